Source: an optimization exercise on an open RTL-to-GDS flow (aim: small area, a short achievable clock period and few clock cycles per item). Production flows keep margins and buffers that such runs may drop. The RTL was checked by simulation tests, not by an equivalence proof against the original design. The runs stand in the order in which they began. Some may have run side by side, so a run need not build on the results above it, and the first need not be the original design. The series may have gaps, and a smaller design here may also do less where the tests do not look.

===== design/flow/run.sh =====
#!/bin/bash
# synth_recipe.tcl (not shown) runs the flow's synth.tcl, then flattens the netlist and writes it again
# the make line also repeats each setting of config.mk as NAME=value (left out here)
make -C /OpenROAD-flow-scripts/flow DESIGN_CONFIG=/design/flow/config.mk WORK_HOME=/design/flow/orfs CLKGATE_MAP_FILE= SYNTH_SCRIPT=/design/flow/synth_recipe.tcl finish

===== design/flow/config.mk =====
export PLATFORM = sky130hd
export DESIGN_NAME = sobel_stream_filter
export DESIGN_NICKNAME = sobel_stream_filter
export VERILOG_FILES = /design/flow/design.v
export SDC_FILE = /design/flow/constraint.sdc
export NUM_CORES = 4
export LEC_CHECK = 0
export CAP_MARGIN = 20
export CORE_MARGIN = 2
export CORE_UTILIZATION = 40
export SLEW_MARGIN = 20

===== design/flow/constraint.sdc =====
create_clock -name core_clock -period 10.0 [get_ports {fclk}]
set_input_delay 2.0000 -clock core_clock [delete_from_list [all_inputs] [get_ports {fclk}]]
set_output_delay 2.0000 -clock core_clock [all_outputs]
set_load 0.01 [all_outputs]

===== design/flow/design.v =====
module sobel_stream_filter #(
  parameter int IMG_W = 224,
  parameter int IMG_H = 224,
  parameter int PIX_W = 8,
  parameter int SHIFT = 3
) (
  input  logic             fclk,
  input  logic             rst_n,
  input  logic             in_valid,
  output logic             in_ready,
  input  logic [PIX_W-1:0] in_pixel,
  input  logic             in_sof,
  output logic             out_valid,
  input  logic             out_ready,
  output logic [PIX_W-1:0] out_pixel,
  output logic             out_last,
  input  logic [1:0]       mode,
  input  logic [PIX_W+2:0] threshold
);
  localparam int CW = (IMG_W > 1) ? $clog2(IMG_W) : 1;
  localparam int RW = (IMG_H > 1) ? $clog2(IMG_H) : 1;
  localparam int GW = PIX_W + 4;
  localparam logic [GW-1:0] MAXV = GW'((1 << PIX_W) - 1);
  logic [RW-1:0]    row_q, row_d, row_cur;
  logic [CW-1:0]    col_q, col_d, col_cur;
  logic [1:0]       mode_q;
  logic [PIX_W-1:0] lb0_q [0:IMG_W-1];
  logic [PIX_W-1:0] lb1_q [0:IMG_W-1];
  logic [PIX_W-1:0] t0_q, m0_q, b0_q, t1_q, m1_q, b1_q;
  logic [PIX_W-1:0] top2, mid2, bot2;
  logic                 s1_valid_q, s1_last_q;
  logic [1:0]           s1_mode_q;
  logic signed [GW-1:0] s1_gx_q, s1_gy_q, gx_d, gy_d;
  logic [GW-1:0]        gx_pos, gx_neg, gy_pos, gy_neg;
  logic [GW-1:0]        ax, ay, mag, sel, scaled;
  logic [PIX_W-1:0]     out_d;
  logic             out_valid_q, out_last_q;
  logic [PIX_W-1:0] out_pixel_q;
  logic             en, acc, emit, last_pix;
  assign en       = out_ready;
  assign in_ready = out_ready && rst_n;
  assign acc      = in_valid && in_ready;
  assign row_cur  = in_sof ? '0 : row_q;
  assign col_cur  = in_sof ? '0 : col_q;
  assign emit     = (row_cur >= RW'(2)) && (col_cur >= CW'(2));
  assign last_pix = (row_cur == RW'(IMG_H - 1)) && (col_cur == CW'(IMG_W - 1));
  always_comb begin
    row_d = row_q;
    col_d = col_q;
    if (acc) begin
      if (col_cur == CW'(IMG_W - 1)) begin
        col_d = '0;
        row_d = (row_cur == RW'(IMG_H - 1)) ? '0 : row_cur + RW'(1);
      end else begin
        col_d = col_cur + CW'(1);
        row_d = row_cur;
      end
    end
  end
  assign top2 = lb1_q[col_cur];
  assign mid2 = lb0_q[col_cur];
  assign bot2 = in_pixel;
  assign gx_pos = GW'(top2) + (GW'(mid2) << 1) + GW'(bot2);
  assign gx_neg = GW'(t0_q) + (GW'(m0_q) << 1) + GW'(b0_q);
  assign gy_pos = GW'(b0_q) + (GW'(b1_q) << 1) + GW'(bot2);
  assign gy_neg = GW'(t0_q) + (GW'(t1_q) << 1) + GW'(top2);
  assign gx_d   = gx_pos - gx_neg;
  assign gy_d   = gy_pos - gy_neg;
  assign ax     = s1_gx_q[GW-1] ? (~s1_gx_q + 1'b1) : s1_gx_q;
  assign ay     = s1_gy_q[GW-1] ? (~s1_gy_q + 1'b1) : s1_gy_q;
  assign mag    = ax + ay;
  always_comb begin
    sel = mag;
    case (s1_mode_q)
      2'd2:    sel = ax;
      2'd3:    sel = ay;
      default: sel = mag;
    endcase
    scaled = sel >> SHIFT;
    out_d  = (scaled > MAXV) ? '1 : scaled[PIX_W-1:0];
    if (s1_mode_q == 2'd1) begin
      out_d = (mag >= GW'(threshold)) ? '1 : '0;
    end
  end
  always_ff @(posedge fclk) begin
    if (!rst_n) begin
      row_q       <= '0;
      col_q       <= '0;
      mode_q      <= '0;
      s1_valid_q  <= 1'b0;
      s1_last_q   <= 1'b0;
      s1_mode_q   <= '0;
      out_valid_q <= 1'b0;
      out_pixel_q <= '0;
      out_last_q  <= 1'b0;
    end else begin
      row_q <= row_d;
      col_q <= col_d;
      if (acc && in_sof) begin
        mode_q <= mode;
      end
      if (en) begin
        s1_valid_q  <= acc && emit;
        s1_last_q   <= acc && emit && last_pix;
        s1_mode_q   <= mode_q;
        out_valid_q <= s1_valid_q;
        out_last_q  <= s1_valid_q && s1_last_q;
        if (s1_valid_q) begin
          out_pixel_q <= out_d;
        end
      end
    end
  end
  always_ff @(posedge fclk) begin
    if (acc) begin
      lb1_q[col_cur] <= lb0_q[col_cur];
      lb0_q[col_cur] <= in_pixel;
      t0_q    <= t1_q;
      m0_q    <= m1_q;
      b0_q    <= b1_q;
      t1_q    <= top2;
      m1_q    <= mid2;
      b1_q    <= bot2;
      s1_gx_q <= gx_d;
      s1_gy_q <= gy_d;
    end
  end
  assign out_valid = out_valid_q;
  assign out_pixel = out_pixel_q;
  assign out_last  = out_last_q;
endmodule

==> results of run 1 <==
-- critical path, delay by kind of cell --
family / cells / cell delay, ps
fa+ha+maj: 4 / 1850
xor+xnor: 1 / 170
compound gates: 9 / 2490
buf+inv: 5 / 1160
simple gates: 5 / 1730
-- logic make-up after synthesis --
logic type / share of synthesized area
flops: 0.747
fa+ha+maj: 0.0131
mux: 0.0344
compound gates: 0.0952
simple gates: 0.0816
buf+inv: 0.0261
xor+xnor: 0.00261
-- per-stage QoR --
stage / TNS [ps] / std cells / hold WS (ps) / cell area (um^2)
after global routing: 0 / 15257 / 422 / 169000
after floorplan: -6320 / 9792 / 400 / 148000
after detailed placement: 0 / 14555 / 406 / 156000
final: 0 / 15270 / 417 / 169000
after CTS: 0 / 15252 / 419 / 169000
after global placement: 0 / 14554 / 401 / 156000
-- per-layer routing --
| layer | vias up | wire, um | share of wire |
|---|---|---|---|
| met5 | - | 46 | 0.000094 |
| met4 | 8 | 26600 | 0.054 |
| met3 | 1122 | 58000 | 0.12 |
| met2 | 5903 | 219000 | 0.45 |
| met1 | 47893 | 188000 | 0.38 |
| li1 | 38734 | - | - |
-- registers in the layout (all words and copies together) (netlist names), 8 cells and up --
name / cells
s1_gy_q: 12
out_pixel_q: 8
col_q: 8
lb0_q: 1792
m1_q: 8
row_q: 8
s1_gx_q: 12
t1_q: 8
m0_q: 8
b0_q: 8
b1_q: 8
lb1_q: 1792
t0_q: 8
-- area by class of cell --
cell class,instances,share of cell area
inverters,94,0.00234
repair buffers,609,0.0332
multi-input cells,5329,0.202
diodes,16,0.000237
flip-flops and latches,3688,0.654
well taps,4837,0.0358
clock inverters,211,0.0128
clock buffers,486,0.0599
-- worst min path at each step --
stage,startpoint,end,cells after the start
after floorplan,m1_q[0]$_DFFE_PP_,m0_q[0]$_DFFE_PP_,0
after global placement,m1_q[3]$_DFFE_PP_,m0_q[3]$_DFFE_PP_,0
after detailed placement,m1_q[5]$_DFFE_PP_,m0_q[5]$_DFFE_PP_,0
after CTS,m1_q[5]$_DFFE_PP_,m0_q[5]$_DFFE_PP_,0
after global routing,m1_q[6]$_DFFE_PP_,m0_q[6]$_DFFE_PP_,0
final,m1_q[5]$_DFFE_PP_,m0_q[5]$_DFFE_PP_,0
-- cell usage in the layout, fill, tap and decap left out, types with 52 or more instances in the layout --
cell type,synthesis,routed
a2111oi_0,178,178
a211oi_1,351,350
a21oi_1,300,295
a221oi_1,124,124
a31oi_1,463,462
and2_1,183,183
buf_12,0,71
buf_4,102,498
clkbuf_1,150,96
clkbuf_16,0,389
clkinv_1,1,73
clkinv_2,0,57
edfxtp_1,3656,3656
fa_1,63,62
ha_1,54,53
inv_1,91,88
mux2i_1,422,422
nand2_1,1361,1360
nand3_1,251,239
nand4_1,52,52
nor2_1,303,257
nor2b_1,335,332
o21ai_0,175,168
o221ai_1,79,78
o22ai_1,181,181
==> run summary, run 1 <==
* Setup crit end: s1_gy_q[9]$_DFFE_PP_
* Gp weighted congestion at 0.972
* Setup Skew at approximately 50 ps
* Share of cells above drive strength 1 at 0.122
* Clock period minus worst slack at 8810 ps
* GR Layer Usage met2 at 0.390
* Worst r2r path cells at 21
* Layout Utilization at 0.458
* Post-Synthesis Cells at 9792
* Largest stage delay, worst path at 810 ps
* Place WS at ~560 ps
* Post-CTS Repair Setup Buffers at 0
* Most Crowded Layer GR: met2
* Worst slew pin tran at ~1400 ps
* Seq cells post-synth at 3688
* Area of the core at approximately 370000 um^2
* Crit path max-delay cell type: nor3_1
* Area Overhead vs Synth at 14.2%
* Vias per inst at just over 6
* Number of fill cells at about 32k
* Worst-path cell chain: buf_2, nor2b_4, inv_16, nand2_2, buf_4, o22ai_1, o22ai_1, a31oi_1, nor3_1, a311oi_1, buf_4, a221oi_1, fa_1, fa_1, inv_1, fa_1, ha_1, a21oi_1, nor2_1, nor2_1, o21bai_1, a21oi_1, o21ai_0, xor2_1
* Worst hold path type: reg -> reg
* Post-Syn Area per Cell at around 15 um^2
* Initial DRT Pass Iterations at 7
* Yosys top cell area share at 0.743
* Final setup violation count at 0
* Via count at around 94k
* Wire per inst at 32.2 um
* Synth cell count leaders: edfxtp_1 (3656), nand2_1 (1361), a31oi_1 (463), mux2i_1 (422), buf_2 (387)
* Final net count at 10.2k
* CP startpoint: in_sof
* Hold Buf Count CTS at 0
* Reg2reg end: s1_gy_q[9]$_DFFE_PP_
* Max-slew violations at 0
* Slew headroom at 0.0765
* Register area at between 100000 and 150000 um^2
* Final ANT Viol Nets at 0
* Fmax at 114 MHz
* Critical path required time at 10680 ps
* CTS Buffer Depth at 4
* Reg2reg start: col_q[1]$_SDFFE_PN0P_
* Clk latency of the worst-skew pair at 980 ps
* Initial Util at 0.401
* Area of the multi-input gates at 34000 um^2
* DRT iter0 DRCs at 14.3k
* Status: timing/DRC/antenna clean
* Most Frequent Cell on Critical Path: fa_1
* Number of synthesized flops with an enable pin at 3656
* Cell chosen for the clock root: clkbuf_16
* FP Rows at 223
* TritonCTS clock tree: done
* Synth area leaders: edfxtp_1 (74%), nand2_1 (3.5%), mux2i_1 (2.9%)
* CP Class: in -> reg
* Flop2flop setup slack at around 1600 ps
* Number of H-tree levels at 5
* Synth Flop Type: edfxtp_1
* GR Overflow Total at 0
* Chip Height at 612 um
* Final WL at 492000 um
* Met3 Track Usage GR at 0.0645
* Critical Path AT at between 9000 and 10000 ps
* Worst-path clk slew at around 60 ps
* DRC viols at 0
* Global-route wire length before repair at approximately 690000 um
* Port bufs at 36
* Post-synth ARST share at 0
* Final Cycle Share at 0.881
* Largest net degree at the start of global routing at 169
* GRT Overall Usage at 0.257
* Count leader, synth: edfxtp_1
* Leading area contributor after synthesis: edfxtp_1
* Synth warn at 1
* Crit start category: input pin
* Sequential cell area fraction in the yosys report at 0.747
* RSZ-0062 raised after global routing: false
* IO Pins at 37
* HPWL Detailed at 297000 um
* Die area at 374000 um^2
* Post-CTS sizing at 0
* CP endpoint kind: register
* Total clock sinks at 3688
* DIE WIDTH at just over 600 um
* Synth cell types at 87
* Crit-path max FO at between 80 and 90
* Met1 Use GR at 0.345
* Number of global-route vias before repair at 89.2k
* CTS buffer count at 382
* Synth Cell Area at 148000 um^2
* PnR worst setup slack at 1190 ps
* Max-cap violations at 0
* Initial antenna violation count at 47
* Final Hold Fails at 0
Testbench counts, summed over its fixed seeds: cycles 401,420, pixels 394,272.
Power of run 1 is not shown: the default activity estimate is doubtful for this run.
==> inputs of run 2 (changes only) <==
==> design/flow/design.v (replaced) <==
module sobel_stream_filter #(
  parameter int IMG_W = 224,
  parameter int IMG_H = 224,
  parameter int PIX_W = 8,
  parameter int SHIFT = 3
) (
  input  logic             fclk,
  input  logic             rst_n,
  input  logic             in_valid,
  output logic             in_ready,
  input  logic [PIX_W-1:0] in_pixel,
  input  logic             in_sof,
  output logic             out_valid,
  input  logic             out_ready,
  output logic [PIX_W-1:0] out_pixel,
  output logic             out_last,
  input  logic [1:0]       mode,
  input  logic [PIX_W+2:0] threshold
);
  localparam int CW  = (IMG_W > 1) ? $clog2(IMG_W) : 1;
  localparam int RW  = (IMG_H > 1) ? $clog2(IMG_H) : 1;
  localparam int XW  = PIX_W + 2;            
  localparam int YW  = PIX_W + 1;            
  localparam int GW  = PIX_W + 3;            
  localparam int AW  = PIX_W + 2;            
  localparam int MW  = PIX_W + 3;            
  localparam int LBN = 2 * IMG_W;            
  localparam int QN  = 6;                    
  logic             in_ready_q;
  logic             v0;
  logic [PIX_W-1:0] pix0;
  logic             sof0;
  logic [1:0]       mode0;
  logic [PIX_W+2:0] thr_q;
  assign in_ready = in_ready_q;
  always_ff @(posedge fclk) begin
    v0    <= in_valid && in_ready_q && rst_n;
    pix0  <= in_pixel;
    sof0  <= in_sof;
    mode0 <= mode;
    thr_q <= threshold;
  end
  logic [CW-1:0] col_q, col_cur;
  logic [RW-1:0] row_q, row_cur;
  logic [1:0]    mode_q;
  logic          emit, last_pix;
  assign col_cur  = sof0 ? '0 : col_q;
  assign row_cur  = sof0 ? '0 : row_q;
  assign emit     = (row_cur >= RW'(2)) && (col_cur >= CW'(2));
  assign last_pix = (row_cur == RW'(IMG_H - 1)) && (col_cur == CW'(IMG_W - 1));
  always_ff @(posedge fclk) begin
    if (!rst_n) begin
      col_q  <= '0;
      row_q  <= '0;
      mode_q <= '0;
    end else if (v0) begin
      if (sof0) mode_q <= mode0;
      if (col_cur == CW'(IMG_W - 1)) begin
        col_q <= '0;
        row_q <= (row_cur == RW'(IMG_H - 1)) ? '0 : row_cur + RW'(1);
      end else begin
        col_q <= col_cur + CW'(1);
        row_q <= row_cur;
      end
    end
  end
  logic [LBN*PIX_W-1:0] lb;
  logic [PIX_W-1:0]     pa, pb, pc;    
  assign pc = pix0;
  assign pb = lb[(IMG_W-1)*PIX_W +: PIX_W];
  assign pa = lb[(LBN-1)*PIX_W +: PIX_W];
  always_ff @(posedge fclk) begin
    if (v0) lb <= {lb[(LBN-1)*PIX_W-1:0], pix0};
  end
  logic        [XW-1:0] x0, x1, x2;
  logic signed [YW-1:0] y0, y1, y2;
  always_ff @(posedge fclk) begin
    if (v0) begin
      x0 <= XW'(pa) + (XW'(pb) << 1) + XW'(pc);
      y0 <= {1'b0, pc} - {1'b0, pa};
      x1 <= x0;
      x2 <= x1;
      y1 <= y0;
      y2 <= y1;
    end
  end
  logic       vA, lastA;
  logic [1:0] modeA;
  always_ff @(posedge fclk) begin
    if (!rst_n) begin
      vA <= 1'b0;
    end else begin
      vA <= v0 && emit;
    end
    lastA <= last_pix;
    modeA <= mode_q;
  end
  logic signed [GW-1:0] gxB, gyB;
  logic                 vB, lastB;
  logic [1:0]           modeB;
  always_ff @(posedge fclk) begin
    if (!rst_n) begin
      vB <= 1'b0;
    end else begin
      vB <= vA;
    end
    gxB   <= {1'b0, x0} - {1'b0, x2};
    gyB   <= {{2{y0[YW-1]}}, y0} + {y1[YW-1], y1, 1'b0} + {{2{y2[YW-1]}}, y2};
    lastB <= lastA;
    modeB <= modeA;
  end
  logic [AW-1:0]    ax, ay;
  logic [MW-1:0]    mag, sel;
  logic [PIX_W-1:0] res;
  assign ax  = AW'(gxB[GW-1] ? -gxB : gxB);
  assign ay  = AW'(gyB[GW-1] ? -gyB : gyB);
  assign mag = MW'(ax) + MW'(ay);
  always_comb begin
    case (modeB)
      2'd2:    sel = MW'(ax);
      2'd3:    sel = MW'(ay);
      default: sel = mag;
    endcase
    if (modeB == 2'd1)
      res = (mag >= MW'(thr_q)) ? '1 : '0;
    else
      res = ((sel >> SHIFT) > MW'((1 << PIX_W) - 1)) ? '1 : sel[SHIFT +: PIX_W];
  end
  logic [QN-1:0] qv;                  
  logic [PIX_W:0] qd [0:QN-1];
  logic          pop;
  assign pop = qv[0] && out_ready;
  always_ff @(posedge fclk) begin
    if (!rst_n) begin
      qv <= '0;
    end else begin
      for (int i = 0; i < QN; i++) begin
        if (pop) begin
          if (i + 1 < QN && qv[i + 1]) qv[i] <= 1'b1;
          else if (vB && qv[i])        qv[i] <= 1'b1;
          else                         qv[i] <= 1'b0;
        end else begin
          if (vB && !qv[i] && (i == 0 || qv[i - 1])) qv[i] <= 1'b1;
        end
      end
    end
  end
  always_ff @(posedge fclk) begin
    for (int i = 0; i < QN; i++) begin
      if (pop) begin
        if (i + 1 < QN && qv[i + 1]) qd[i] <= qd[i + 1];
        else if (qv[i])              qd[i] <= {lastB, res};
      end else begin
        if (!qv[i] && (i == 0 || qv[i - 1])) qd[i] <= {lastB, res};
      end
    end
  end
  assign out_valid = qv[0];
  assign out_pixel = qd[0][PIX_W-1:0];
  assign out_last  = qd[0][PIX_W];
  logic [2:0] k;
  assign k = 3'(v0) + 3'(vA) + 3'(vB) + 3'(in_ready_q);
  always_ff @(posedge fclk) begin
    if (!rst_n) in_ready_q <= 1'b1;
    else        in_ready_q <= (k <= 3'(QN - 1)) && !qv[QN - 1 - k];
  end
endmodule
--- a/design/flow/config.mk
+++ b/design/flow/config.mk
@@ -5,7 +5,9 @@
 export SDC_FILE = /design/flow/constraint.sdc
 export NUM_CORES = 4
 export LEC_CHECK = 0
+export ABC_CLOCK_PERIOD_IN_PS = 2500
 export CAP_MARGIN = 20
 export CORE_MARGIN = 2
-export CORE_UTILIZATION = 40
+export CORE_UTILIZATION = 50
+export SETUP_SLACK_MARGIN = 5
 export SLEW_MARGIN = 20
==> run 2 against run 1 <==
  * Still clean on timing, DRC and antenna
  * Global-route usage is 14 points lower
  * Die area is 36% lower
  * Via count is 57% lower
  * Utilization is 11 points higher
  * Setup slack better by 4100 ps
  * Synthesized area is 21% lower
  * Clock skew is 2.5 ps higher
  * Largest cell class unchanged
==> run summary, run 2 <==
* Die area at ~240000 um^2
* Critical Path AT at 5390 ps
* GR Overflow Total at 0
* Leading area contributor after synthesis: edfxtp_1
* DRC viols at 0
* Share of cells above drive strength 1 at 0.121
* Largest net degree at the start of global routing at 209
* Crit-path max FO at 7
* GR Layer Usage met2 at 0.143
* CP endpoint kind: register
* RSZ-0062 raised after global routing: false
* CTS Buffer Depth at 4
* Synth cell types at 57
* Chip Height at 488 um
* Worst-path cell chain: inv_1, ha_1, or4b_4, o41ai_4, xor2_2, inv_1, ha_1, a21oi_1, nand2_1, xor2_1, ha_1, or4_1, o21ai_4, buf_4, o211ai_1, mux2_2
* CP Class: reg -> reg
* Setup TNS at 0 ps
* Most Frequent Cell on Critical Path: ha_1
* Number of fill cells at ~16k
* Number of global-route vias before repair at 39.4k
* TritonCTS clock tree: done
* Synth cell count leaders: edfxtp_1 (3692), dfxtp_1 (77), inv_1 (77), ha_1 (65), nor2_1 (56)
* Clk latency of the worst-skew pair at roughly 950 ps
* Number of H-tree levels at 5
* Worst-path clk slew at 60 ps
* Synth area leaders: edfxtp_1 (95%), dfxtp_1 (1.3%), ha_1 (0.69%)
* Setup Skew at 52.6 ps
* Status: timing/DRC/antenna clean
* Synth Flop Type: edfxtp_1
* Cell chosen for the clock root: clkbuf_16
* Seq cells post-synth at 3769
* Final Hold Fails at 0
* DIE WIDTH at 488 um
* HPWL Detailed at 65200 um
* Post-Syn Area per Cell at around 27 um^2
* Via count at approximately 40k
* Crit path max-delay cell type: or4_1
* Met3 Track Usage GR at 0.0296
* FP Rows at 177
* Gp weighted congestion at 0.752
* Fmax at 212 MHz
* Worst slew pin tran at 1130 ps
* Final ANT Viol Nets at 0
* Largest stage delay, worst path at 540 ps
* Final net count at 4966
* Slew headroom at 0.247
* CTS buffer count at 374
* Commonest non-fill, non-tap cell in the layout: edfxtp_1
* Synth warn at 6
* Total clock sinks at 3769
* Max-cap violations at 0
* Yosys top cell area share at 0.947
* CP top delay family: simple AND/OR/NAND/NOR gates
* Post-Synthesis Cells at 4416
* Initial Util at 0.503
* Wire per inst at between 15 and 20 um
* GRT Overall Usage at 0.118
* Largest regs: lb x3584, qd x54
* Count leader, synth: edfxtp_1
* IO Pins at 37
* WP buf/inv at 3
* Hold Buf Count CTS at 0
* Max FFs per register at 3584
* Met1 Use GR at 0.201
* Vias per inst at 4.89
* Area Overhead vs Synth at 13.9%
* Worst hold path type: reg -> reg
* Most frequent cells in the layout: edfxtp_1 (3692), clkbuf_16 (378), inv_1 (77)
* Crit start category: register
* Global-route wire length before repair at 223000 um
* Sequential cell area fraction in the yosys report at 0.960
* Final setup violation count at 0
* Most flops, register: lb
* Clock period minus worst slack at about 4700 ps
* Critical path required time at approximately 11000 ps
* Final Cycle Share at 0.471
* Initial DRT Pass Iterations at 4
* Port bufs at 36
* Initial antenna violation count at 12
* Max-slew violations at 0
* Area of the core at 233000 um^2
* Final WL at 142000 um
* Number of synthesized flops with an enable pin at 3692
* DRT iter0 DRCs at 3895
* Most Crowded Layer GR: met1
* Synth Cell Area at 117000 um^2
* Post-synth ARST share at 0
==> run 2: routing by layer <==
metal | wire length [um] | part of all wire | vias up
met3 | 6960 | 0.049 | 305
met5 | 13 | 0.000092 | -
li1 | - | - | 18540
met2 | 55800 | 0.39 | 720
met1 | 75400 | 0.53 | 20805
met4 | 3870 | 0.027 | 2
==> run 2: kinds of logic (layout without fill, tap and decap cells) <==
family	count (synthesis)	count (layout)	synth area share
and+or+nand+nor	196	196	0.00827
buffers and inverters	101	810	0.00324
DFF	3769	3769	0.960
muxes	49	49	0.00472
adders and majority gates	87	87	0.0107
AOI/OAI and AO/OA	167	167	0.00938
xor gates and xnor gates	47	47	0.00364
other	0	2	0
==> run 2: timing repair <==
item,4_1_cts,5_1_grt
setup buffers,1,4
gates cloned,0,0
gates resized for setup,5,10
endpoints found under the setup margin,48,45
pin swaps,1,2
==> run 2: cell type report <==
class / instances / area, um^2 / area share
Clock buffer: 446 / 9730 / 0.0730
Inverter: 77 / 289 / 0.00217
Multi-Input combinational cell: 546 / 4370 / 0.0328
Antenna cell: 2 / 5.00 / 0.0000375
Sequential cell: 3769 / 112000 / 0.843
Clock inverter: 202 / 1770 / 0.0132
Tap cell: 3132 / 3920 / 0.0294
Timing Repair Buffer: 85 / 881 / 0.00660
==> run 2: path summary, 6_finish.rpt <==
kind / from / cells past startpoint / slack, ps / to
setup reg to reg: gxB[0]$_DFF_P_ / 16 / 5290 / qd[0][0]$_DFFE_PP_
setup / recovery: gxB[0]$_DFF_P_ / 16 / 5290 / qd[0][0]$_DFFE_PP_
hold / removal: lastA$_DFF_P_ / 0 / 330 / lastB$_DFF_P_
hold reg to reg: lastA$_DFF_P_ / 0 / 330 / lastB$_DFF_P_
==> run 2: metrics by stage <==
stage / area [um^2] / worst slack, ps / util / hold slack, ps / std cells
final: 133000 / 5290 / 0.573 / 329 / 8259
after global routing: 133000 / 5050 / 0.573 / 342 / 8258
after CTS: 133000 / 5050 / 0.573 / 332 / 8252
after detailed placement: 122000 / 4610 / 0.523 / 319 / 7603
after global placement: 122000 / 4730 / 0.523 / 315 / 7603
after floorplan: 117000 / -18250 / - / 310 / 4416
Testbench counts for the RTL of run 2, summed over its fixed seeds: cycles 401,428, pixels 394,272.
Power of run 2 is not shown: the default activity estimate is doubtful for this run.
==> inputs of run 3 (changes only) <==
==> design/flow/design.v (replaced) <==
module sobel_stream_filter #(
  parameter int IMG_W = 224,
  parameter int IMG_H = 224,
  parameter int PIX_W = 8,
  parameter int SHIFT = 3
) (
  input  logic             fclk,
  input  logic             rst_n,
  input  logic             in_valid,
  output logic             in_ready,
  input  logic [PIX_W-1:0] in_pixel,
  input  logic             in_sof,
  output logic             out_valid,
  input  logic             out_ready,
  output logic [PIX_W-1:0] out_pixel,
  output logic             out_last,
  input  logic [1:0]       mode,
  input  logic [PIX_W+2:0] threshold
);
  localparam int RW   = (IMG_H > 1) ? $clog2(IMG_H) : 1;
  localparam int NTAP = 4;                   
  localparam int TSP  = IMG_W / NTAP;        
  localparam int FW   = $clog2(TSP);         
  localparam int TW   = $clog2(NTAP);        
  localparam int SW   = 2 * PIX_W;           
  localparam int XW   = PIX_W + 2;           
  localparam int YW   = PIX_W + 1;           
  localparam int GW   = PIX_W + 3;           
  localparam int AW   = PIX_W + 2;           
  localparam int MW   = PIX_W + 3;           
  localparam int IQN  = 4;                   
  localparam int IW   = PIX_W + 3;           
  localparam int QN   = 5;                   
  logic             in_ready_q;
  logic [IQN-1:0]   iv;                      
  logic [IW-1:0]    id [0:IQN-1];
  logic [IW-1:0]    inw;
  logic             acc, go;
  logic [PIX_W+2:0] thr_q;
  assign in_ready = in_ready_q;
  assign acc      = in_valid && in_ready_q && rst_n;
  assign inw      = {mode, in_sof, in_pixel};
  always_ff @(posedge fclk) begin
    if (!rst_n) begin
      iv <= '0;
    end else begin
      for (int i = 0; i < IQN; i++) begin
        if (go) begin
          if (i + 1 < IQN && iv[i + 1]) iv[i] <= 1'b1;
          else if (acc && iv[i])        iv[i] <= 1'b1;
          else                          iv[i] <= 1'b0;
        end else begin
          if (acc && !iv[i] && (i == 0 || iv[i - 1])) iv[i] <= 1'b1;
        end
      end
    end
  end
  always_ff @(posedge fclk) begin
    for (int i = 0; i < IQN; i++) begin
      if (go) begin
        if (i + 1 < IQN && iv[i + 1]) id[i] <= id[i + 1];
        else if (iv[i])               id[i] <= inw;
      end else begin
        if (!iv[i] && (i == 0 || iv[i - 1])) id[i] <= inw;
      end
    end
    thr_q <= threshold;
  end
  always_ff @(posedge fclk) begin
    if (!rst_n)    in_ready_q <= 1'b1;
    else if (go)   in_ready_q <= !(in_ready_q && iv[IQN - 1]);
    else           in_ready_q <= in_ready_q ? !iv[IQN - 2] : !iv[IQN - 1];
  end
  logic [PIX_W-1:0] hpix;
  logic             hsof;
  logic [1:0]       hmode;
  assign {hmode, hsof, hpix} = id[0];
  logic [FW-1:0] cf_q, cf_cur, pf_q;         
  logic [TW-1:0] ct_q, ct_cur, pt_q;         
  logic [RW-1:0] row_q, row_cur;
  logic [1:0]    mode_q;
  logic          at00, emit, last_pix, col_end, room;
  logic [TW-1:0] tap;
  assign cf_cur   = hsof ? '0 : cf_q;
  assign ct_cur   = hsof ? '0 : ct_q;
  assign row_cur  = hsof ? '0 : row_q;
  assign at00     = hsof || (cf_q == '0 && ct_q == '0 && row_q == '0);
  assign col_end  = (cf_cur == FW'(TSP - 1)) && (ct_cur == TW'(NTAP - 1));
  assign emit     = (row_cur >= RW'(2)) && (ct_cur != '0 || cf_cur >= FW'(2));
  assign last_pix = (row_cur == RW'(IMG_H - 1)) && col_end;
  assign go       = iv[0] && room && (at00 || cf_q == pf_q);
  assign tap      = at00 ? '0 : TW'(pt_q - ct_q);
  always_ff @(posedge fclk) begin
    if (!rst_n) begin
      cf_q   <= '0;
      ct_q   <= '0;
      row_q  <= '0;
      mode_q <= '0;
      pf_q   <= '0;
      pt_q   <= '0;
    end else begin
      if (go && at00) begin
        pf_q <= FW'(1);
        pt_q <= '0;
      end else if (pf_q == FW'(TSP - 1)) begin
        pf_q <= '0;
        pt_q <= pt_q + TW'(1);
      end else begin
        pf_q <= pf_q + FW'(1);
      end
      if (go) begin
        if (hsof) mode_q <= hmode;
        if (cf_cur == FW'(TSP - 1)) begin
          cf_q <= '0;
          ct_q <= ct_cur + TW'(1);
        end else begin
          cf_q <= cf_cur + FW'(1);
          ct_q <= ct_cur;
        end
        if (col_end) row_q <= (row_cur == RW'(IMG_H - 1)) ? '0 : row_cur + RW'(1);
        else         row_q <= row_cur;
      end
    end
  end
  logic [SW-1:0] ring [0:IMG_W-1];
  logic [SW-1:0] rd;
  logic [PIX_W-1:0] pa, pb, pc;              
  assign rd = ring[tap * TSP];
  assign pa = rd[PIX_W-1:0];
  assign pb = rd[SW-1:PIX_W];
  assign pc = hpix;
  always_ff @(posedge fclk) begin
    for (int k = 0; k < IMG_W; k++) begin
      if (k % TSP == 1 % TSP && go && tap == TW'(k / TSP))
        ring[k] <= {hpix, ring[k - 1][SW-1:PIX_W]};
      else
        ring[k] <= ring[(k + IMG_W - 1) % IMG_W];
    end
  end
  logic        [XW-1:0] x0, x1, x2;
  logic signed [YW-1:0] y0, y1, y2;
  always_ff @(posedge fclk) begin
    if (go) begin
      x0 <= XW'(pa) + (XW'(pb) << 1) + XW'(pc);
      y0 <= {1'b0, pc} - {1'b0, pa};
      x1 <= x0;
      x2 <= x1;
      y1 <= y0;
      y2 <= y1;
    end
  end
  logic       vA, lastA, vB, lastB, vC, lastC;
  logic [1:0] modeA, modeB, modeC;
  always_ff @(posedge fclk) begin
    if (!rst_n) begin
      vA <= 1'b0;
      vB <= 1'b0;
      vC <= 1'b0;
    end else begin
      vA <= go && emit;
      vB <= vA;
      vC <= vB;
    end
    lastA <= last_pix;
    modeA <= mode_q;
    lastB <= lastA;
    modeB <= modeA;
    lastC <= lastB;
    modeC <= modeB;
  end
  logic signed [GW-1:0] gxB, gyB;
  always_ff @(posedge fclk) begin
    gxB <= {1'b0, x0} - {1'b0, x2};
    gyB <= {{2{y0[YW-1]}}, y0} + {y1[YW-1], y1, 1'b0} + {{2{y2[YW-1]}}, y2};
  end
  logic [AW-1:0] axC, ayC;
  always_ff @(posedge fclk) begin
    axC <= AW'(gxB[GW-1] ? -gxB : gxB);
    ayC <= AW'(gyB[GW-1] ? -gyB : gyB);
  end
  logic [MW-1:0]    mag, sel;
  logic [PIX_W-1:0] res;
  assign mag = MW'(axC) + MW'(ayC);
  always_comb begin
    case (modeC)
      2'd2:    sel = MW'(axC);
      2'd3:    sel = MW'(ayC);
      default: sel = mag;
    endcase
    if (modeC == 2'd1) res = (mag >= MW'(thr_q)) ? '1 : '0;
    else               res = sel[SHIFT +: PIX_W];
  end
  logic [QN-1:0]  qv;                        
  logic [PIX_W:0] qd [0:QN-1];
  logic           pop;
  assign pop = qv[0] && out_ready;
  always_ff @(posedge fclk) begin
    if (!rst_n) begin
      qv <= '0;
    end else begin
      for (int i = 0; i < QN; i++) begin
        if (pop) begin
          if (i + 1 < QN && qv[i + 1]) qv[i] <= 1'b1;
          else if (vC && qv[i])        qv[i] <= 1'b1;
          else                         qv[i] <= 1'b0;
        end else begin
          if (vC && !qv[i] && (i == 0 || qv[i - 1])) qv[i] <= 1'b1;
        end
      end
    end
  end
  always_ff @(posedge fclk) begin
    for (int i = 0; i < QN; i++) begin
      if (pop) begin
        if (i + 1 < QN && qv[i + 1]) qd[i] <= qd[i + 1];
        else if (qv[i])              qd[i] <= {lastC, res};
      end else begin
        if (!qv[i] && (i == 0 || qv[i - 1])) qd[i] <= {lastC, res};
      end
    end
  end
  assign out_valid = qv[0];
  assign out_pixel = qd[0][PIX_W-1:0];
  assign out_last  = qd[0][PIX_W];
  logic [2:0] k;
  assign k    = 3'(vA) + 3'(vB) + 3'(vC);
  assign room = !qv[QN - 1 - k];
endmodule
--- a/design/flow/config.mk
+++ b/design/flow/config.mk
@@ -5,7 +5,7 @@
 export SDC_FILE = /design/flow/constraint.sdc
 export NUM_CORES = 4
 export LEC_CHECK = 0
-export ABC_CLOCK_PERIOD_IN_PS = 2500
+export ABC_CLOCK_PERIOD_IN_PS = 2000
 export CAP_MARGIN = 20
 export CORE_MARGIN = 2
 export CORE_UTILIZATION = 50
==> run 3 against run 2 <==
  * Still clean
  * Final cell count shrank 8.4%
  * Synthesized cell count grew 7.4%
  * Fmax grew 3.3%
  * Via count shrank 22%
  * Clock-buffer cell count grew 54
==> run summary, run 3 <==
* Status: timing/DRC/antenna clean
* Largest regs: ring x3584, qd x45, id x44
* Crit-path max FO at 6
* Largest stage delay, worst path at between 500 and 600 ps
* Worst-path clk slew at roughly 60 ps
* Initial DRT Pass Iterations at 5
* Clk latency of the worst-skew pair at 920 ps
* Synth warn at 12
* Count leader, synth: dfxtp_1
* GRT Overall Usage at 0.125
* Area of the core at 168000 um^2
* Share of cells above drive strength 1 at 0.127
* Synth area leaders: dfxtp_1 (87%), edfxtp_1 (5.1%), mux2_2 (1.4%)
* Leading area contributor after synthesis: dfxtp_1
* Worst slew pin tran at about 1100 ps
* Setup TNS at 0 ps
* Largest net degree at the start of global routing at 59
* Cell chosen for the clock root: clkbuf_16
* Fmax at 220 MHz
* Total clock sinks at 3826
* CTS buffer count at 353
* Initial antenna violation count at 7
* RSZ-0062 raised after global routing: false
* Final net count at 5213
* Gp weighted congestion at 0.790
* Post-synth ARST share at 0
* Synth cell types at 66
* Area Overhead vs Synth at 17.5%
* HPWL Detailed at 59100 um
* Final Hold Fails at 0
* Final WL at 106000 um
* Post-Syn Area per Cell at between 15 and 20 um^2
* CP endpoint kind: register
* Critical Path AT at 5160 ps
* Initial Util at 0.504
* Max FFs per register at between 3k and 4k
* Worst hold path type: reg -> reg
* GR Overflow Total at 0
* TritonCTS clock tree: done
* FP Rows at 150
* Yosys top cell area share at 0.872
* Sequential cell area fraction in the yosys report at 0.923
* Number of fill cells at 12.3k
* Synth Flop Type: dfxtp_1
* Via count at 31.6k
* IO Pins at 37
* Post-Synthesis Cells at approximately 4.7k
* Layout Utilization at 0.593
* Port bufs at 36
* Crit path max-delay cell type: a41oi_1
* Hold_ws at 257 ps
* Final setup violation count at 0
* DIE WIDTH at 415 um
* Most frequent cells in the layout: dfxtp_1 (3683), clkbuf_16 (363), edfxtp_1 (143)
* Max-slew violations at 0
* Chip Height at just over 400 um
* Crit start category: register
* Number of H-tree levels at 5
* Synth cell count leaders: dfxtp_1 (3683), edfxtp_1 (143), mux2_2 (103), nand2_1 (95), nor2_1 (81)
* Final Cycle Share at 0.455
* Max-cap violations at 0
* Slew headroom at 0.297
* Setup Skew at 68.0 ps
* Clock period minus worst slack at 4550 ps
* Number of synthesized flops with an enable pin at 143
* Final ANT Viol Nets at 0
* Vias per inst at about 4.2
* Most flops, register: ring
* Number of global-route vias before repair at between 30k and 40k
* Hold Buf Count CTS at 0
* Die area at 172000 um^2
* Most Frequent Cell on Critical Path: a21oi_1
* DRC viols at 0
* Synth Cell Area at 84500 um^2
* DRT iter0 DRCs at 1585
* CTS Buffer Depth at 4
* Seq cells post-synth at 3826
* Commonest non-fill, non-tap cell in the layout: dfxtp_1
* Critical path required time at 10600 ps
* CP Class: reg -> reg
* Wire per inst at 14.0 um
* Post-CTS Repair Setup Buffers at 0
* Post-CTS sizing at 0
* Global-route wire length before repair at 170000 um
* Worst-path cell chain: fa_1, a21o_1, a21oi_1, nor2b_1, o31ai_1, a21oi_1, xor2_1, ha_1, a21o_1, a21o_1, a21oi_1, a21oi_1, a41oi_1, a31oi_1, mux2_2
## run 3: logic make-up after synthesis
logic type                 share of synthesized area
AOI/OAI and AO/OA                             0.0164
xor gates and xnor gates                     0.00679
adders and majority gates                     0.0150
buffers and inverters                        0.00567
DFF                                            0.923
muxes                                         0.0175
and+or+nand+nor                               0.0157
## run 3: critical path, delay by kind of cell, from the launching register on
family / cells / cell delay, ps
simple gates: 1 / 100
mux: 1 / 340
compound gates: 10 / 2570
fa+ha+maj: 2 / 770
flops: 1 / 330
xor+xnor: 1 / 180
## run 3: per-stage QoR
stage	instances	setup slack, ps	instance area [um^2]
detailed placement	6947	5450	87500
CTS	7562	5420	99300
global route	7562	5070	99300
finish	7567	5450	99300
global placement	6947	5470	87500
floorplan	4743	5460	84500
## run 3: cell type report
type | instances | area, um^2 | area share
antenna | 5 | 12.5 | 0.000126
clock buffer | 500 | 10300 | 0.104
clock inverter | 115 | 1450 | 0.0145
inverter | 75 | 282 | 0.00283
multi-input combinational | 796 | 6050 | 0.0609
sequential | 3826 | 78000 | 0.786
tap | 2204 | 2760 | 0.0278
timing repair buffer | 46 | 435 | 0.00438
## run 3: path summary, 6_finish.rpt
kind / from / endpoint / slack (ps) / cells past startpoint
worst max-delay path: ayC[0]$_DFF_P_ / qd[0][1]$_DFFE_PP_ / 5450 / 15
worst min-delay path: ring[21][3]$_DFF_P_ / ring[22][3]$_DFF_P_ / 260 / 0
worst min register to register: ring[21][3]$_DFF_P_ / ring[22][3]$_DFF_P_ / 260 / 0
worst max register to register: ayC[0]$_DFF_P_ / qd[0][1]$_DFFE_PP_ / 5450 / 15
## run 3: routing by layer
layer / vias to the layer above / part of all wire / global-route usage / wire length (um)
li1: 15932 / - / - / -
met1: 14935 / 0.50 / 0.174 / 53100
met2: 486 / 0.42 / 0.181 / 44400
met3: 292 / 0.042 / 0.0315 / 4420
met4: 0 / 0.036 / 0.0604 / 3780
met5: - / 0 / 0 / 0
Testbench counts for the RTL of run 3, summed over its fixed seeds: cycles 401,432, pixels 394,272.
Power of run 3 is not shown: the default activity estimate is doubtful for this run.
==> inputs of run 4 (changes only) <==
--- a/design/flow/config.mk
+++ b/design/flow/config.mk
@@ -9,5 +9,7 @@
 export CAP_MARGIN = 20
 export CORE_MARGIN = 2
 export CORE_UTILIZATION = 50
+export CTS_BUF_LIST = sky130_fd_sc_hd__clkbuf_8 sky130_fd_sc_hd__clkbuf_4
+export CTS_CLUSTER_SIZE = 30
 export SETUP_SLACK_MARGIN = 5
 export SLEW_MARGIN = 20
==> run 4 against run 3 <==
  * The layout now fails its checks (antenna rules)
  * Synthesized cell count did not move
  * Setup slack better by 23 ps
  * Critical path depth is the same
  * Die area unchanged
  * Worst hold slack improved by 9.2 ps
  * Utilization is 0.27 points lower
  * Global-route usage rose by 0.15 points
  * Synthesized area stayed put
  * First-iteration DRC count is 13% lower
  * Fmax grew 0.51%
==> run summary, run 4 <==
* Number of global-route vias before repair at around 33k
* Initial antenna violation count at 10
* RSZ-0062 raised after global routing: false
* Most flops, register: ring
* CP startpoint: ayC[0]$_DFF_P_
* Number of synthesized flops with an enable pin at 143
* Worst slew pin tran at 1090 ps
* Final Cycle Share at 0.453
* DIE WIDTH at ~420 um
* Number of H-tree levels at 6
* Clock period minus worst slack at ~4500 ps
* Count leader, synth: dfxtp_1
* Share of cells above drive strength 1 at 0.187
* Post-CTS sizing at 0
* TritonCTS clock tree: done
* GRT Overall Usage at 0.126
* Commonest non-fill, non-tap cell in the layout: dfxtp_1
* CP Class: reg -> reg
* GR Overflow Total at 0
* IO Pins at 37
* Initial DRT Pass Iterations at 4
* Via count at 32.7k
* DRC viols at 0
* CTS buffer count at ~560
* Synth cell types at 66
* Worst r2r path cells at 15
* Port bufs at 36
* Seq cells post-synth at 3826
* Flop2flop setup slack at 5470 ps
* Status: finished with violations
* Final Hold Fails at 0
* Largest net degree at the start of global routing at 59
* Synth warn at 12
* Synth area leaders: dfxtp_1 (87%), edfxtp_1 (5.1%), mux2_2 (1.4%)
* Setup crit end: qd[0][1]$_DFFE_PP_
* Total clock sinks at 3826
* Crit start category: register
* DRT iter0 DRCs at 1372
* Sequential cell area fraction in the yosys report at 0.923
* Area Overhead vs Synth at 17.0%
* HPWL Detailed at 59100 um
* Gp weighted congestion at 0.790
* Max-cap violations at 0
* Final setup violation count at 0
* Max FFs per register at 3584
* Synth Cell Area at 84500 um^2
* CP endpoint kind: register
* Clk latency of the worst-skew pair at 1020 ps
* CTS Buffer Depth at 4
* Global-route wire length before repair at around 170000 um
* Final net count at ~5.4k
* Hold Buf Count CTS at 0
* Reg2reg start: ayC[0]$_DFF_P_
* Fmax at about 220 MHz
* Chip Height at 415 um
* Reg2reg end: qd[0][1]$_DFFE_PP_
* Final ANT Viol Nets at 1
* Yosys top cell area share at 0.872
* Synth cell count leaders: dfxtp_1 (3683), edfxtp_1 (143), mux2_2 (103), nand2_1 (95), nor2_1 (81)
* Post-synth ARST share at 0
* Crit-path max FO at 6
* Worst hold path type: reg -> reg
* Most frequent cells in the layout: dfxtp_1 (3683), clkbuf_8 (690), clkbuf_4 (178)
* Post-Synthesis Cells at 4743
* Critical path required time at 10730 ps
* Cell chosen for the clock root: clkbuf_8
* Setup Skew at about 74 ps
* Leading area contributor after synthesis: dfxtp_1
* Die area at 172000 um^2
* Largest regs: ring x3584, qd x45, id x44
* Area of the core at around 170000 um^2
* Synth Flop Type: dfxtp_1
* Slew headroom at 0.274
* Initial Util at 0.504
* Setup TNS at 0 ps
* Post-Syn Area per Cell at 17.8 um^2
* Vias per inst at between 4 and 5
* Critical Path AT at roughly 5300 ps
* Worst-path clk slew at ~60 ps
* Blocking Checks: antenna rules
* Wire per inst at 13.6 um
* Final WL at approximately 110000 um
* FP Rows at 150
* Post-CTS Repair Setup Buffers at 0
* Max-slew violations at 0
## run 4: cell counts after synthesis
No cell type changed its count.
## run 4: per-layer routing
metal	wire length [um]	track usage	vias to the layer above
met1	53400	0.171	15407
met2	44400	0.177	618
li1	-	-	16409
met3	5330	0.0429	285
met5	0	0	-
met4	3790	0.0693	0
## run 4: metrics by stage
| stage | utilization | hold WS [ps] | worst slack (ps) | instances | instance area (um^2) |
|---|---|---|---|---|---|
| finish | 0.590 | 266 | 5470 | 7890 | 98900 |
| floorplan | - | 310 | 5460 | 4743 | 84500 |
| detailed placement | 0.522 | 312 | 5450 | 6947 | 87500 |
| global placement | 0.522 | 310 | 5470 | 6947 | 87500 |
| global route | 0.590 | 257 | 5110 | 7881 | 98900 |
| CTS | 0.590 | 260 | 5430 | 7879 | 98900 |
## run 4: final cells by class
class | instances | area [um^2]
Inverter | 75 | 282
Fill cell | 12449 | 68700
Timing Repair Buffer | 46 | 435
Tap cell | 2204 | 2760
Sequential cell | 3826 | 78000
Multi-Input combinational cell | 796 | 6050
Antenna cell | 11 | 27.5
Clock inverter | 64 | 470
Clock buffer | 868 | 10800
## run 4: kinds of logic after synthesis
group,Yosys count,share of synthesized area
xor+xnor,64,0.00679
simple gates,281,0.0157
fa+ha+maj,90,0.0150
compound gates,230,0.0164
buf+inv,121,0.00567
flops,3826,0.923
mux,131,0.0175
## run 4: critical path, cell delays in order, from the launching register on
cell     delay [ps]
dfxtp_1         330
fa_1            460
a21o_1          200
a21oi_1         220
nor2b_1         100
o31ai_1         320
a21oi_1         220
xor2_1          180
ha_1            310
a21o_1          160
a21o_1          170
a21oi_1         280
a21oi_1         110
a41oi_1         570
a31oi_1         320
mux2_2          340
## run 4: how the worst min path moves through the flow
stage,startpoint,end,slack [ps],cells past startpoint
after floorplan,lastA$_DFF_P_,lastB$_DFF_P_,310,0
after global placement,ring[14][14]$_DFF_P_,ring[15][14]$_DFF_P_,310,0
after detailed placement,ring[121][14]$_DFF_P_,ring[122][14]$_DFF_P_,310,0
after CTS,ring[2][3]$_DFF_P_,ring[3][3]$_DFF_P_,260,0
after global routing,ring[2][3]$_DFF_P_,ring[3][3]$_DFF_P_,260,0
final,ring[3][2]$_DFF_P_,ring[4][2]$_DFF_P_,270,0
Power of run 4 is not shown: the default activity estimate is doubtful for this run.
==> inputs of run 5 (changes only) <==
==> design/flow/design.v (replaced) <==
module sobel_stream_filter #(
  parameter int IMG_W = 224,
  parameter int IMG_H = 224,
  parameter int PIX_W = 8,
  parameter int SHIFT = 3
) (
  input  logic             fclk,
  input  logic             rst_n,
  input  logic             in_valid,
  output logic             in_ready,
  input  logic [PIX_W-1:0] in_pixel,
  input  logic             in_sof,
  output logic             out_valid,
  input  logic             out_ready,
  output logic [PIX_W-1:0] out_pixel,
  output logic             out_last,
  input  logic [1:0]       mode,
  input  logic [PIX_W+2:0] threshold
);
  localparam int CW   = (IMG_W > 1) ? $clog2(IMG_W) : 1;
  localparam int RW   = (IMG_H > 1) ? $clog2(IMG_H) : 1;
  localparam int NTAP = 4;                   
  localparam int TSP  = IMG_W / NTAP;        
  localparam int FW   = $clog2(TSP);         
  localparam int TW   = $clog2(NTAP);        
  localparam int SW   = 2 * PIX_W;           
  localparam int XW   = PIX_W + 2;           
  localparam int YW   = PIX_W + 1;           
  localparam int GW   = PIX_W + 3;           
  localparam int AW   = PIX_W + 2;           
  localparam int MW   = PIX_W + 3;           
  localparam int TH   = PIX_W + 3;           
  localparam int IQN  = 3;                   
  localparam int IW   = PIX_W + 3;           
  localparam int QN   = 4;                   
  localparam int KW = 12;
  function automatic logic [KW-1:0] ksadd(input logic [KW-1:0] a, input logic [KW-1:0] b,
                                          input logic cin);
    logic [KW-1:0] g, p, gn, pn;
    g    = a & b;
    p    = a ^ b;
    g[0] = g[0] | (p[0] & cin);
    for (int d = 1; d < KW; d = d * 2) begin
      gn = g;
      pn = p;
      for (int i = d; i < KW; i++) begin
        gn[i] = g[i] | (p[i] & g[i - d]);
        pn[i] = p[i] & p[i - d];
      end
      g = gn;
      p = pn;
    end
    ksadd = (a ^ b) ^ {g[KW-2:0], cin};
  endfunction
  logic           in_ready_q;
  logic [IQN-1:0] iv;                        
  logic [IW-1:0]  id [0:IQN-1];
  logic [IW-1:0]  inw;
  logic           acc, go;
  assign in_ready = in_ready_q;
  assign acc      = in_valid && in_ready_q && rst_n;
  assign inw      = {mode, in_sof, in_pixel};
  always_ff @(posedge fclk) begin
    if (!rst_n) begin
      iv <= '0;
    end else begin
      for (int i = 0; i < IQN; i++) begin
        if (go) begin
          if (i + 1 < IQN && iv[i + 1]) iv[i] <= 1'b1;
          else if (acc && iv[i])        iv[i] <= 1'b1;
          else                          iv[i] <= 1'b0;
        end else begin
          if (acc && !iv[i] && (i == 0 || iv[i - 1])) iv[i] <= 1'b1;
        end
      end
    end
  end
  always_ff @(posedge fclk) begin
    for (int i = 0; i < IQN; i++) begin
      if (go) begin
        if (i + 1 < IQN && iv[i + 1]) id[i] <= id[i + 1];
        else if (iv[i])               id[i] <= inw;
      end else begin
        if (!iv[i] && (i == 0 || iv[i - 1])) id[i] <= inw;
      end
    end
  end
  always_ff @(posedge fclk) begin
    if (!rst_n)  in_ready_q <= 1'b1;
    else if (go) in_ready_q <= !(in_ready_q && iv[IQN - 1]);
    else         in_ready_q <= in_ready_q ? !iv[IQN - 2] : !iv[IQN - 1];
  end
  logic [PIX_W-1:0] hpix;
  logic             hsof;
  logic [1:0]       hmode;
  assign {hmode, hsof, hpix} = id[0];
  logic [CW-1:0] col_q, col_cur, col_nx;
  logic [RW-1:0] row_q, row_cur, row_nx;
  logic          c00_q, cge2_q, cend_q, rge2_q, rend_q, r00_q;
  logic          at00, emit, last_pix, room;
  logic [1:0]    mode_q;
  assign at00     = hsof || (c00_q && r00_q);
  assign emit     = !hsof && rge2_q && cge2_q;
  assign last_pix = !hsof && rend_q && cend_q;
  assign col_cur  = hsof ? '0 : col_q;
  assign row_cur  = hsof ? '0 : row_q;
  assign col_nx   = (!hsof && cend_q) ? '0 : col_cur + CW'(1);
  assign row_nx   = (!hsof && cend_q) ? (rend_q ? '0 : row_q + RW'(1)) : row_cur;
  always_ff @(posedge fclk) begin
    if (!rst_n) begin
      col_q  <= '0;
      row_q  <= '0;
      c00_q  <= 1'b1;
      r00_q  <= 1'b1;
      cge2_q <= 1'b0;
      rge2_q <= 1'b0;
      cend_q <= 1'b0;
      rend_q <= 1'b0;
      mode_q <= '0;
    end else if (go) begin
      if (hsof) mode_q <= hmode;
      col_q  <= col_nx;
      row_q  <= row_nx;
      c00_q  <= col_nx == '0;
      r00_q  <= row_nx == '0;
      cge2_q <= col_nx >= CW'(2);
      rge2_q <= row_nx >= RW'(2);
      cend_q <= col_nx == CW'(IMG_W - 1);
      rend_q <= row_nx == RW'(IMG_H - 1);
    end
  end
  logic [FW-1:0]   ef_q;                     
  logic [TW-1:0]   et_q;                     
  logic            ez_q;                     
  logic [NTAP-1:0] tsel;
  assign go = iv[0] && room && (at00 || ez_q);
  always_ff @(posedge fclk) begin
    if (!rst_n) begin
      ef_q <= '0;
      et_q <= '0;
      ez_q <= 1'b1;
    end else if (go) begin
      if (at00) begin
        ef_q <= '0;
        et_q <= '0;
        ez_q <= 1'b1;
      end
    end else begin
      if (ef_q == FW'(TSP - 1)) begin
        ef_q <= '0;
        et_q <= et_q + TW'(1);
      end else begin
        ef_q <= ef_q + FW'(1);
      end
      ez_q <= ef_q == FW'(TSP - 1);
    end
  end
  always_comb begin
    tsel = '0;
    if (at00) tsel[0] = 1'b1;
    else      tsel[et_q] = 1'b1;
  end
  logic [SW-1:0]    ring [0:IMG_W-1];
  logic [SW-1:0]    rd;
  logic [PIX_W-1:0] pa, pb, pc;              
  always_comb begin
    rd = '0;
    for (int j = 0; j < NTAP; j++) rd = rd | (ring[j * TSP] & {SW{et_q == TW'(j)}});
  end
  assign pa = rd[PIX_W-1:0];
  assign pb = rd[SW-1:PIX_W];
  assign pc = hpix;
  always_ff @(posedge fclk) begin
    for (int k = 0; k < IMG_W; k++) begin
      if (k % TSP == 1 % TSP && go && tsel[k / TSP])
        ring[k] <= {hpix, ring[k - 1][SW-1:PIX_W]};
      else
        ring[k] <= ring[(k + IMG_W - 1) % IMG_W];
    end
  end
  logic        [XW-1:0] x0, x1, x2, xs, xc, xb;
  logic signed [YW-1:0] y0, y1, y2;
  assign xb = XW'(pb) << 1;
  assign xs = XW'(pa) ^ xb ^ XW'(pc);
  assign xc = ((XW'(pa) & xb) | (XW'(pa) & XW'(pc)) | (xb & XW'(pc))) << 1;
  always_ff @(posedge fclk) begin
    if (go) begin
      x0 <= XW'(ksadd(KW'(xs), KW'(xc), 1'b0));
      y0 <= YW'(ksadd(KW'(pc), KW'(~{1'b0, pa}), 1'b1));
      x1 <= x0;
      x2 <= x1;
      y1 <= y0;
      y2 <= y1;
    end
  end
  logic       vA, lastA, vB, lastB;
  logic [1:0] modeA, modeB;
  always_ff @(posedge fclk) begin
    if (!rst_n) begin
      vA <= 1'b0;
      vB <= 1'b0;
    end else begin
      vA <= go && emit;
      vB <= vA;
    end
    lastA <= last_pix;
    modeA <= mode_q;
    lastB <= lastA;
    modeB <= modeA;
  end
  logic [GW-1:0] gx, ngx, gy, ys, yc, ya, yb, yd;
  logic [AW-1:0] axB, aycB;
  logic          syB;
  logic [KW-1:0] x0e, x2e;
  assign x0e = KW'(x0);
  assign x2e = KW'(x2);
  assign gx  = GW'(ksadd(x0e, ~x2e, 1'b1));
  assign ngx = GW'(ksadd(x2e, ~x0e, 1'b1));
  assign ya  = {{2{y0[YW-1]}}, y0};
  assign yb  = {y1[YW-1], y1, 1'b0};
  assign yd  = {{2{y2[YW-1]}}, y2};
  assign ys  = ya ^ yb ^ yd;
  assign yc  = ((ya & yb) | (ya & yd) | (yb & yd)) << 1;
  assign gy  = GW'(ksadd(KW'(ys), KW'(yc), 1'b0));
  always_ff @(posedge fclk) begin
    axB  <= gx[GW-1] ? ngx[AW-1:0] : gx[AW-1:0];
    aycB <= gy[AW-1:0] ^ {AW{gy[GW-1]}};
    syB  <= gy[GW-1];
  end
  logic [TH-1:0]    thr_q;
  logic [TH:0]      thn, cs, cc;
  logic [MW-1:0]    mag, ay, sel;
  logic [TH:0]      cmp;
  logic [PIX_W-1:0] res;
  always_ff @(posedge fclk) thr_q <= threshold;
  assign thn = ~{1'b0, thr_q};
  assign mag = MW'(ksadd(KW'(axB), KW'(aycB), syB));
  assign ay  = MW'(ksadd(KW'(aycB), '0, syB));
  assign cs  = (TH+1)'(axB) ^ (TH+1)'(aycB) ^ thn;
  assign cc  = {((TH+1)'(axB) & (TH+1)'(aycB)) | ((TH+1)'(axB) & thn) | ((TH+1)'(aycB) & thn), syB};
  assign cmp = (TH+1)'(ksadd(KW'(cs), KW'(cc[TH:0]), 1'b1));
  always_comb begin
    case (modeB)
      2'd2:    sel = MW'(axB);
      2'd3:    sel = ay;
      default: sel = mag;
    endcase
    if (modeB == 2'd1) res = {PIX_W{!cmp[TH]}};
    else               res = sel[SHIFT +: PIX_W];
  end
  logic [QN-1:0]  qv;                        
  logic [PIX_W:0] qd [0:QN-1];
  logic           pop;
  assign pop = qv[0] && out_ready;
  always_ff @(posedge fclk) begin
    if (!rst_n) begin
      qv <= '0;
    end else begin
      for (int i = 0; i < QN; i++) begin
        if (pop) begin
          if (i + 1 < QN && qv[i + 1]) qv[i] <= 1'b1;
          else if (vB && qv[i])        qv[i] <= 1'b1;
          else                         qv[i] <= 1'b0;
        end else begin
          if (vB && !qv[i] && (i == 0 || qv[i - 1])) qv[i] <= 1'b1;
        end
      end
    end
  end
  always_ff @(posedge fclk) begin
    for (int i = 0; i < QN; i++) begin
      if (pop) begin
        if (i + 1 < QN && qv[i + 1]) qd[i] <= qd[i + 1];
        else if (qv[i])              qd[i] <= {lastB, res};
      end else begin
        if (!qv[i] && (i == 0 || qv[i - 1])) qd[i] <= {lastB, res};
      end
    end
  end
  assign out_valid = qv[0];
  assign out_pixel = qd[0][PIX_W-1:0];
  assign out_last  = qd[0][PIX_W];
  assign room = !qv[QN - 1 - (2'(vA) + 2'(vB))];
endmodule
==> design/flow/flow/run.sh (new file) <==
#!/bin/bash
set -euo pipefail
bash standard.sh finish SETUP_SLACK_MARGIN=7.2 > make_finish.log 2>&1
==> design/flow/standard.sh (new file) <==
#!/bin/bash
# synth_recipe.tcl (not shown) runs the flow's synth.tcl, then flattens the netlist and writes it again
# the make line also repeats each setting of config.mk as NAME=value (left out here)
make -C /OpenROAD-flow-scripts/flow DESIGN_CONFIG=/design/flow/config.mk WORK_HOME=/design/flow/orfs CLKGATE_MAP_FILE= SYNTH_SCRIPT=/design/flow/synth_recipe.tcl "${@:-finish}"
--- a/design/flow/config.mk
+++ b/design/flow/config.mk
@@ -8,8 +8,8 @@
 export ABC_CLOCK_PERIOD_IN_PS = 2000
 export CAP_MARGIN = 20
 export CORE_MARGIN = 2
-export CORE_UTILIZATION = 50
-export CTS_BUF_LIST = sky130_fd_sc_hd__clkbuf_8 sky130_fd_sc_hd__clkbuf_4
-export CTS_CLUSTER_SIZE = 30
+export CORE_UTILIZATION = 60
+export CTS_CLUSTER_DIAMETER = 100
+export CTS_CLUSTER_SIZE = 25
 export SETUP_SLACK_MARGIN = 5
 export SLEW_MARGIN = 20
removed: design/flow/run.sh
==> run 5 against run 4 <==
  * The run now finishes clean
  * Global-route usage is 1.3 points higher
  * Register-to-register slack better by 1500 ps
  * Die area is 17% lower
  * Synthesized area is 0.97% lower
  * Non-clock buffer count is 50 higher
  * Final cell count is 13% lower
==> run summary, run 5 <==
* Final ANT Viol Nets at 0
* Die area at around 140000 um^2
* Final WL at 98200 um
* Synth Flop Type: dfxtp_1
* Most frequent cells in the layout: dfxtp_1 (3650), clkbuf_16 (175), edfxtp_1 (123)
* XOR/XNOR Fraction of Synth Area at 0.00596
* Largest net degree at the start of global routing at 42
* Number of synthesized flops with an enable pin at 123
* Yosys top cell area share at 0.876
* Min-delay src: ring[111][7]$_DFF_P_
* Synth Cell Area at 83700 um^2
* Reg2reg end: x0[7]$_DFFE_PP_
* Compound-gate portion of the synthesized area at 0.0185
* Critical Path AT at 1320 ps
* Leading area contributor after synthesis: dfxtp_1
* Clock period minus worst slack at between 3000 and 4000 ps
* Global-route wire length before repair at 154000 um
* WP buf/inv at 1
* Synth area leaders: dfxtp_1 (88%), edfxtp_1 (4.4%), mux2_2 (1.3%)
* Worst hold path type: reg -> reg
* Clk latency of the worst-skew pair at 800 ps
* Final Cycle Share at 0.332
* Share of cells above drive strength 1 at 0.0951
* Largest stage delay, worst path at about 380 ps
* Max FFs per register at 3584
* Final setup violation count at 0
* Hold Path Sink: ring[112][7]$_DFF_P_
* Commonest non-fill, non-tap cell in the layout: dfxtp_1
* Crit path max-delay cell type: edfxtp_1
* Count leader, synth: dfxtp_1
* Seq cells post-synth at 3788
* Post-Syn Area per Cell at 17.8 um^2
* Worst slew pin tran at 838 ps
* Vias per inst at between 4 and 5
* Hold Crit Depth at 0
* Sequential cell area fraction in the yosys report at 0.920
* IO Pins at 37
* Post-synth ARST share at 0
* Worst-path cell chain: buf_2
* Largest regs: ring x3584, qd x36, id x33
* Number of global-route vias before repair at 28.8k
* Crit start category: register
* Mux contribution to synthesized area at 0.0150
* Worst r2r path cells at 13
* Adder-cell share of the synthesized area at 0.0185
* Initial DRT Pass Iterations at 5
* DRC viols at 0
* Status: timing/DRC/antenna clean
* Gp weighted congestion at 0.767
* FP Rows at 137
* CP Class: reg -> out
* HPWL Detailed at 57000 um
* Initial antenna violation count at 2
* Layout Utilization at 0.663
* DIE WIDTH at 378 um
* Port bufs at 36
* Max-slew violations at 0
* Most flops, register: ring
* RSZ-0062 raised after global routing: true
* Hold_ws at between 300 and 400 ps
* GR Overflow Total at 0
* Synth warn at 12
* Via count at between 30k and 40k
* Synth cell types at 71
* Setup Skew at 30.4 ps
* Post-Synthesis Cells at 4704
* Chip Height at 378 um
* Synthesized-area fraction occupied by and/or/nand/nor cells at 0.0151
* Synth cell count leaders: dfxtp_1 (3665), edfxtp_1 (123), mux2_2 (95), inv_1 (85), nand2_1 (85)
* Setup TNS at 0 ps
* Stages on the worst setup path at 1
* Number of H-tree levels at 4
* CTS buffer count at 169
* Reg2reg start: et_q[1]$_SDFFE_PN0P_
* Area Overhead vs Synth at 10.1%
* GRT Overall Usage at 0.139
* Final net count at 5057
* Final Hold Fails at 0
* CTS Buffer Depth at 3
* Hold Buf Count CTS at 0
* Slew headroom at 0.442
* Flop2flop setup slack at 6940 ps
* Initial Util at 0.602
* Largest family of logic cells by synthesized area: adder cells
* Critical path required time at 8000 ps
* DRT iter0 DRCs at 1664
* Cell chosen for the clock root: clkbuf_16
* TritonCTS clock tree: done
* Crit-path max FO at 1
* Worst-path clk slew at 100 ps
* CP top delay family: flip-flops
* Fmax at 301 MHz
* Max-cap violations at 0
* Area of the core at 139000 um^2
* Wire per inst at 14.4 um
* CP endpoint kind: output pin
* Total clock sinks at approximately 3.8k
-- run 5: what timing repair did --
item,CTS,global route
endpoints found under the setup margin,217,150
cloned,2,1
resized for setup,137,53
setup buffers,34,19
pin swaps,26,34
-- run 5: worst max path at each step --
stage | to | slack, ps | startpoint
final | out_pixel[5] | 6680 | qd[0][5]$_DFFE_PP_
after global routing | out_pixel[0] | 6590 | qd[0][0]$_DFFE_PP_
after CTS | out_pixel[5] | 6590 | qd[0][5]$_DFFE_PP_
after detailed placement | qd[0][6]$_DFFE_PP_ | 6070 | out_ready
after global placement | qd[0][5]$_DFFE_PP_ | 6080 | out_ready
after floorplan | x0[8]$_DFFE_PP_ | 6820 | et_q[1]$_SDFFE_PN0P_
-- run 5: cell families after synthesis --
kind of cell               after synthesis
DFF                                   3788
and+or+nand+nor                        266
AOI/OAI and AO/OA                      242
xor gates and xnor gates                57
buffers and inverters                  134
muxes                                  110
adders and majority gates              107
-- run 5: worst reg2reg max path, delay by kind of cell (launching register included) --
family / cells / cell delay [ps]
adders and majority gates: 3 / 1060
AOI/OAI and AO/OA: 5 / 780
DFF: 1 / 400
and+or+nand+nor: 2 / 230
buffers and inverters: 2 / 220
xor gates and xnor gates: 1 / 130
-- run 5: final cells by class --
cell class              instances  area (um^2)
flip-flops and latches       3788        77100
fillers                      9651        46900
multi-input cells             782         6870
clock buffers                 187         4400
well taps                    1876         2350
repair buffers                 96          875
inverters                      87          350
clock inverters                11          206
diodes                          6         15.0
-- run 5: layer usage --
| metal | up-vias | routed length (um) | track usage |
|---|---|---|---|
| met4 | 0 | 3100 | 0.0526 |
| met1 | 14273 | 53000 | 0.215 |
| met3 | 224 | 3560 | 0.0287 |
| li1 | 15342 | - | - |
| met2 | 393 | 38500 | 0.192 |
| met5 | - | 0 | 0 |
-- run 5: stage by stage --
step / std cells / area, um^2 / setup WS, ps
floorplan: 4704 / 84100 / 6820
global placement: 6573 / 86500 / 6080
detailed placement: 6573 / 86500 / 6070
CTS: 6807 / 91800 / 6590
global route: 6827 / 92100 / 6590
finish: 6833 / 92200 / 6680
Testbench counts for the RTL of run 5, summed over its fixed seeds: cycles 401,428, pixels 394,272.
Power of run 5 is not shown: the default activity estimate is doubtful for this run.
==> inputs of run 6 (changes only) <==
--- a/design/flow/design.v
+++ b/design/flow/design.v
@@ -277,8 +277,14 @@
       end
     end
   end
+  logic [PIX_W:0] oq, head_nx;
+  always_comb begin
+    if (pop) head_nx = (qv[1]) ? qd[1] : {lastB, res};
+    else     head_nx = (qv[0]) ? qd[0] : {lastB, res};
+  end
+  always_ff @(posedge fclk) oq <= head_nx;
   assign out_valid = qv[0];
-  assign out_pixel = qd[0][PIX_W-1:0];
-  assign out_last  = qd[0][PIX_W];
+  assign out_pixel = oq[PIX_W-1:0];
+  assign out_last  = oq[PIX_W];
   assign room = !qv[QN - 1 - (2'(vA) + 2'(vB))];
 endmodule
==> run 6 against run 5 <==
  * Worst hold slack got worse by 2.5 ps
  * Final cell count rose by 1.4%
  * Critical path depth increased by 1
  * Synthesized cell count increased by 1.8%
  * Fmax shrank 2.4%
  * Still clean on timing, DRC and antenna
  * Cell area grew 0.75%
  * Register-to-register slack about the same
  * Setup slack got worse by 80 ps
  * Routed wire length up 3.6%
==> run summary, run 6 <==
* CP Class: reg -> out
* Final ANT Viol Nets at 0
* Critical Path AT at about 1400 ps
* HPWL Detailed at 59300 um
* Chip Height at 379 um
* Max-cap violations at 0
* Flop2flop setup slack at 6950 ps
* Synth warn at 12
* Slew headroom at 0.473
* Cell chosen for the clock root: clkbuf_16
* GRT Overall Usage at 0.143
* GR Overflow Total at 0
* Post-synth ARST share at 0
* Global-route wire length before repair at between 150000 and 200000 um
* Synth Cell Area at 84300 um^2
* Synth cell count leaders: dfxtp_1 (3674), edfxtp_1 (123), nand2_1 (95), inv_1 (89), mux2_2 (86)
* FP Rows at between 100 and 150
* Via count at slightly above 30k
* CP endpoint kind: output pin
* Crit path max-delay cell type: dfxtp_4
* Area Overhead vs Synth at 10.2%
* Max-slew violations at 0
* Total clock sinks at 3797
* Initial antenna violation count at 9
* TritonCTS clock tree: done
* Wire per inst at 14.7 um
* Worst slew pin tran at 790 ps
* Number of fill cells at 9693
* Number of global-route vias before repair at between 20k and 30k
* DIE WIDTH at 379 um
* IO Pins at 37
* Post-Syn Area per Cell at 17.6 um^2
* Seq cells post-synth at 3797
* Final Hold Fails at 0
* Commonest non-fill, non-tap cell in the layout: dfxtp_1
* Number of H-tree levels at 4
* CTS buffer count at 170
* Max FFs per register at 3584
* Synth Flop Type: dfxtp_1
* Port bufs at 36
* Final net count at ~5.2k
* RSZ-0062 raised after global routing: true
* Critical path required time at 8000 ps
* Number of synthesized flops with an enable pin at approximately 120
* Clock period minus worst slack at between 3000 and 4000 ps
* DRT iter0 DRCs at 1447
* Yosys top cell area share at 0.873
* Largest net degree at the start of global routing at 41
* Initial Util at 0.604
* Setup TNS at 0 ps
* Worst hold path type: reg -> reg
* DRC viols at 0
* Crit-path max FO at 2
* Status: timing/DRC/antenna clean
* Worst-path cell chain: buf_8, buf_6
* Share of cells above drive strength 1 at 0.0979
* Final Cycle Share at 0.340
* Worst-path clk slew at 100 ps
* Largest stage delay, worst path at 360 ps
* WP buf/inv at 2
* Final WL at 102000 um
* Initial DRT Pass Iterations at 5
* Post-Synthesis Cells at between 4k and 5k
* Die area at 143000 um^2
* Most flops, register: ring
* Synth area leaders: dfxtp_1 (87%), edfxtp_1 (4.4%), ha_1 (1.2%)
* Area of the core at roughly 140000 um^2
* Crit start category: register
* Final setup violation count at 0
* Layout Utilization at 0.665
* Sequential cell area fraction in the yosys report at 0.917
* Vias per inst at 4.49
* CTS Buffer Depth at 3
* Gp weighted congestion at 0.786
* CP top delay family: flip-flops
* Synth cell types at slightly below 80
* Leading area contributor after synthesis: dfxtp_1
* Most frequent cells in the layout: dfxtp_1 (3658), clkbuf_16 (173), edfxtp_1 (123)
* Largest regs: ring x3584, qd x36, id x33
* Fmax at 294 MHz
* Clk latency of the worst-skew pair at 810 ps
* Setup Skew at between 30 and 40 ps
* Count leader, synth: dfxtp_1
[run 6: cell count changes after synthesis, moves of 5 or more]
| cell | delta |
|---|---|
| a31oi_1 | +6 |
| o22ai_1 | +7 |
| dfxtp_1 | +9 |
| mux2i_1 | -6 |
| nor2b_1 | +5 |
| nand2_1 | +10 |
| nor3_1 | -6 |
| mux2_2 | -9 |
| or2_2 | +5 |
| o21ai_0 | +12 |
| nor2_1 | +8 |
| a211oi_1 | +10 |
[run 6: layout make-up]
type,instances,area (um^2),area share
Clock buffer,182,4340,0.0468
Tap cell,1876,2350,0.0253
Timing Repair Buffer,107,1000,0.0108
Antenna cell,7,17.5,0.000189
Clock inverter,14,235,0.00253
Multi-Input combinational cell,856,7270,0.0783
Inverter,90,357,0.00384
Timing Repair inverter,1,7.51,0.0000809
Sequential cell,3797,77300,0.832
[run 6: worst reg2reg max path, stage by stage (launching register included)]
cell and delay [ps]:
dfxtp_4 400, inv_6 50, ha_4 190, buf_6 150, a22o_1 240, a221oi_4 240, fa_1 480, inv_2 90
ha_4 220, a21oi_4 160, nor2b_1 60, o21a_1 210, o41ai_2 240, xnor2_1 90
[run 6: worst paths after layout]
check / from / endpoint / cells after the start
hold / removal: ring[20][8]$_DFF_P_ / ring[21][8]$_DFF_P_ / 0
setup reg to reg: et_q[0]$_SDFFE_PN0P_ / x0[8]$_DFFE_PP_ / 13
setup / recovery: qv[0]$_SDFFE_PN0P_ / out_valid / 2
hold reg to reg: ring[20][8]$_DFF_P_ / ring[21][8]$_DFF_P_ / 0
[run 6: repair_timing]
action	4_1_cts	5_1_grt
setup buffers	52	11
resized for setup	156	60
endpoints found under the setup margin	273	139
cloned	3	2
endpoints found under the hold margin	0	0
hold buffers	0	0
pin swaps	31	22
[run 6: per-layer routing]
layer,GRT usage,share of wire,up-vias
met5,0,0,-
met4,0.0535,0.026,0
met3,0.0277,0.039,186
met2,0.202,0.40,436
met1,0.220,0.53,14776
li1,-,-,15685
[run 6: logic make-up (layout without fill, tap and decap cells)]
kind of cell    count (synthesis)  after routing  synth area share
buf+inv                       145            394           0.00683
flops                        3797           3797             0.917
simple gates                  294            296            0.0169
fa+ha+maj                     107            107            0.0184
mux                            93             93            0.0125
other cells                     1             16         0.0000445
compound gates                296            296            0.0230
xor+xnor                       55             55           0.00572
[run 6: metrics by stage]
step / std cells / setup WS [ps] / cell area (um^2) / hold slack [ps]
final: 6930 / 6600 / 92900 / 307
after global routing: 6923 / 6510 / 92800 / 317
after CTS: 6910 / 6510 / 92400 / 308
after detailed placement: 6659 / 6140 / 87000 / 312
after global placement: 6659 / 6160 / 87000 / 310
after floorplan: 4796 / 6770 / 84600 / 310
Testbench counts for the RTL of run 6, summed over its fixed seeds: cycles 401,428, pixels 394,272.
Power of run 6 is not shown: the default activity estimate is doubtful for this run.
==> inputs of run 7 (changes only) <==
--- a/design/flow/design.v
+++ b/design/flow/design.v
@@ -30,7 +30,7 @@
   localparam int AW   = PIX_W + 2;           
   localparam int MW   = PIX_W + 3;           
   localparam int TH   = PIX_W + 3;           
-  localparam int IQN  = 3;                   
+  localparam int IQN  = 2;                   
   localparam int IW   = PIX_W + 3;           
   localparam int QN   = 4;                   
   localparam int KW = 12;
--- a/design/flow/config.mk
+++ b/design/flow/config.mk
@@ -10,6 +10,6 @@
 export CORE_MARGIN = 2
 export CORE_UTILIZATION = 60
 export CTS_CLUSTER_DIAMETER = 100
-export CTS_CLUSTER_SIZE = 25
+export CTS_CLUSTER_SIZE = 30
 export SETUP_SLACK_MARGIN = 5
 export SLEW_MARGIN = 20
==> run 7 against run 6 <==
  * Still clean on timing, DRC and antenna
  * Via count is 3.3% lower
  * Final cell count down 2.4%
  * Flip-flop and latch count down 12
  * Synthesized cell count shrank 1.2%
  * Setup slack better by 85 ps
  * Critical path type unchanged
  * Critical endpoint is now in_ready
  * Highest routed layer is now met5
==> run summary, run 7 <==
* Number of global-route vias before repair at roughly 29k
* Number of H-tree levels at 4
* Final net count at 5076
* Final ANT Viol Nets at 0
* TritonCTS clock tree: done
* Worst hold path type: reg -> reg
* Largest stage delay, worst path at 400 ps
* Number of synthesized flops with an enable pin at 112
* Fin area at 91400 um^2
* XOR/XNOR Fraction of Synth Area at 0.00597
* Wire per inst at between 10 and 15 um
* Seq cells post-synth at 3785
* Max FFs per register at approximately 3.6k
* GR Overflow Total at 0
* Max-slew violations at 0
* GRT Overall Usage at 0.139
* Worst-path clk slew at 110 ps
* Crit-path max FO at 4
* DRC viols at 0
* Clock period minus worst slack at around 3300 ps
* Largest family of logic cells by synthesized area: compound AO/OA/AOI/OAI gates
* Most flops, register: ring
* Leading area contributor after synthesis: dfxtp_1
* Setup Skew at 30.4 ps
* DIE WIDTH at 377 um
* Vias per inst at 4.44
* Number of fill cells at 9567
* Largest regs: ring x3584, qd x36, id x22
* Post-synth ARST share at 0
* Stages on the worst setup path at 1
* Global-route wire length before repair at 155000 um
* Compound-gate portion of the synthesized area at 0.0216
* Share of cells above drive strength 1 at 0.0930
* Synthesized-area fraction occupied by and/or/nand/nor cells at 0.0151
* Largest net degree at the start of global routing at 42
* Cell chosen for the clock root: clkbuf_16
* Sequential cell area fraction in the yosys report at 0.920
* Crit path max-delay cell type: dfxtp_4
* Synth area leaders: dfxtp_1 (88%), edfxtp_1 (4.0%), ha_1 (1.2%)
* Status: timing/DRC/antenna clean
* Area Overhead vs Synth at 9.34%
* Hold Buf Count CTS at 0
* Critical path required time at approximately 8000 ps
* Final WL at ~100000 um
* Initial Util at 0.607
* Worst-path cell chain: buf_6
* CP Class: reg -> out
* Final Hold Fails at 0
* Die area at 142000 um^2
* Clk latency of the worst-skew pair at 800 ps
* Initial DRT Pass Iterations at 6
* Setup TNS at 0 ps
* RSZ-0062 raised after global routing: true
* HPWL Detailed at 56200 um
* Synth Cell Area at 83600 um^2
* Slew headroom at 0.407
* Post-Syn Area per Cell at 17.7 um^2
* Total clock sinks at 3785
* Worst slew pin tran at 887 ps
* Most frequent cells in the layout: dfxtp_1 (3653), clkbuf_16 (147), edfxtp_1 (112)
* Critical Path AT at 1310 ps
* Gp weighted congestion at 0.775
* CTS buffer count at 144
* Final setup violation count at 0
* Count leader, synth: dfxtp_1
* Yosys top cell area share at 0.880
* Hold Crit Depth at 0
* DP Area at between 80000 and 90000 um^2
* CP endpoint kind: output pin
* Synth Flop Type: dfxtp_1
* Chip Height at 377 um
* Initial antenna violation count at 15
* DRT iter0 DRCs at 1342
* Synth cell count leaders: dfxtp_1 (3673), edfxtp_1 (112), nand2_1 (89), inv_1 (87), ha_1 (79)
* IO Pins at 37
* Synth warn at 12
* CTS Buffer Depth at 3
* Final Cycle Share at 0.331
* Area of the core at around 140000 um^2
* Worst r2r path cells at 16
* CP top delay family: flip-flops
* Synth cell types at 69
* Port bufs at 36
* Commonest non-fill, non-tap cell in the layout: dfxtp_1
* WP buf/inv at 1
* Crit start category: register
* FP Rows at 136
* Max-cap violations at 0
* Via count at 30.0k
* Adder-cell share of the synthesized area at 0.0185
* Mux contribution to synthesized area at 0.0121
* Fmax at 302 MHz
* Post-Synthesis Cells at 4730
-- run 7: kinds of logic (layout without fill, tap and decap cells) --
family,count (synthesis),in the layout
fa+ha+maj,107,107
simple gates,270,271
compound gates,277,278
buf+inv,143,371
mux,90,90
xor+xnor,57,57
other cells,1,11
flops,3785,3785
-- run 7: area by class of cell --
class / instances / area, um^2 / share of cell area
sequential: 3785 / 76900 / 0.842
multi-input combinational: 812 / 6860 / 0.0751
clock buffer: 157 / 3720 / 0.0407
tap: 1794 / 2240 / 0.0246
timing repair buffer: 110 / 1100 / 0.0120
inverter: 90 / 367 / 0.00401
clock inverter: 14 / 186 / 0.00204
antenna: 2 / 5.00 / 0.0000548
-- run 7: path summary, 6_finish.rpt --
kind                            slack [ps]             startpoint                   to
worst min register to register         310  ring[223][13]$_DFF_P_  ring[0][13]$_DFF_P_
worst min-delay path                   310  ring[223][13]$_DFF_P_  ring[0][13]$_DFF_P_
worst max register to register        6860   et_q[1]$_SDFFE_PN0P_      x0[7]$_DFFE_PP_
worst max-delay path                  6690  in_ready_q$_SDFF_PN1_             in_ready
-- run 7: metal layers --
metal / global-route usage / routed length, um / vias to the layer above
met3: 0.0291 / 3500 / 192
met4: 0.0523 / 3000 / 2
li1: - / - / 15368
met5: 0 / 9 / -
met2: 0.191 / 37800 / 348
met1: 0.215 / 53000 / 14133
-- run 7: what timing repair did --
| action | CTS | global route |
|---|---|---|
| endpoints found under the hold margin | 0 | 0 |
| pin swaps | 42 | 44 |
| resized for setup | 160 | 65 |
| cloned | 5 | 0 |
| setup buffers | 38 | 26 |
| setup endpoints to repair | 260 | 80 |
-- run 7: per-stage QoR --
stage,utilization,hold WS [ps],cells,setup WS [ps]
after floorplan,-,310,4738,6790
after global placement,0.626,310,6522,5950
after detailed placement,0.626,312,6522,5920
after CTS,0.660,307,6736,6590
after global routing,0.663,319,6763,6610
final,0.663,309,6764,6690
Testbench counts for the RTL of run 7, summed over its fixed seeds: cycles 401,428, pixels 394,272.
Power of run 7 is not shown: the default activity estimate is doubtful for this run.
==> inputs of run 8 (changes only) <==
--- a/design/flow/design.v
+++ b/design/flow/design.v
@@ -57,7 +57,8 @@
   logic [IW-1:0]  id [0:IQN-1];
   logic [IW-1:0]  inw;
   logic           acc, go;
-  assign in_ready = in_ready_q;
+  assign in_ready   = ir_port;
+  assign in_ready_q = !nir_q;
   assign acc      = in_valid && in_ready_q && rst_n;
   assign inw      = {mode, in_sof, in_pixel};
   always_ff @(posedge fclk) begin
@@ -85,10 +86,15 @@
       end
     end
   end
-  always_ff @(posedge fclk) begin
-    if (!rst_n)  in_ready_q <= 1'b1;
-    else if (go) in_ready_q <= !(in_ready_q && iv[IQN - 1]);
-    else         in_ready_q <= in_ready_q ? !iv[IQN - 2] : !iv[IQN - 1];
+  logic ir_nx, ir_port, nir_q;
+  always_comb begin
+    if (!rst_n)  ir_nx = 1'b1;
+    else if (go) ir_nx = !(in_ready_q && iv[IQN - 1]);
+    else         ir_nx = in_ready_q ? !iv[IQN - 2] : !iv[IQN - 1];
+  end
+  always_ff @(posedge fclk) begin
+    nir_q   <= !ir_nx;
+    ir_port <= ir_nx;
   end
   logic [PIX_W-1:0] hpix;
   logic             hsof;
@@ -283,7 +289,9 @@
     else     head_nx = (qv[0]) ? qd[0] : {lastB, res};
   end
   always_ff @(posedge fclk) oq <= head_nx;
-  assign out_valid = qv[0];
+  logic ov;
+  always_ff @(posedge fclk) ov <= rst_n && (vB || (pop ? qv[1] : qv[0]));
+  assign out_valid = ov;
   assign out_pixel = oq[PIX_W-1:0];
   assign out_last  = oq[PIX_W];
   assign room = !qv[QN - 1 - (2'(vA) + 2'(vB))];
==> run 8 against run 7 <==
  * Routed wire length fell by 1.1%
  * Still clean
  * Final cell count about the same
  * Highest routed layer unchanged
  * Register-to-register slack barely moved
  * Synthesized area is 0.10% lower
  * Global-route usage is 0.19 points lower
  * Flip-flop and latch count is 2 higher
  * Cell area hardly changed
  * Critical path type unchanged
  * Fmax grew 2.4%
  * Clock skew hardly changed
  * Worst hold slack gained 5.9 ps
==> run summary, run 8 <==
* Status: timing/DRC/antenna clean
* Fmax at roughly 310 MHz
* Synth area leaders: dfxtp_1 (88%), edfxtp_1 (4.0%), ha_1 (1.2%)
* Commonest non-fill, non-tap cell in the layout: dfxtp_1
* Sequential cell area fraction in the yosys report at 0.921
* Via count at 30.1k
* Vias per inst at about 4.4
* DP Area at ~86000 um^2
* WP buf/inv at 1
* Cell chosen for the clock root: clkbuf_16
* Worst-path cell chain: buf_6
* Gp weighted congestion at between 0.7 and 0.8
* Yosys top cell area share at 0.881
* Final setup violation count at 0
* Final net count at slightly above 5k
* Area of the core at 138000 um^2
* Synth Cell Area at 83500 um^2
* Seq cells post-synth at 3787
* Share of cells above drive strength 1 at 0.0946
* IO Pins at 37
* Initial antenna violation count at 9
* Critical path required time at about 8000 ps
* Worst-path clk slew at 110 ps
* Worst hold path type: reg -> reg
* Initial Util at 0.606
* Setup Skew at 30.1 ps
* Largest net degree at the start of global routing at 40
* DRT iter0 DRCs at between 1.5k and 2k
* CTS Buffer Depth at 3
* HPWL Detailed at 55400 um
* Worst slew pin tran at 791 ps
* Synth Flop Type: dfxtp_1
* Number of H-tree levels at 4
* Area Overhead vs Synth at 9.41%
* Number of synthesized flops with an enable pin at 112
* Global-route wire length before repair at about 150000 um
* Slew headroom at 0.467
* Max FFs per register at between 3k and 4k
* Leading area contributor after synthesis: dfxtp_1
* Initial DRT Pass Iterations at 5
* Crit-path max FO at 1
* RSZ-0062 raised after global routing: true
* Post-Synthesis Cells at 4720
* Largest stage delay, worst path at 340 ps
* Most flops, register: ring
* Crit start category: register
* Count leader, synth: dfxtp_1
* Hold_ws at ~320 ps
* Final WL at 96200 um
* Setup TNS at 0 ps
* TritonCTS clock tree: done
* Max-slew violations at 0
* Final Hold Fails at 0
* Clk latency of the worst-skew pair at 800 ps
* Critical Path AT at 1230 ps
* Synth cell count leaders: dfxtp_1 (3675), edfxtp_1 (112), nand2_1 (94), inv_1 (87), nor2_1 (81)
* CP endpoint kind: output pin
* Most frequent cells in the layout: dfxtp_1 (3658), clkbuf_16 (149), edfxtp_1 (112)
* Largest regs: ring x3584, qd x36, id x22
* Die area at 142000 um^2
* Final ANT Viol Nets at 0
* GRT Overall Usage at 0.137
* Final Cycle Share at 0.323
* Post-Syn Area per Cell at 17.7 um^2
* Crit path max-delay cell type: dfxtp_2
* CTS buffer count at 144
* Total clock sinks at around 3.8k
* Hold Buf Count CTS at 0
* DRC viols at 0
* Fin area at 91400 um^2
* Port bufs at 36
* Synth warn at 12
* Number of global-route vias before repair at 29.0k
* Wire per inst at around 14 um
* Chip Height at 377 um
* Layout Utilization at 0.663
* CP top delay family: flip-flops
* Clock period minus worst slack at 3230 ps
* DIE WIDTH at 377 um
* Synth cell types at 67
* Post-synth ARST share at 0
* CP Class: reg -> out
* Max-cap violations at 0
* FP Rows at 136
* GR Overflow Total at 0
## run 8: worst paths after layout
check	depth (start not counted)	end	slack [ps]	start
setup / recovery	1	out_pixel[2]	6770	oq[2]$_DFF_P_
hold / removal	0	ring[168][10]$_DFF_P_	320	ring[167][10]$_DFF_P_
setup reg to reg	16	x0[8]$_DFFE_PP_	6870	et_q[0]$_SDFFE_PN0P_
hold reg to reg	0	ring[168][10]$_DFF_P_	320	ring[167][10]$_DFF_P_
## run 8: routing by layer
layer  track usage  vias to the layer above  routed length, um
met3        0.0282                      179               3600
li1              -                    15354                  -
met4        0.0472                        4               2790
met5             0                        -                 27
met2         0.187                      335              36800
met1         0.216                    14201              53000
## run 8: cell type report
type	count	area, um^2
well taps	1794	2240
multi-input cells	810	6790
fillers	9581	46500
flip-flops and latches	3787	77000
diodes	2	5.00
inverters	88	365
repair buffers	110	1030
clock buffers	160	3770
clock inverters	13	184
repair inverters	2	32.5
## run 8: repair_timing
item | CTS | global route
setup buffers | 38 | 29
pin swaps | 35 | 29
resized for setup | 152 | 63
endpoints found under the setup margin | 256 | 111
cloned | 4 | 0
## run 8: through the flow
| stage | instances | worst slack, ps |
|---|---|---|
| 6_report | 6766 | 6770 |
| 4_1_cts | 6735 | 6680 |
| 2_1_floorplan | 4728 | 6750 |
| 5_1_grt | 6764 | 6680 |
| 3_3_place_gp | 6520 | 5420 |
| 3_5_place_dp | 6520 | 5670 |
## run 8: logic make-up (layout without fill, tap and decap cells)
group                      after synthesis  count (layout)  share of synthesized area
and+or+nand+nor                        284             285                     0.0158
adders and majority gates              107             107                     0.0185
other                                    1              11                  0.0000449
muxes                                   93              93                     0.0125
DFF                                   3787            3787                      0.921
AOI/OAI and AO/OA                      262             262                     0.0200
buffers and inverters                  132             373                    0.00626
xor gates and xnor gates                54              54                    0.00566
Testbench counts for the RTL of run 8, summed over its fixed seeds: cycles 401,428, pixels 394,272.
Power of run 8 is not shown: the default activity estimate is doubtful for this run.
==> inputs of run 9 (changes only) <==
--- a/design/flow/design.v
+++ b/design/flow/design.v
@@ -32,7 +32,7 @@
   localparam int TH   = PIX_W + 3;           
   localparam int IQN  = 2;                   
   localparam int IW   = PIX_W + 3;           
-  localparam int QN   = 4;                   
+  localparam int QN   = 3;                   
   localparam int KW = 12;
   function automatic logic [KW-1:0] ksadd(input logic [KW-1:0] a, input logic [KW-1:0] b,
                                           input logic cin);
@@ -294,5 +294,8 @@
   assign out_valid = ov;
   assign out_pixel = oq[PIX_W-1:0];
   assign out_last  = oq[PIX_W];
-  assign room = !qv[QN - 1 - (2'(vA) + 2'(vB))];
+  logic [1:0] inflight;
+  assign inflight = 2'(vA) + 2'(vB);
+  assign room     = pop ? (inflight == 2'd0 || !qv[QN - inflight])
+                        : !qv[QN - 1 - inflight];
 endmodule
==> run 9 against run 8 <==
  * Die area up 0.15%
  * Clock skew up 5.6 ps
  * Clock-buffer cell count down 3
  * Fmax down 1.9%
  * Routed wire length up 9.0%
  * Critical path depth unchanged
  * Highest routed layer unchanged
  * Synthesized cell count up 0.25%
  * Global-route usage up 0.91 points
  * Non-clock buffer count up 37
  * Synthesized area up 0.16%
  * Via count up 2.3%
  * Worst hold slack worse by 9.7 ps
==> run summary, run 9 <==
* Status: timing/DRC/antenna clean
* Area Overhead vs Synth at 11.2%
* Seq cells post-synth at roughly 3.8k
* Compound-gate portion of the synthesized area at 0.0241
* Global-route wire length before repair at about 160000 um
* Most flops, register: ring
* Number of global-route vias before repair at 29.4k
* FP Rows at 137
* Adder-cell share of the synthesized area at 0.0188
* Synth Flop Type: dfxtp_1
* Hold Buf Count CTS at 0
* Synth cell count leaders: dfxtp_1 (3674), edfxtp_1 (103), inv_1 (90), a21oi_1 (82), ha_1 (81)
* Share of cells above drive strength 1 at 0.111
* Post-synth ARST share at 0
* CP Class: reg -> out
* Synthesized-area fraction occupied by and/or/nand/nor cells at 0.0150
* Largest stage delay, worst path at around 370 ps
* Via count at 30.8k
* Critical Path AT at 1300 ps
* Placed cells at 6607
* Crit-path max FO at 1
* Max-cap violations at 0
* Worst hold path type: reg -> reg
* Sequential cell area fraction in the yosys report at 0.916
* Max FFs per register at ~3.6k
* Final net count at 5125
* Layout Utilization at 0.669
* Clock period minus worst slack at 3300 ps
* Largest regs: ring x3584, qd x27, id x22
* Worst-path clk slew at roughly 110 ps
* Largest family of logic cells by synthesized area: compound AO/OA/AOI/OAI gates
* RSZ-0062 raised after global routing: true
* GR Overflow Total at 0
* Max-slew violations at 0
* Synth Cell Area at 83600 um^2
* Number of fill cells at 9571
* Wire per inst at 15.2 um
* Register area at 76700 um^2
* Area of the core at ~140000 um^2
* Die area at 142000 um^2
* Number of H-tree levels at 4
* Port bufs at 36
* IO Pins at 37
* Slew headroom at 0.414
* Vias per inst at 4.46
* Worst r2r path cells at 14
* CP top delay family: flip-flops
* Commonest non-fill, non-tap cell in the layout: dfxtp_1
* WP buf/inv at 1
* Critical path required time at about 8000 ps
* GRT Overall Usage at 0.146
* Final ANT Viol Nets at 0
* Initial DRT Pass Iterations at 5
* Synth warn at 12
* Total clock sinks at 3777
* HPWL Detailed at 59500 um
* DIE WIDTH at approximately 380 um
* Crit start category: register
* Worst slew pin tran at 879 ps
* Post-Syn Area per Cell at between 15 and 20 um^2
* CP endpoint kind: output pin
* CTS buffer count at 144
* Setup TNS at 0 ps
* Chip Height at 377 um
* Final WL at 105000 um
* Mux contribution to synthesized area at 0.0132
* Yosys top cell area share at 0.879
* CTS Buffer Depth at 3
* Most frequent cells in the layout: dfxtp_1 (3652), clkbuf_16 (158), edfxtp_1 (103)
* Stages on the worst setup path at 1
* DRT iter0 DRCs at around 1.6k
* XOR/XNOR Fraction of Synth Area at 0.00544
* Leading area contributor after synthesis: dfxtp_1
* Count leader, synth: dfxtp_1
* Final setup violation count at 0
* Gp weighted congestion at slightly below 0.8
* Number of synthesized flops with an enable pin at 103
* Worst-path cell chain: buf_6
* Synth cell types at 76
* Post-Synthesis Cells at 4732
* Initial antenna violation count at 5
* Largest net degree at the start of global routing at 32
* Setup Skew at 35.6 ps
* DRC viols at 0
* Final Cycle Share at 0.330
* TritonCTS clock tree: done
* Final Hold Fails at 0
* Flop2flop setup slack at 6790 ps
* Hold Crit Depth at 0
* Crit path max-delay cell type: dfxtp_4
* Synth area leaders: dfxtp_1 (88%), edfxtp_1 (3.7%), ha_1 (1.2%)
* Clk latency of the worst-skew pair at approximately 800 ps
* Initial Util at 0.602
* Finished Layout Cells at 6896
* Fmax at about 300 MHz
* Area of the multi-input gates at 7760 um^2
* Cell chosen for the clock root: clkbuf_16
-- run 9: worst paths after layout --
kind | startpoint | end
setup / recovery | ir_port$_DFF_P_ | in_ready
hold / removal | ring[171][0]$_DFF_P_ | ring[172][0]$_DFF_P_
setup reg to reg | et_q[1]$_SDFFE_PN0P_ | x0[8]$_DFFE_PP_
hold reg to reg | ring[171][0]$_DFF_P_ | ring[172][0]$_DFF_P_
-- run 9: kinds of logic (layout without fill, tap and decap cells) --
logic type                 count (synthesis)  in the layout
xor gates and xnor gates                  52             52
buffers and inverters                    141            408
DFF                                     3777           3777
adders and majority gates                109            109
muxes                                     89             89
other                                      1             15
and+or+nand+nor                          252            258
AOI/OAI and AO/OA                        311            312
-- run 9: per-layer routing --
metal	part of all wire	vias to the layer above	wire length [um]	global-route usage
met4	0.030	2	3140	0.0534
met5	0.00012	-	13	0
met2	0.41	341	42700	0.207
met3	0.033	187	3500	0.0285
li1	-	15563	-	-
met1	0.53	14668	55600	0.223
-- run 9: metrics by stage --
stage          hold slack [ps]  setup slack (ps)  area (um^2)
2_1_floorplan              310              6110        84000
3_3_place_gp               310              4690        86400
3_5_place_dp               312              4640        86400
4_1_cts                    307              6610        91800
5_1_grt                    315              6640        93000
6_report                   305              6700        93000
-- run 9: final cells by class --
cell class / instances / share of cell area
well taps: 1876 / 0.0252
multi-input cells: 829 / 0.0834
repair buffers: 147 / 0.0205
diodes: 6 / 0.000161
flip-flops and latches: 3777 / 0.824
clock inverters: 13 / 0.00202
clock buffers: 157 / 0.0404
inverters: 91 / 0.00402
-- run 9: what timing repair did --
action	CTS	global route
pin swaps	43	68
endpoints found under the setup margin	280	238
gates cloned	14	13
resized for setup	225	153
setup buffers	62	24
Testbench counts for the RTL of run 9, summed over its fixed seeds: cycles 401,428, pixels 394,272.
Power of run 9 is not shown: the default activity estimate is doubtful for this run.
==> inputs of run 10 (changes only) <==
--- a/design/flow/design.v
+++ b/design/flow/design.v
@@ -32,7 +32,7 @@
   localparam int TH   = PIX_W + 3;           
   localparam int IQN  = 2;                   
   localparam int IW   = PIX_W + 3;           
-  localparam int QN   = 3;                   
+  localparam int QN   = 4;                   
   localparam int KW = 12;
   function automatic logic [KW-1:0] ksadd(input logic [KW-1:0] a, input logic [KW-1:0] b,
                                           input logic cin);
@@ -294,8 +294,5 @@
   assign out_valid = ov;
   assign out_pixel = oq[PIX_W-1:0];
   assign out_last  = oq[PIX_W];
-  logic [1:0] inflight;
-  assign inflight = 2'(vA) + 2'(vB);
-  assign room     = pop ? (inflight == 2'd0 || !qv[QN - inflight])
-                        : !qv[QN - 1 - inflight];
+  assign room = !qv[QN - 1 - (2'(vA) + 2'(vB))];
 endmodule
==> design/flow/flow/run.sh (replaced) <==
#!/bin/bash
set -euo pipefail
bash standard.sh finish SETUP_SLACK_MARGIN=7.0 > make_finish.log 2>&1
--- a/design/flow/config.mk
+++ b/design/flow/config.mk
@@ -5,7 +5,7 @@
 export SDC_FILE = /design/flow/constraint.sdc
 export NUM_CORES = 4
 export LEC_CHECK = 0
-export ABC_CLOCK_PERIOD_IN_PS = 2000
+export ABC_CLOCK_PERIOD_IN_PS = 2500
 export CAP_MARGIN = 20
 export CORE_MARGIN = 2
 export CORE_UTILIZATION = 60
==> run 10 against run 9 <==
  * Still clean
  * Clock-buffer cell count unchanged
  * Register-to-register slack better by 50 ps
  * Utilization down 1.1 points
  * Cell area decreased by 2.5%
  * Synthesized cell count down 0.25%
  * Routed wire length fell by 8.6%
  * Die area shrank 0.15%
  * Final cell count is 2.2% lower
  * Flip-flop and latch count rose by 10
  * Fmax grew 1.4%
  * Critical path type unchanged
==> run summary, run 10 <==
* Met1 Use GR at 0.212
* Synth Cell Area at ~84000 um^2
* Critical Path AT at 1250 ps
* Min-delay src: ring[223][10]$_DFF_P_
* Worst hold path type: reg -> reg
* Most Crowded Layer GR: met1
* Clock period minus worst slack at 3250 ps
* Setup Skew at 28.9 ps
* Post-Syn Area per Cell at 17.7 um^2
* Number of H-tree levels at 4
* Reg2reg start: et_q[0]$_SDFFE_PN0P_
* XOR/XNOR Fraction of Synth Area at 0.00566
* Status: timing/DRC/antenna clean
* Final Hold Fails at 0
* Yosys top cell area share at 0.881
* Crit path max-delay cell type: dfxtp_2
* Synth cell types at between 60 and 70
* Final WL at ~96000 um
* Hold Path Sink: ring[0][10]$_DFF_P_
* Clk latency of the worst-skew pair at slightly below 800 ps
* Finished Layout Cells at 6742
* Slew headroom at 0.550
* Fmax at slightly above 300 MHz
* Share of cells above drive strength 1 at 0.0789
* CP top delay family: flip-flops
* Post-synth ARST share at 0
* Largest family of logic cells by synthesized area: compound AO/OA/AOI/OAI gates
* Adder-cell share of the synthesized area at 0.0185
* Hold Buf Count CTS at 0
* WP buf/inv at 1
* Crit start category: register
* Total clock sinks at 3787
* Most frequent cells in the layout: dfxtp_1 (3660), clkbuf_16 (146), edfxtp_1 (112)
* Max-slew violations at 0
* DRC viols at 0
* Initial Util at 0.606
* Synthesized-area fraction occupied by and/or/nand/nor cells at 0.0158
* Largest net degree at the start of global routing at 80
* Via count at approximately 30k
* GR Overflow Total at 0
* Max FFs per register at 3584
* CP endpoint kind: output pin
* Initial DRT Pass Iterations at 4
* Placed cells at around 6.5k
* Hold Crit Depth at 0
* Area of the multi-input gates at 6450 um^2
* Final net count at roughly 5.0k
* Final setup violation count at 0
* Port bufs at 36
* Number of fill cells at around 9.7k
* Leading area contributor after synthesis: dfxtp_1
* Area Overhead vs Synth at 8.57%
* Register area at between 70000 and 80000 um^2
* Post-Synthesis Cells at roughly 4.7k
* RSZ-0062 raised after global routing: true
* CP Class: reg -> out
* Mux contribution to synthesized area at 0.0125
* Largest regs: ring x3584, qd x36, id x22
* Sequential cell area fraction in the yosys report at 0.921
* Die area at 142000 um^2
* Global-route wire length before repair at ~150000 um
* DIE WIDTH at 377 um
* Seq cells post-synth at 3787
* Final Cycle Share at 0.325
* GRT Overall Usage at 0.136
* DRT iter0 DRCs at 1460
* Number of global-route vias before repair at about 29k
* Initial antenna violation count at 16
* Count leader, synth: dfxtp_1
* Met3 Track Usage GR at 0.0299
* TritonCTS clock tree: done
* HPWL Detailed at ~56000 um
* Final ANT Viol Nets at 0
* Crit-path max FO at 1
* Cell chosen for the clock root: clkbuf_16
* Compound-gate portion of the synthesized area at 0.0200
* Synth Flop Type: dfxtp_1
* IO Pins at 37
* CTS Buffer Depth at 3
* Flop2flop setup slack at 6840 ps
* FP Rows at 136
* Gp weighted congestion at a little under 0.8
* Worst slew pin tran at 674 ps
* Critical path required time at 8000 ps
* Most flops, register: ring
* Chip Height at roughly 380 um
* Number of synthesized flops with an enable pin at 112
* Largest stage delay, worst path at 370 ps
* Reg2reg end: x0[8]$_DFFE_PP_
* CTS buffer count at approximately 140
* Vias per inst at 4.45
* Commonest non-fill, non-tap cell in the layout: dfxtp_1
* Fin area at 90700 um^2
* GR Layer Usage met2 at 0.186
* Max-cap violations at 0
* Worst-path clk slew at around 120 ps
* Worst-path cell chain: buf_6
* Area of the core at 138000 um^2
* Worst r2r path cells at 13
* Synth area leaders: dfxtp_1 (88%), edfxtp_1 (4.0%), ha_1 (1.2%)
* Synth cell count leaders: dfxtp_1 (3675), edfxtp_1 (112), nand2_1 (94), inv_1 (87), nor2_1 (81)
* Synth warn at 12
* Setup TNS at 0 ps
* Wire per inst at ~14 um
* DP Area at 86100 um^2
run 10: cell types whose count changed in the layout (fill, tap and decap cells not counted), moves of 12 or more:
| cell | change |
|---|---|
| buf_6 | -17 |
| nand2_1 | +26 |
| buf_12 | -16 |
| mux2_2 | +76 |
| clkbuf_16 | -12 |
| nand2_8 | -13 |
| a21oi_1 | +13 |
| mux2_4 | -76 |
| nor2_1 | +26 |
| o21ai_0 | +13 |
| a21oi_2 | -20 |
| xnor2_1 | +18 |
run 10: final cells by class:
| cell class | count | area share |
|---|---|---|
| Inverter | 88 | 0.00381 |
| Tap cell | 1794 | 0.0248 |
| Clock inverter | 15 | 0.00199 |
| Timing Repair Buffer | 84 | 0.00851 |
| Clock buffer | 157 | 0.0408 |
| Multi-Input combinational cell | 809 | 0.0712 |
| Antenna cell | 8 | 0.000221 |
| Sequential cell | 3787 | 0.849 |
run 10: how the worst max path moves through the flow:
stage	cells past startpoint	slack [ps]	to	start
after global placement	3	6020	qd[2][7]$_DFFE_PP_	out_ready
after floorplan	15	6750	x0[8]$_DFFE_PP_	et_q[0]$_SDFFE_PN0P_
final	1	6750	in_ready	ir_port$_DFF_P_
after detailed placement	11	5930	qd[2][6]$_DFFE_PP_	aycB[4]$_DFF_P_
after global routing	1	6660	in_ready	ir_port$_DFF_P_
after CTS	1	6660	in_ready	ir_port$_DFF_P_
run 10: kinds of logic after synthesis:
group | count (synthesis)
other | 1
XOR/XNOR | 54
multiplexers | 93
adder cells (fa/ha/maj) | 107
flip-flops | 3787
buffers and inverters | 132
AND/OR/NAND/NOR | 284
AO/OA/AOI/OAI | 262
run 10: metrics by stage:
step	util	setup WS [ps]	hold slack, ps
2_1_floorplan	-	6750	310
3_3_place_gp	0.625	6020	309
3_5_place_dp	0.625	5930	312
4_1_cts	0.655	6660	306
5_1_grt	0.658	6660	322
6_report	0.658	6750	317
run 10: per-layer routing:
| metal | up-vias | routed length [um] |
|---|---|---|
| met5 | - | 36 |
| met4 | 6 | 2900 |
| met3 | 209 | 3670 |
| met2 | 361 | 36800 |
| met1 | 14127 | 52500 |
| li1 | 15299 | - |
run 10: what timing repair did:
action	in CTS	in global routing
gates resized for setup	107	44
endpoints found under the setup margin	110	104
setup buffers	24	20
pin swaps	25	16
Testbench counts for the RTL of run 10, summed over its fixed seeds: cycles 401,428, pixels 394,272.
Power of run 10 is not shown: the default activity estimate is doubtful for this run.
==> inputs of run 11 (changes only) <==
==> design/flow/flow/run.sh (replaced) <==
#!/bin/bash
set -euo pipefail
bash standard.sh finish SETUP_SLACK_MARGIN=6.9 > make_finish.log 2>&1
--- a/design/flow/config.mk
+++ b/design/flow/config.mk
@@ -5,7 +5,7 @@
 export SDC_FILE = /design/flow/constraint.sdc
 export NUM_CORES = 4
 export LEC_CHECK = 0
-export ABC_CLOCK_PERIOD_IN_PS = 2500
+export ABC_CLOCK_PERIOD_IN_PS = 3000
 export CAP_MARGIN = 20
 export CORE_MARGIN = 2
 export CORE_UTILIZATION = 60
==> run 11 against run 10 <==
  * Critical path depth unchanged
  * Utilization about the same
  * Die area did not move
  * Fmax rose by 0.30%
  * Clock-buffer cell count rose by 7
  * Flip-flop and latch count stayed put
  * Largest cell class unchanged
  * Still clean
==> run summary, run 11 <==
* IO Pins at 37
* Crit start category: register
* FP Rows at 136
* Worst-path clk slew at 110 ps
* Gp weighted congestion at 0.788
* DRT iter0 DRCs at between 1.5k and 2k
* Crit path max-delay cell type: dfxtp_2
* Final net count at 5042
* Most frequent cells in the layout: dfxtp_1 (3656), clkbuf_16 (152), edfxtp_1 (112)
* Global-route wire length before repair at 151000 um
* Setup TNS at 0 ps
* Max-slew violations at 0
* Worst-path cell chain: buf_6
* Flop2flop setup slack at 6850 ps
* Critical Path AT at 1240 ps
* Leading area contributor after synthesis: dfxtp_1
* Most flops, register: ring
* Number of H-tree levels at 4
* Via count at 29.9k
* GR Overflow Total at 0
* Synth cell types at 67
* Clk latency of the worst-skew pair at 790 ps
* Cell chosen for the clock root: clkbuf_16
* Setup Skew at about 38 ps
* DIE WIDTH at 377 um
* Count leader, synth: dfxtp_1
* Stages on the worst setup path at 1
* Final Hold Fails at 0
* Port bufs at 36
* Vias per inst at ~4.4
* Synth area leaders: dfxtp_1 (88%), edfxtp_1 (4.0%), ha_1 (1.2%)
* Yosys top cell area share at 0.881
* DRC viols at 0
* Fmax at 308 MHz
* Reg2reg end: x0[8]$_DFFE_PP_
* Largest net degree at the start of global routing at 80
* Final setup violation count at 0
* Initial DRT Pass Iterations at 5
* WP buf/inv at 1
* Area of the multi-input gates at 6360 um^2
* Worst slew pin tran at just over 900 ps
* Total clock sinks at 3787
* Synth Cell Area at 83500 um^2
* Largest regs: ring x3584, qd x36, id x22
* Register area at 77000 um^2
* CP Class: reg -> out
* Worst hold path type: reg -> reg
* TritonCTS clock tree: done
* Largest stage delay, worst path at 360 ps
* Number of synthesized flops with an enable pin at 112
* Slew headroom at 0.388
* Clock period minus worst slack at 3240 ps
* Initial antenna violation count at 15
* Reg2reg start: et_q[0]$_SDFFE_PN0P_
* CTS buffer count at 144
* Chip Height at 377 um
* RSZ-0062 raised after global routing: true
* Die area at 142000 um^2
* Synth Flop Type: dfxtp_1
* Share of cells above drive strength 1 at 0.0751
* Initial Util at 0.606
* Status: timing/DRC/antenna clean
* Number of global-route vias before repair at 28.5k
* CTS Buffer Depth at 3
* Critical path required time at ~8000 ps
* CP endpoint kind: output pin
* Sequential cell area fraction in the yosys report at 0.921
* Hold Buf Count CTS at 0
* Crit-path max FO at 1
* Number of fill cells at slightly below 10k
* HPWL Detailed at 57000 um
* Commonest non-fill, non-tap cell in the layout: dfxtp_1
* Max-cap violations at 0
* Area of the core at 138000 um^2
* Seq cells post-synth at 3787
* Synth warn at 12
* Wire per inst at roughly 14 um
* Worst r2r path cells at 15
* Area Overhead vs Synth at 8.61%
* Final Cycle Share at 0.324
* CP top delay family: flip-flops
* Setup crit end: out_pixel[0]
* GRT Overall Usage at 0.136
* Post-Synthesis Cells at 4720
* Max FFs per register at between 3k and 4k
* Post-synth ARST share at 0
* Final ANT Viol Nets at 0
* Final WL at a little under 100000 um
* Synth cell count leaders: dfxtp_1 (3675), edfxtp_1 (112), nand2_1 (94), inv_1 (87), nor2_1 (81)
* Post-Syn Area per Cell at 17.7 um^2
* CP startpoint: oq[0]$_DFF_P_
run 11: cell counts after synthesis:
Identical to the previous run, type by type.
run 11: kinds of logic (layout without fill, tap and decap cells):
family	after synthesis	count (layout)	synth area share
compound gates	262	262	0.0200
buf+inv	132	342	0.00626
simple gates	284	284	0.0158
other cells	1	12	0.0000449
mux	93	93	0.0125
fa+ha+maj	107	107	0.0185
flops	3787	3787	0.921
xor+xnor	54	54	0.00566
run 11: layout make-up:
cell class              count  area share
flip-flops and latches   3787       0.848
multi-input cells         809      0.0701
clock buffers             164      0.0423
well taps                1794      0.0247
repair buffers             78     0.00840
inverters                  88     0.00404
clock inverters            11     0.00175
repair inverters            1    0.000124
diodes                      3   0.0000828
run 11: how the worst min path moves through the flow:
| stage | startpoint | end | slack (ps) | cells past startpoint |
|---|---|---|---|---|
| floorplan | lastA$_DFF_P_ | lastB$_DFF_P_ | 310 | 0 |
| global placement | ring[19][14]$_DFF_P_ | ring[20][14]$_DFF_P_ | 310 | 0 |
| detailed placement | ring[110][2]$_DFF_P_ | ring[111][2]$_DFF_P_ | 310 | 0 |
| CTS | ring[216][13]$_DFF_P_ | ring[217][13]$_DFF_P_ | 310 | 0 |
| global route | ring[109][7]$_DFF_P_ | ring[110][7]$_DFF_P_ | 320 | 0 |
| finish | ring[178][0]$_DFF_P_ | ring[179][0]$_DFF_P_ | 320 | 0 |
run 11: metal layers:
metal | wire [um] | share of wire | track usage
met1 | 52200 | 0.54 | 0.210
met2 | 37100 | 0.38 | 0.185
met3 | 4110 | 0.043 | 0.0321
met4 | 3150 | 0.033 | 0.0524
met5 | 60 | 0.00062 | 0
run 11: what timing repair did:
item	4_1_cts	5_1_grt
pin swaps	8	24
resized for setup	86	52
setup endpoints to repair	81	64
setup buffers	12	20
gates cloned	0	3
run 11: through the flow:
stage	util	hold slack [ps]	setup slack [ps]	instance area, um^2	instances
after floorplan	-	310	6750	83700	4728
after global placement	0.625	310	6060	86100	6522
after detailed placement	0.625	312	6010	86100	6522
after CTS	0.655	309	6660	90300	6709
after global routing	0.658	324	6680	90700	6732
final	0.658	320	6760	90700	6735
Power of run 11 is not shown: the default activity estimate is doubtful for this run.
==> inputs of run 12 (changes only) <==
==> design/flow/flow/run.sh (replaced) <==
#!/bin/bash
set -euo pipefail
bash standard.sh finish SETUP_SLACK_MARGIN=6.85 > make_finish.log 2>&1
--- a/design/flow/config.mk
+++ b/design/flow/config.mk
@@ -5,7 +5,7 @@
 export SDC_FILE = /design/flow/constraint.sdc
 export NUM_CORES = 4
 export LEC_CHECK = 0
-export ABC_CLOCK_PERIOD_IN_PS = 3000
+export ABC_CLOCK_PERIOD_IN_PS = 5000
 export CAP_MARGIN = 20
 export CORE_MARGIN = 2
 export CORE_UTILIZATION = 60
==> run 12 against run 11 <==
  * Still clean on timing, DRC and antenna
  * Utilization is 0.22 points lower
  * Cell area down 0.33%
  * Sequential share of layout area grew 0.28 points
  * Routed wire length decreased by 2.1%
  * Global-route usage fell by 0.12 points
  * Clock-buffer cell count decreased by 4
  * Worst hold slack improved by 5.6 ps
  * Critical path depth unchanged
  * Via count fell by 0.50%
  * Register-to-register slack better by 80 ps
  * Final cell count decreased by 0.25%
  * Non-clock buffer count decreased by 13
  * Critical path type unchanged
==> run summary, run 12 <==
* Final Hold Fails at 0
* Most frequent cells in the layout: dfxtp_1 (3660), clkbuf_16 (150), edfxtp_1 (112)
* Max FFs per register at 3584
* DIE WIDTH at between 300 and 400 um
* Stages on the worst setup path at 1
* Synth cell types at 67
* Sequential cell area fraction in the yosys report at 0.921
* Most flops, register: ring
* Global-route wire length before repair at 150000 um
* Initial antenna violation count at 9
* Final Cycle Share at 0.326
* Clock period minus worst slack at 3260 ps
* Max-cap violations at 0
* Commonest non-fill, non-tap cell in the layout: dfxtp_1
* Port bufs at 36
* Gp weighted congestion at 0.779
* Number of synthesized flops with an enable pin at around 110
* Synth cell count leaders: dfxtp_1 (3675), edfxtp_1 (112), nand2_1 (94), inv_1 (87), nor2_1 (81)
* Final net count at roughly 5.0k
* Critical Path AT at 1260 ps
* Final ANT Viol Nets at 0
* Reg2reg end: x0[8]$_DFFE_PP_
* Leading area contributor after synthesis: dfxtp_1
* GRT Overall Usage at 0.135
* Die area at 142000 um^2
* Vias per inst at approximately 4.4
* CP Class: reg -> out
* CTS Buffer Depth at 3
* Crit start category: register
* Seq cells post-synth at about 3.8k
* Largest regs: ring x3584, qd x36, id x22
* Number of global-route vias before repair at 28.4k
* WP buf/inv at 1
* Worst hold path type: reg -> reg
* Chip Height at 377 um
* Number of H-tree levels at 4
* Flop2flop setup slack at 6930 ps
* Number of fill cells at a little under 10k
* DRT iter0 DRCs at about 1.5k
* Synth area leaders: dfxtp_1 (88%), edfxtp_1 (4.0%), ha_1 (1.2%)
* Hold Buf Count CTS at 0
* Setup Skew at roughly 23 ps
* Post-synth ARST share at 0
* Worst-path clk slew at 110 ps
* Wire per inst at ~14 um
* HPWL Detailed at between 50000 and 60000 um
* Clk latency of the worst-skew pair at 790 ps
* IO Pins at 37
* Area of the core at 138000 um^2
* Share of cells above drive strength 1 at 0.0701
* Worst r2r path cells at 14
* CP top delay family: flip-flops
* Register area at between 70000 and 80000 um^2
* Crit path max-delay cell type: dfxtp_2
* CP endpoint kind: output pin
* Initial Util at 0.606
* Synth Cell Area at approximately 84000 um^2
* Yosys top cell area share at 0.881
* Slew headroom at 0.388
* GR Overflow Total at 0
* Reg2reg start: et_q[1]$_SDFFE_PN0P_
* Cell chosen for the clock root: clkbuf_16
* Post-Synthesis Cells at 4720
* DRC viols at 0
* Synth warn at 12
* Initial DRT Pass Iterations at 5
* Critical path required time at 8000 ps
* Via count at 29.8k
* FP Rows at 136
* Setup crit end: out_pixel[2]
* Final WL at 94600 um
* CP startpoint: oq[2]$_DFF_P_
* RSZ-0062 raised after global routing: true
* Total clock sinks at 3787
* Status: timing/DRC/antenna clean
* CTS buffer count at 144
* Area of the multi-input gates at approximately 6300 um^2
* Post-Syn Area per Cell at 17.7 um^2
* Area Overhead vs Synth at 8.25%
* Count leader, synth: dfxtp_1
* Fmax at 307 MHz
* Synth Flop Type: dfxtp_1
* Largest net degree at the start of global routing at 80
* Max-slew violations at 0
* Crit-path max FO at 1
* Setup TNS at 0 ps
* Largest stage delay, worst path at 370 ps
* TritonCTS clock tree: done
* Worst slew pin tran at 908 ps
* Worst-path cell chain: buf_6
* Final setup violation count at 0
## run 12: cell count changes in the layout (fill, tap and decap cells not counted), sizes merged
| cell | delta |
|---|---|
| clkdlybuf4s50 | +1 |
| buf | -12 |
| dlymetal6s2s | -1 |
| clkbuf | -5 |
| clkinv | +1 |
| diode | +2 |
| inv | -3 |
## run 12: worst min path at each step
| stage | cells after the start | from | slack (ps) | endpoint |
|---|---|---|---|---|
| CTS | 0 | ring[133][4]$_DFF_P_ | 320 | ring[134][4]$_DFF_P_ |
| detailed placement | 0 | ring[105][2]$_DFF_P_ | 310 | ring[106][2]$_DFF_P_ |
| floorplan | 0 | lastA$_DFF_P_ | 310 | lastB$_DFF_P_ |
| finish | 0 | ring[53][6]$_DFF_P_ | 330 | ring[54][6]$_DFF_P_ |
| global route | 0 | ring[179][4]$_DFF_P_ | 330 | ring[180][4]$_DFF_P_ |
| global placement | 0 | ring[49][8]$_DFF_P_ | 310 | ring[50][8]$_DFF_P_ |
## run 12: layer usage
layer  part of all wire  global-route usage  vias to the layer above
met3              0.038              0.0284                      186
met1               0.55               0.211                    13996
met4              0.031              0.0518                        4
li1                   -                   -                    15247
met5            0.00019                   0                        -
met2               0.38               0.183                      356
## run 12: final cells by class
class / count / area share
tap: 1794 / 0.0248
inverter: 88 / 0.00388
sequential: 3787 / 0.851
timing repair buffer: 65 / 0.00656
clock inverter: 10 / 0.00185
clock buffer: 160 / 0.0419
multi-input combinational: 809 / 0.0696
antenna: 5 / 0.000138
## run 12: cell families after synthesis
family,Yosys count,synth area share
adder cells (fa/ha/maj),107,0.0185
AND/OR/NAND/NOR,284,0.0158
other,1,0.0000449
flip-flops,3787,0.921
AO/OA/AOI/OAI,262,0.0200
XOR/XNOR,54,0.00566
multiplexers,93,0.0125
buffers and inverters,132,0.00626
## run 12: what timing repair did
item                       CTS  global route
pin swaps                    6            13
gates resized for setup     84            28
setup endpoints to repair   63            51
setup buffers               14             9
## run 12: through the flow
step,hold WS [ps],instances,util,setup WS (ps),cell area (um^2)
after global routing,327,6713,0.656,6670,90400
after CTS,323,6704,0.655,6670,90200
after global placement,310,6520,0.624,6050,86100
after detailed placement,312,6520,0.624,6000,86100
after floorplan,310,4728,-,6750,83700
final,326,6718,0.656,6740,90400
Power of run 12 is not shown: the default activity estimate is doubtful for this run.
==> inputs of run 13 (changes only) <==
==> design/flow/flow/run.sh (replaced) <==
#!/bin/bash
set -euo pipefail
bash standard.sh finish SETUP_SLACK_MARGIN=6.9 > make_finish.log 2>&1
--- a/design/flow/config.mk
+++ b/design/flow/config.mk
@@ -5,11 +5,11 @@
 export SDC_FILE = /design/flow/constraint.sdc
 export NUM_CORES = 4
 export LEC_CHECK = 0
-export ABC_CLOCK_PERIOD_IN_PS = 5000
+export ABC_CLOCK_PERIOD_IN_PS = 3000
 export CAP_MARGIN = 20
 export CORE_MARGIN = 2
 export CORE_UTILIZATION = 60
 export CTS_CLUSTER_DIAMETER = 100
-export CTS_CLUSTER_SIZE = 30
+export CTS_CLUSTER_SIZE = 28
 export SETUP_SLACK_MARGIN = 5
 export SLEW_MARGIN = 20
==> run 13 against run 12 <==
  * Register-to-register slack got worse by 110 ps
  * Non-clock buffer count increased by 10
  * Synthesized cell count unchanged
  * Largest cell class unchanged
==> run summary, run 13 <==
* Worst r2r path cells at 14
* Count leader, synth: dfxtp_1
* Synth warn at 12
* Commonest non-fill, non-tap cell in the layout: dfxtp_1
* Hold Crit Depth at 0
* Worst slew pin tran at 903 ps
* Worst-path cell chain: buf_6
* GRT Overall Usage at 0.137
* Hold Path Sink: ring[55][13]$_DFF_P_
* CP endpoint kind: output pin
* Most frequent cells in the layout: dfxtp_1 (3656), clkbuf_16 (158), edfxtp_1 (112)
* TritonCTS clock tree: done
* Setup TNS at 0 ps
* IO Pins at 37
* Setup Skew at 23.0 ps
* Slew headroom at 0.392
* FP Rows at between 100 and 150
* Max-cap violations at 0
* Most Crowded Layer GR: met1
* Synth cell types at 67
* Initial DRT Pass Iterations at 5
* Max FFs per register at 3584
* Post-synth ARST share at 0
* Total clock sinks at 3787
* Port bufs at 36
* Critical Path AT at 1250 ps
* Crit path max-delay cell type: dfxtp_2
* Initial Util at 0.606
* Worst hold path type: reg -> reg
* Initial antenna violation count at 14
* Number of H-tree levels at 4
* Largest regs: ring x3584, qd x36, id x22
* Gp weighted congestion at 0.788
* Yosys top cell area share at 0.881
* Most flops, register: ring
* Seq cells post-synth at 3787
* CP top delay family: flip-flops
* Largest stage delay, worst path at 370 ps
* DRC viols at 0
* Number of global-route vias before repair at 28.7k
* Final net count at 5048
* Wire per inst at 14.4 um
* Crit-path max FO at 1
* Final setup violation count at 0
* Vias per inst at between 4 and 5
* Critical path required time at 8000 ps
* Cell chosen for the clock root: clkbuf_16
* Share of cells above drive strength 1 at 0.0767
* Met3 Track Usage GR at 0.0318
* Chip Height at 377 um
* Post-Synthesis Cells at 4720
* GR Overflow Total at 0
* RSZ-0062 raised after global routing: true
* Final WL at 96800 um
* CTS buffer count at 153
* GR Layer Usage met2 at 0.189
* DIE WIDTH at ~380 um
* Flop2flop setup slack at around 6800 ps
* Post-Syn Area per Cell at around 18 um^2
* Sequential cell area fraction in the yosys report at 0.921
* Min-delay src: ring[54][13]$_DFF_P_
* Reg2reg start: et_q[0]$_SDFFE_PN0P_
* Final Cycle Share at 0.325
* Area of the core at 138000 um^2
* Number of synthesized flops with an enable pin at 112
* Max-slew violations at 0
* Reg2reg end: x0[7]$_DFFE_PP_
* CTS Buffer Depth at 3
* DRT iter0 DRCs at 1521
* CP Class: reg -> out
* HPWL Detailed at roughly 57000 um
* Via count at 30.0k
* Largest net degree at the start of global routing at 80
* Hold Buf Count CTS at 0
* Leading area contributor after synthesis: dfxtp_1
* Synth area leaders: dfxtp_1 (88%), edfxtp_1 (4.0%), ha_1 (1.2%)
* Clk latency of the worst-skew pair at 790 ps
* Fmax at between 300 and 400 MHz
* Clock period minus worst slack at 3250 ps
* Die area at 142000 um^2
* Synth cell count leaders: dfxtp_1 (3675), edfxtp_1 (112), nand2_1 (94), inv_1 (87), nor2_1 (81)
* WP buf/inv at 1
* Area Overhead vs Synth at 8.83%
* Global-route wire length before repair at about 150000 um
* Met1 Use GR at 0.211
* Synth Cell Area at 83500 um^2
* Synth Flop Type: dfxtp_1
* Final Hold Fails at 0
* Crit start category: register
* Worst-path clk slew at 110 ps
* Status: timing/DRC/antenna clean
* Number of fill cells at 9628
* Final ANT Viol Nets at 0
## run 13: per-layer routing
| layer | wire length, um | share of wire |
|---|---|---|
| met1 | 52500 | 0.54 |
| met2 | 37600 | 0.39 |
| met3 | 4080 | 0.042 |
| met4 | 2570 | 0.027 |
| met5 | 46 | 0.00048 |
## run 13: worst max path at each step
stage | start | endpoint | slack (ps) | depth (start not counted)
floorplan | et_q[0]$_SDFFE_PN0P_ | x0[8]$_DFFE_PP_ | 6750 | 15
global placement | out_ready | qd[3][3]$_DFFE_PP_ | 6060 | 3
detailed placement | out_ready | qd[3][3]$_DFFE_PP_ | 6010 | 3
CTS | oq[2]$_DFF_P_ | out_pixel[2] | 6680 | 1
global route | oq[2]$_DFF_P_ | out_pixel[2] | 6690 | 1
finish | oq[2]$_DFF_P_ | out_pixel[2] | 6750 | 1
## run 13: stage by stage
step / hold WS, ps / setup WS, ps / std cells / instance area [um^2] / utilization
finish: 318 / 6750 / 6741 / 90900 / 0.659
global route: 324 / 6690 / 6737 / 90900 / 0.659
CTS: 318 / 6680 / 6726 / 90600 / 0.658
detailed placement: 312 / 6010 / 6522 / 86100 / 0.625
global placement: 310 / 6060 / 6522 / 86100 / 0.625
floorplan: 310 / 6750 / 4728 / 83700 / -
## run 13: cell families after synthesis
group                    Yosys count  share of synthesized area
flip-flops                      3787                      0.921
AND/OR/NAND/NOR                  284                     0.0158
AO/OA/AOI/OAI                    262                     0.0200
buffers and inverters            132                    0.00626
adder cells (fa/ha/maj)          107                     0.0185
multiplexers                      93                     0.0125
XOR/XNOR                          54                    0.00566
other                              1                  0.0000449
## run 13: area by class of cell
| type | count | area, um^2 | area share |
|---|---|---|---|
| Sequential cell | 3787 | 77000 | 0.847 |
| Inverter | 88 | 364 | 0.00401 |
| Tap cell | 1794 | 2240 | 0.0247 |
| Multi-Input combinational cell | 809 | 6380 | 0.0702 |
| Timing Repair Buffer | 75 | 697 | 0.00767 |
| Timing Repair inverter | 1 | 11.3 | 0.000124 |
| Antenna cell | 4 | 10.0 | 0.000110 |
| Clock buffer | 170 | 4010 | 0.0441 |
| Clock inverter | 13 | 211 | 0.00233 |
## run 13: repair_timing
| item | CTS | global route |
|---|---|---|
| gates cloned | 0 | 2 |
| setup endpoints to repair | 86 | 53 |
| pin swaps | 10 | 17 |
| setup buffers | 21 | 9 |
| resized for setup | 94 | 42 |
Power of run 13 is not shown: the default activity estimate is doubtful for this run.

afterwards: timing with drivers on the ports:
The results above use ideal ports. As a check the final layouts listed here were re-extracted and re-timed, cells and wires unchanged.
Step 1 assumes that a clkbuf_16 drives the clock port and a buf_2 every other input.
Step 2 also shifts input and output timing later by t, the mid clock arrival at the registers, as if the neighbouring blocks saw the same clock.
a / b / c = no drivers / after step 1 / after step 2; a / b = the first two.
| run | shift t [ns] | setup slack, ns | worst register clock-pin slew, ns | worst data-port slew with drivers (ns) | cell pins on the clock port's net |
|---|---|---|---|---|---|
| run 1 | 1.058 | 1.193 / 1.117 / 0.059 | 0.07 / 0.07 | 0.22 | 1 |
| run 2 | 1.010 | 5.293 / 5.293 / 5.293 | 0.06 / 0.06 | 0.05 | 1 |
| run 3 | 0.959 | 5.445 / 5.445 / 5.445 | 0.07 / 0.07 | 0.09 | 1 |
| run 4 | 1.058 | 5.468 / 5.468 / 5.468 | 0.07 / 0.07 | 0.08 | 1 |
| run 5 | 0.855 | 6.681 / 6.609 / 6.461 | 0.10 / 0.10 | 0.07 | 1 |
| run 6 | 0.872 | 6.600 / 6.525 / 6.399 | 0.11 / 0.11 | 0.09 | 1 |
| run 7 | 0.855 | 6.686 / 6.615 / 6.559 | 0.11 / 0.11 | 0.19 | 1 |
| run 8 | 0.849 | 6.765 / 6.693 / 6.429 | 0.12 / 0.12 | 0.14 | 1 |
| run 9 | 0.858 | 6.703 / 6.630 / 5.939 | 0.12 / 0.12 | 0.06 | 1 |
| run 10 | 0.841 | 6.747 / 6.680 / 6.538 | 0.12 / 0.12 | 0.15 | 1 |
| run 11 | 0.843 | 6.757 / 6.687 / 6.118 | 0.12 / 0.12 | 0.16 | 1 |
| run 12 | 0.848 | 6.742 / 6.671 / 6.103 | 0.11 / 0.11 | 0.18 | 1 |
| run 13 | 0.845 | 6.751 / 6.681 / 6.190 | 0.11 / 0.11 | 0.17 | 1 |
The setup slack of run 1, which loses most, moves by -0.076 ns with the drivers and by -1.134 ns with both steps.
